Source: an optimization exercise on an open RTL-to-GDS flow (aim: small area, a short achievable clock period and few clock cycles per item). Production flows keep margins and buffers that such runs may drop.
Only simulation tests tie the RTL to the original design; equivalence was not proved.
The runs stand in the order in which they began. Some may have run side by side, so a run need not build on the results above it, and the first need not be the original design.
Not every run is shown, and edits may drop behaviour that the tests do not exercise.
No activity file was given, so power comes from the tool's default toggle rates.

File: flow/config.mk
export PLATFORM = sky130hd
export DESIGN_NAME = iram_sfr_ctrl
export DESIGN_NICKNAME = iram_sfr_ctrl
export VERILOG_FILES = /design/flow/design.v
export SDC_FILE = /design/flow/constraint.sdc
export NUM_CORES = 4
export LEC_CHECK = 0
export CAP_MARGIN = 20
export CORE_MARGIN = 2
export CORE_UTILIZATION = 40
export SLEW_MARGIN = 20
File: flow/constraint.sdc
create_clock -name core_clock -period 9.0 [get_ports {clock}]
set_input_delay 1.8000 -clock core_clock [delete_from_list [all_inputs] [get_ports {clock}]]
set_output_delay 1.8000 -clock core_clock [all_outputs]
set_load 0.01 [all_outputs]
File: flow/design.v
module iram_sfr_ctrl #(
  parameter int ADDR_WIDTH = 8,
  parameter int DATA_WIDTH = 8,
  parameter int IRAM_DEPTH = 128,
  parameter int NUM_PORTS  = 4
) (
  input  logic                   clock,
  input  logic                   reset,
  input  logic                   req,
  input  logic                   we,
  input  logic                   is_bit,
  input  logic                   indirect,
  input  logic [ADDR_WIDTH-1:0]  addr,
  input  logic [DATA_WIDTH-1:0]  wdata,
  input  logic                   wbit,
  input  logic [NUM_PORTS*8-1:0] p_in,
  output logic                   busy,
  output logic                   rvalid,
  output logic [DATA_WIDTH-1:0]  rdata,
  output logic                   rbit,
  output logic [NUM_PORTS*8-1:0] p_out
);
  localparam int IW = $clog2(IRAM_DEPTH);
  localparam int CLR_TOTAL = IRAM_DEPTH + 128;
  localparam int CW = $clog2(CLR_TOTAL + 1);
  localparam logic [DATA_WIDTH-1:0] ZERO = {DATA_WIDTH{1'b0}};
  typedef enum logic [1:0] {CLEAR, IDLE, RMW_RD, RMW_WR} state_t;
  function automatic logic port_idx(input logic [6:0] idx);
    port_idx = (idx[3:0] == 4'h0) && ({1'b0, idx[6:4]} < 4'(NUM_PORTS));
  endfunction
  function automatic logic [DATA_WIDTH-1:0] sfr_reset_val(input logic [6:0] idx);
    logic [DATA_WIDTH-1:0] v;
    if (idx == 7'h01) v = DATA_WIDTH'(8'h07);
    else if (port_idx(idx)) v = DATA_WIDTH'(8'hFF);
    else v = ZERO;
    sfr_reset_val = v;
  endfunction
  function automatic logic [DATA_WIDTH-1:0] set_bit(input logic [DATA_WIDTH-1:0] b,
                                                    input logic [2:0] pos, input logic v);
    logic [DATA_WIDTH-1:0] r;
    r = b;
    r[pos] = v;
    set_bit = r;
  endfunction
  state_t                state_r, state_nxt_s;
  logic [CW-1:0]         clr_idx_r;
  logic [DATA_WIDTH-1:0] iram [IRAM_DEPTH];
  logic [DATA_WIDTH-1:0] sfr_r [128];
  logic [6:0]            rmw_idx_r;
  logic                  rmw_sfr_r, rmw_wbit_r;
  logic [2:0]            rmw_pos_r;
  logic [DATA_WIDTH-1:0] rmw_byte_r;
  logic                  rvalid_r, rbit_r;
  logic [DATA_WIDTH-1:0] rdata_r;
  logic [6:0]            dec_idx_s, acc_idx_s;
  logic                  dec_sfr_s, dec_upper_s, acc_sfr_s, acc_upper_s;
  logic [IW-1:0]         iram_idx_s;
  logic [DATA_WIDTH-1:0] upper_rd_s, latch_byte_s, pin_byte_s, port_pin_s, wr_data_s;
  logic                  wr_en_s;
  assign dec_idx_s   = !is_bit ? addr[6:0] :
                       (addr[ADDR_WIDTH-1] ? {addr[6:3], 3'b000} : {3'b010, addr[6:3]});
  assign dec_sfr_s   = addr[ADDR_WIDTH-1] & (is_bit | ~indirect);
  assign dec_upper_s = addr[ADDR_WIDTH-1] & ~is_bit & indirect;
  assign acc_idx_s   = (state_r == IDLE) ? dec_idx_s   : rmw_idx_r;
  assign acc_sfr_s   = (state_r == IDLE) ? dec_sfr_s   : rmw_sfr_r;
  assign acc_upper_s = (state_r == IDLE) ? dec_upper_s : 1'b0;
  assign iram_idx_s  = acc_idx_s[IW-1:0];
  always_comb begin
    port_pin_s = ZERO;
    for (int k = 0; k < NUM_PORTS; k++) begin
      port_pin_s = (acc_idx_s[6:4] == 3'(k)) ? DATA_WIDTH'(p_in[8*k +: 8]) : port_pin_s;
    end
  end
  assign latch_byte_s = acc_upper_s ? upper_rd_s :
                        (acc_sfr_s ? sfr_r[acc_idx_s] : iram[iram_idx_s]);
  assign pin_byte_s   = (acc_sfr_s && port_idx(acc_idx_s)) ? port_pin_s : latch_byte_s;
  always_comb begin
    state_nxt_s = state_r;
    wr_en_s     = 1'b0;
    wr_data_s   = wdata;
    case (state_r)
      CLEAR: begin
        if (clr_idx_r == CW'(CLR_TOTAL - 1)) state_nxt_s = IDLE;
        else state_nxt_s = CLEAR;
      end
      IDLE: begin
        if (req && we && is_bit) begin
          state_nxt_s = RMW_RD;
        end else if (req && we) begin
          wr_en_s   = 1'b1;
          wr_data_s = wdata;
        end else begin
          state_nxt_s = IDLE;
        end
      end
      RMW_RD: state_nxt_s = RMW_WR;
      RMW_WR: begin
        state_nxt_s = IDLE;
        wr_en_s     = 1'b1;
        wr_data_s   = set_bit(rmw_byte_r, rmw_pos_r, rmw_wbit_r);
      end
      default: state_nxt_s = CLEAR;
    endcase
  end
  always_ff @(posedge clock or negedge reset) begin
    if (!reset) begin
      state_r    <= CLEAR;
      clr_idx_r  <= {CW{1'b0}};
      rmw_idx_r  <= 7'h00;
      rmw_sfr_r  <= 1'b0;
      rmw_pos_r  <= 3'b000;
      rmw_wbit_r <= 1'b0;
      rmw_byte_r <= ZERO;
      rvalid_r   <= 1'b0;
      rdata_r    <= ZERO;
      rbit_r     <= 1'b0;
    end else begin
      state_r  <= state_nxt_s;
      rvalid_r <= (state_r == IDLE) && req && !we;
      if (state_r == CLEAR) clr_idx_r <= clr_idx_r + CW'(1);
      if ((state_r == IDLE) && req && !we) begin
        rdata_r <= pin_byte_s;
        if (is_bit) rbit_r <= pin_byte_s[addr[2:0]];
      end
      if ((state_r == IDLE) && req && we && is_bit) begin
        rmw_idx_r  <= dec_idx_s;
        rmw_sfr_r  <= dec_sfr_s;
        rmw_pos_r  <= addr[2:0];
        rmw_wbit_r <= wbit;
      end
      if (state_r == RMW_RD) rmw_byte_r <= latch_byte_s;
    end
  end
  always_ff @(posedge clock or negedge reset) begin
    if (!reset) begin
      for (int k = 0; k < 128; k++) sfr_r[k] <= sfr_reset_val(7'(k));
    end else if (wr_en_s && acc_sfr_s) begin
      sfr_r[acc_idx_s] <= wr_data_s;
    end
  end
  always_ff @(posedge clock) begin
    if (state_r == CLEAR) begin
      if (clr_idx_r < CW'(IRAM_DEPTH)) iram[clr_idx_r[IW-1:0]] <= ZERO;
    end else if (wr_en_s && !acc_sfr_s && !acc_upper_s) begin
      iram[iram_idx_s] <= wr_data_s;
    end
  end
  logic [DATA_WIDTH-1:0] uiram [128];
  logic [6:0]            clr_up_s;
  assign clr_up_s   = 7'(clr_idx_r - CW'(IRAM_DEPTH));
  assign upper_rd_s = uiram[acc_idx_s];
  always_ff @(posedge clock) begin
    if (state_r == CLEAR) begin
      if (clr_idx_r >= CW'(IRAM_DEPTH)) uiram[clr_up_s] <= ZERO;
    end else if (wr_en_s && acc_upper_s) begin
      uiram[acc_idx_s] <= wr_data_s;
    end
  end
  for (genvar k = 0; k < NUM_PORTS; k++) begin : g_pout
    assign p_out[8*k +: 8] = sfr_r[16*k][7:0];
  end
  assign busy   = (state_r != IDLE);
  assign rvalid = rvalid_r;
  assign rdata  = rdata_r;
  assign rbit   = rbit_r;
endmodule
File: flow/run.sh
#!/bin/bash
# synth_recipe.tcl (not shown) runs the flow's synth.tcl, then flattens the netlist and writes it again
# the make line also repeats each setting of config.mk as NAME=value (left out here)
make -C /OpenROAD-flow-scripts/flow DESIGN_CONFIG=/design/flow/config.mk WORK_HOME=/design/flow/orfs CLKGATE_MAP_FILE= SYNTH_SCRIPT=/design/flow/synth_recipe.tcl finish
==> impl_metrics.xml, run 1 <==
<?xml version="1.0" encoding="UTF-8"?>
<metrics>
  <group name="finish">
    <metric name="layout.cells.non_filler" unit="">14367</metric>
    <metric name="finalInstanceArea" unit="sq um">147700</metric>
    <metric name="post_route_cells_drive_above_1_share" unit="">0.1465</metric>
    <metric name="fill_cells" unit="">28287</metric>
    <metric name="syn_to_final_growth" unit="%">15.07</metric>
    <metric name="design.final.nets" unit="">9935</metric>
  </group>
  <group name="run_status">
    <metric name="outcome" unit="">no timing/DRC/antenna violations</metric>
  </group>
  <group name="clock_network">
    <metric name="worst_skew_pair.late_latency" unit="ns">1.02</metric>
    <metric name="clock_tree.root_cell" unit="">clkbuf_16</metric>
    <metric name="post-cts-setup-buffers" unit="">0</metric>
    <metric name="cts_htree_levels" unit="">5</metric>
    <metric name="cts_tree" unit="">done</metric>
    <metric name="cts_repair_resize_count" unit="">0</metric>
    <metric name="cts.clk_slew.worst_paths" unit="ns">0.06</metric>
    <metric name="deepest_clock_path_buffer_count" unit="">4</metric>
    <metric name="cts_hold_repair.buffers" unit="">0</metric>
    <metric name="cts-buffers-inserted" unit="">337</metric>
    <metric name="cts.sink_count" unit="">3113</metric>
  </group>
  <group name="synthesis">
    <metric name="number_of_enable_type_register_cells_in_the_synthesized_netlist" unit="">2048</metric>
    <metric name="asyncSetResetFlopFracSynth" unit="">0.3421</metric>
    <metric name="syn-mean-instance-area" unit="sq um">13.22</metric>
    <metric name="yosys.cell_count.top_type" unit="">edfxtp_1</metric>
    <metric name="synth.area.top_cells" unit="">edfxtp_1, dfrtp_1, nand2_1, mux4_2, o21ai_0</metric>
    <metric name="synth_mux_area_frac" unit="">0.06509</metric>
    <metric name="synth-main-ff-cell" unit="">edfxtp_1</metric>
    <metric name="synth_simple_gate_area_share" unit="">0.1008</metric>
    <metric name="dominant_combinational_cell_family_by_area_after_synthesis" unit="">compound AO/OA/AOI/OAI gates</metric>
    <metric name="sequential_element_share_of_the_synthesized_area" unit="">0.6871</metric>
    <metric name="post_synth_instance_area" unit="sq um">128400</metric>
    <metric name="synth-adder-area-share" unit="">0.0002924</metric>
    <metric name="synth-warning-count" unit="">2</metric>
    <metric name="synth.lib_cells_used.distinct" unit="">106</metric>
    <metric name="synth_commonest_cells" unit="">edfxtp_1, nand2_1, o21ai_0, dfrtp_1, nor2_1</metric>
    <metric name="post_synth_xor_area_fraction" unit="">0.0004777</metric>
    <metric name="synth_compound_gate_area_share" unit="">0.1186</metric>
    <metric name="yosys_register_bits" unit="">3113</metric>
    <metric name="synth_cells" unit="">9707</metric>
    <metric name="synth.top_cell.area_share" unit="">0.4791</metric>
    <metric name="syn-num-nets" unit="">9765</metric>
    <metric name="synth_largest_area_cell" unit="">edfxtp_1</metric>
  </group>
  <group name="timing">
    <metric name="final_setup_violation_count" unit="">0</metric>
    <metric name="achievable_frequency" unit="MHz">123.6</metric>
    <metric name="timing.final.hold_violations" unit="">0</metric>
    <metric name="finalMaxSlewViolations" unit="">0</metric>
    <metric name="period_needed" unit="ns">8.089</metric>
    <metric name="rsz0062_at_grt" unit="">no</metric>
    <metric name="worstMarginPinSlew" unit="ns">1.314</metric>
    <metric name="fin_worst_skew" unit="ns">0.1220</metric>
    <metric name="fin_ws" unit="ns">0.9113</metric>
    <metric name="worst_slew_margin_rel" unit="">0.1181</metric>
    <metric name="final_min_period_over_clock_period" unit="">0.8987</metric>
    <metric name="timing.setup.tns" unit="ns">0</metric>
  </group>
  <group name="global_route">
    <metric name="global_route_wire_length_before_repair" unit="microns">788600</metric>
    <metric name="grt_usage" unit="">0.3557</metric>
    <metric name="antenna_violations_before_repair" unit="">54</metric>
    <metric name="grt-ovfl-total" unit="">0</metric>
    <metric name="first_global_vias" unit="">88808</metric>
    <metric name="grt_max_degree" unit="">186</metric>
  </group>
  <group name="worst_hold_path">
    <metric name="holdCritPathClass" unit="">flip-flop to flip-flop</metric>
    <metric name="timing.hold.worst_endpoint" unit="">sfr_r[49][4]</metric>
    <metric name="hold_path_depth" unit="">2</metric>
    <metric name="timing.hold.worst.start" unit="">sfr_r[49][4]</metric>
  </group>
  <group name="worst_setup_path">
    <metric name="reg2reg_depth" unit="">15</metric>
    <metric name="setup.reg_to_reg.worst_slack" unit="ns">1.39</metric>
    <metric name="worst_ep_required_time" unit="ns">9.83</metric>
    <metric name="r2r-start" unit="">state_r[0]</metric>
    <metric name="critical_path.cell_chain" unit="">clkdlybuf4s50_1 &gt; nor2b_1 &gt; a2111o_1 &gt; nand2_2 &gt; a32oi_1 &gt; a31oi_1 &gt; a2111oi_0 &gt; o2111ai_1 &gt; nor4_1 &gt; buf_4 &gt; o32ai_1 &gt; o211a_1 &gt; o311ai_1 &gt; nor3_1</metric>
    <metric name="setup.worst_path.start_class" unit="">primary input</metric>
    <metric name="path_buf_inv" unit="">2</metric>
    <metric name="critical_path_class" unit="">primary input to flip-flop</metric>
    <metric name="worstSetupEndpointType" unit="">flip-flop</metric>
    <metric name="critical_path.max_stage_delay" unit="ns">1.01</metric>
    <metric name="worst-endpoint-arrival" unit="ns">8.91</metric>
    <metric name="worst_path_max_delay_cell" unit="">clkdlybuf4s50_1</metric>
    <metric name="worst_path_dominant_cell_family" unit="">compound AO/OA/AOI/OAI gates</metric>
    <metric name="regToRegEndpoint" unit="">rbit_r</metric>
    <metric name="crit_fanout" unit="">16</metric>
  </group>
  <group name="drt">
    <metric name="via_per_inst" unit="">6.588</metric>
    <metric name="post_drt_wl_per_cell" unit="microns">40.93</metric>
    <metric name="drc" unit="">0</metric>
    <metric name="drtPass1Iterations" unit="">10</metric>
    <metric name="route.antenna.remaining_nets" unit="">0</metric>
    <metric name="detail_route.iter0.violations" unit="">15650</metric>
    <metric name="post_route_wl" unit="microns">588000</metric>
    <metric name="route.vias.total" unit="">94651</metric>
  </group>
  <group name="placed_design">
    <metric name="dp_slack" unit="ns">0.3037</metric>
    <metric name="dpl.cell_count" unit="">13706</metric>
    <metric name="finalWeightedCongestion" unit="">1.046</metric>
    <metric name="detailed_place.area" unit="sq um">136200</metric>
    <metric name="hpwlAfterDp" unit="microns">391100</metric>
    <metric name="port_buffer_cells" unit="">97</metric>
  </group>
  <group name="floorplanning">
    <metric name="io_pins" unit="">98</metric>
    <metric name="floorplan.die_area" unit="sq um">325400</metric>
    <metric name="die-height" unit="microns">570.5</metric>
    <metric name="core_area" unit="sq um">318600</metric>
    <metric name="die_w" unit="microns">570.5</metric>
    <metric name="rows" unit="">207</metric>
    <metric name="initial_core_util" unit="">0.4029</metric>
  </group>
  <group name="run">
    <metric name="drv_cap" unit="">0</metric>
  </group>
  <group name="pwr">
    <metric name="total_leakage_power" unit="nW">52.21</metric>
    <metric name="power_density" unit="nW/um^2">311.7</metric>
    <metric name="peakVddDrop" unit="V">0.0002613</metric>
  </group>
</metrics>
[power breakdown]
part	switching (mW)	total, mW	internal (mW)
Clock	6.08	14.2	8.10
Combinational	11.6	15.6	4.09
Sequential	0.429	16.2	15.8
[how the worst max path moves through the flow]
stage,from,end,slack (ns),cells after the start
2_1_floorplan,is_bit,iram[0][7],1.80,10
3_3_place_gp,addr[4],rbit_r,0.41,15
3_5_place_dp,addr[4],rbit_r,0.30,16
4_1_cts,addr[4],rbit_r,1.29,16
5_1_grt,addr[4],rbit_r,1.20,16
6_report,addr[0],rbit_r,0.91,14
[flip-flops by register name (all words and copies together) (netlist names), named ones only]
register    count
iram         1024
sfr_r        1024
uiram        1024
clr_idx_r       9
rdata_r         8
rmw_byte_r      8
rmw_idx_r       7
rmw_pos_r       3
rbit_r          1
rmw_sfr_r       1
rmw_wbit_r      1
rvalid_r        1
state_r         1
[layer usage]
metal / up-vias / share of wire / global-route usage
met4: 24 / 0.097 / 0.2812
met5: - / 0.00044 / 0
met3: 1953 / 0.12 / 0.1043
met1: 48016 / 0.36 / 0.4478
met2: 7420 / 0.42 / 0.5128
li1: 37238 / - / -
[cell families after synthesis]
kind of cell               Yosys count
DFF                               3113
adders and majority gates            3
AOI/OAI and AO/OA                 2339
muxes                              477
xor gates and xnor gates             7
and+or+nand+nor                   3009
buffers and inverters              759
[worst register-to-register path: cells and delay by family (launching register included)]
family / cells / cell delay [ns]
flops: 1 / 0.43
compound gates: 7 / 3.03
simple gates: 4 / 1.99
buf+inv: 4 / 1.95
[cell usage in the layout (no fill, tap or decap), drive strengths merged, types with 96 or more instances in the layout]
master	n
nand4	115
clkinv	132
clkbuf	440
mux2i	181
a22oi	212
dfrtp	1030
a32oi	164
a21oi	102
clkdlybuf4s50	96
nand2	1826
o21ai	1166
and3	104
nand3	304
edfxtp	2048
buf	478
mux4	285
nor2	442
[cell type report]
| class | instances | area (sq um) | area share |
|---|---|---|---|
| Clock inverter | 177 | 1901 | 0.01287 |
| Antenna cell | 34 | 85.08 | 0.0005760 |
| Sequential cell | 3113 | 88190 | 0.5971 |
| Clock buffer | 438 | 9260 | 0.06270 |
| Timing Repair Buffer | 576 | 5509 | 0.03730 |
| Tap cell | 4180 | 5230 | 0.03541 |
| Multi-Input combinational cell | 5835 | 37470 | 0.2537 |
| Inverter | 14 | 52.55 | 0.0003558 |
[through the flow]
stage,hold slack [ns],total power [mW],util
after floorplan,0.4418,23.81,-
after detailed placement,0.4630,31.42,0.4275
after global placement,0.4543,31.30,0.4266
final,0.4768,46.04,0.4636
after global routing,0.4880,46.55,0.4635
after CTS,0.4766,45.38,0.4626
Testbench counts, summed over its fixed seeds: cycles 407,794, items 320,000.
==> inputs of run 2 (changes only) <==
==> flow/design.v (replaced) <==
module iram_sfr_ctrl #(
  parameter int ADDR_WIDTH = 8,
  parameter int DATA_WIDTH = 8,
  parameter int IRAM_DEPTH = 128,
  parameter int NUM_PORTS  = 4
) (
  input  logic                   clock,
  input  logic                   reset,
  input  logic                   req,
  input  logic                   we,
  input  logic                   is_bit,
  input  logic                   indirect,
  input  logic [ADDR_WIDTH-1:0]  addr,
  input  logic [DATA_WIDTH-1:0]  wdata,
  input  logic                   wbit,
  input  logic [NUM_PORTS*8-1:0] p_in,
  output logic                   busy,
  output logic                   rvalid,
  output logic [DATA_WIDTH-1:0]  rdata,
  output logic                   rbit,
  output logic [NUM_PORTS*8-1:0] p_out
);
  localparam int NR = 24;    
  localparam int NC = 16;    
  function automatic logic rc_is_port(input int r, input int c);
    rc_is_port = (r >= 16) && (c == 0) && ((r - 16) < NUM_PORTS);
  endfunction
  logic        busy_r;
  logic        acc_s;
  logic [6:0]  dec_idx_s;
  logic [1:0]  dec_sp_s;
  logic        dec_port_s;
  logic [7:0]  dec_pin_s;
  logic [NR-1:0] dec_row_s;
  logic [NC-1:0] dec_col_s;
  assign acc_s     = req & ~busy_r;
  assign dec_idx_s = !is_bit ? addr[6:0] : (addr[7] ? {addr[6:3], 3'b000} : {3'b010, addr[6:3]});
  assign dec_sp_s  = !addr[7] ? 2'd0 : ((!is_bit && indirect) ? 2'd1 : 2'd2);
  assign dec_port_s = addr[7] & (is_bit | ~indirect) & ~addr[6] & ~addr[3] & (is_bit | (addr[2:0] == 3'b000));
  always_comb begin
    dec_pin_s = p_in[7:0];
    for (int k = 1; k < NUM_PORTS; k++)
      if (addr[5:4] == 2'(k)) dec_pin_s = p_in[8*k +: 8];
    for (int r = 0; r < NR; r++) dec_row_s[r] = ({dec_sp_s, dec_idx_s[6:4]} == 5'(r));
    for (int c = 0; c < NC; c++) dec_col_s[c] = (dec_idx_s[3:0] == 4'(c));
  end
  logic [NUM_PORTS*8-1:0] port_r;
  always_ff @(posedge clock or negedge reset) begin
    if (!reset) begin
      port_r <= {NUM_PORTS*8{1'b1}};
    end else if (acc_s && we && dec_port_s) begin
      for (int k = 0; k < NUM_PORTS; k++) begin
        if (addr[5:4] == 2'(k)) begin
          if (is_bit) port_r[8*k + addr[2:0]] <= wbit;
          else port_r[8*k +: 8] <= wdata;
        end
      end
    end
  end
  assign p_out = port_r;
  logic          s1_v, s1_we, s1_bit, s1_port, s1_wbit;
  logic [8:0]    s1_id;
  logic [NR-1:0] s1_row;
  logic [NC-1:0] s1_col;
  logic [2:0]    s1_pos;
  logic [7:0]    s1_wdata, s1_pin;
  always_ff @(posedge clock or negedge reset) begin
    if (!reset) s1_v <= 1'b0;
    else        s1_v <= acc_s;
  end
  always_ff @(posedge clock) begin
    s1_we    <= we;
    s1_bit   <= is_bit;
    s1_port  <= dec_port_s;
    s1_wbit  <= wbit;
    s1_id    <= {dec_sp_s, dec_idx_s};
    s1_row   <= dec_row_s;
    s1_col   <= dec_col_s;
    s1_pos   <= addr[2:0];
    s1_wdata <= wdata;
    s1_pin   <= dec_pin_s;
  end
  logic          s2_v, s2_we, s2_bit, s2_port, s2_wbit;
  logic [8:0]    s2_id;
  logic [NR-1:0] s2_row;
  logic [NC-1:0] s2_col;
  logic [2:0]    s2_pos;
  logic [7:0]    s2_wdata, s2_byte;
  logic          s2_wr_s;
  logic [7:0] mem_q [NR][NC];
  logic [7:0] wd_s, wd_clr_s, wd_sp_s;
  logic [NR-1:0] wr_row_s;
  logic [NC-1:0] wr_col_s;
  assign s2_wr_s  = s2_v & s2_we & ~s2_port;
  always_comb begin
    wd_s = s2_bit ? s2_byte : s2_wdata;
    if (s2_bit) wd_s[s2_pos] = s2_wbit;
  end
  assign wd_clr_s = busy_r ? 8'h00 : wd_s;
  assign wd_sp_s  = busy_r ? 8'h07 : wd_s;    
  assign wr_row_s = ({NR{s2_wr_s}} & s2_row) | {NR{busy_r}};
  assign wr_col_s = s2_col | {NC{busy_r}};
  for (genvar r = 0; r < NR; r++) begin : g_row
    for (genvar c = 0; c < NC; c++) begin : g_col
      if (rc_is_port(r, c)) begin : g_port
        assign mem_q[r][c] = 8'h00;
      end else begin : g_byte
        logic [7:0] m;
        always_ff @(posedge clock) begin
          if (wr_row_s[r] && wr_col_s[c]) m <= (r == 16 && c == 1) ? wd_sp_s : wd_clr_s;
        end
        assign mem_q[r][c] = m;
      end
    end
  end
  logic [7:0] row_q [NR];
  logic [7:0] raw_s, fwd_s;
  always_comb begin
    for (int r = 0; r < NR; r++) begin
      row_q[r] = 8'h00;
      for (int c = 0; c < NC; c++) row_q[r] = row_q[r] | (mem_q[r][c] & {8{s1_col[c]}});
    end
    raw_s = 8'h00;
    for (int r = 0; r < NR; r++) raw_s = raw_s | (row_q[r] & {8{s1_row[r]}});
  end
  assign fwd_s = (s2_wr_s && s2_id == s1_id) ? wd_s : raw_s;
  always_ff @(posedge clock or negedge reset) begin
    if (!reset) s2_v <= 1'b0;
    else        s2_v <= s1_v;
  end
  always_ff @(posedge clock) begin
    s2_we    <= s1_we;
    s2_bit   <= s1_bit;
    s2_port  <= s1_port;
    s2_wbit  <= s1_wbit;
    s2_id    <= s1_id;
    s2_row   <= s1_row;
    s2_col   <= s1_col;
    s2_pos   <= s1_pos;
    s2_wdata <= s1_wdata;
    s2_byte  <= s1_port ? s1_pin : fwd_s;
  end
  logic       rvalid_r, rbit_r;
  logic [7:0] rdata_r;
  always_ff @(posedge clock or negedge reset) begin
    if (!reset) rvalid_r <= 1'b0;
    else        rvalid_r <= s2_v & ~s2_we;
  end
  always_ff @(posedge clock) begin
    rdata_r <= s2_byte;
    rbit_r  <= s2_byte[s2_pos];
  end
  always_ff @(posedge clock or negedge reset) begin
    if (!reset) busy_r <= 1'b1;
    else        busy_r <= 1'b0;
  end
  assign busy   = busy_r;
  assign rvalid = rvalid_r;
  assign rdata  = rdata_r;
  assign rbit   = rbit_r;
endmodule
--- a/flow/config.mk
+++ b/flow/config.mk
@@ -8,4 +8,5 @@
 export CAP_MARGIN = 20
 export CORE_MARGIN = 2
 export CORE_UTILIZATION = 40
+export SETUP_SLACK_MARGIN = 5
 export SLEW_MARGIN = 20
==> run 2 against run 1 <==
Net effect: register-to-register slack gained 3.5 ns; area after synthesis shrank 8.8%; critical path type is now flip-flop to flip-flop; sequential share of layout area up 12 points; largest power group unchanged; total power shrank 27%; via count fell by 27%; global-route usage decreased by 11 points; still clean; critical endpoint is now s2_byte[0]; critical path depth fell by 5; maximum frequency is 99% higher; combinational power fell by 85%.
==> impl_metrics.xml, run 2 <==
<?xml version="1.0" encoding="UTF-8"?>
<metrics>
  <group name="worst_setup_path">
    <metric name="r2r-start" unit="">s1_col[5]</metric>
    <metric name="crit_fanout" unit="">52</metric>
    <metric name="worst_ep_required_time" unit="ns">9.74</metric>
    <metric name="critical_path_class" unit="">flip-flop to flip-flop</metric>
    <metric name="setup.reg_to_reg.worst_slack" unit="ns">4.93</metric>
    <metric name="worst_setup_path_endpoint" unit="">s2_byte[0]</metric>
    <metric name="reg2reg_depth" unit="">9</metric>
    <metric name="worstSetupEndpointType" unit="">flip-flop</metric>
    <metric name="worst-endpoint-arrival" unit="ns">4.81</metric>
    <metric name="setup.worst_path.start_class" unit="">flip-flop</metric>
    <metric name="worstSetupStartpoint" unit="">s1_col[5]</metric>
    <metric name="regToRegEndpoint" unit="">s2_byte[0]</metric>
  </group>
  <group name="pwr">
    <metric name="total_leakage_power" unit="nW">43.44</metric>
    <metric name="power_share_of_the_sequential_group" unit="">0.539</metric>
    <metric name="p_sw_frac" unit="">0.2324</metric>
    <metric name="combinationalPowerShare" unit="">0.069</metric>
    <metric name="p_total" unit="mW">33.75</metric>
    <metric name="power_density" unit="nW/um^2">252.5</metric>
    <metric name="switchingPower" unit="mW">7.845</metric>
    <metric name="peakVddDrop" unit="V">0.0001613</metric>
    <metric name="cell_internal_pwr" unit="mW">25.91</metric>
    <metric name="share_clk_of_total_power" unit="">0.392</metric>
  </group>
  <group name="timing">
    <metric name="final_min_period_over_clock_period" unit="">0.4522</metric>
    <metric name="timing.setup.tns" unit="ns">0</metric>
    <metric name="whs" unit="ns">0.3251</metric>
    <metric name="timing.final.hold_violations" unit="">0</metric>
    <metric name="worst_slew_margin_rel" unit="">0.1314</metric>
    <metric name="achievable_frequency" unit="MHz">245.7</metric>
    <metric name="fin_ws" unit="ns">4.930</metric>
    <metric name="rsz0062_at_grt" unit="">yes</metric>
    <metric name="finalMaxSlewViolations" unit="">0</metric>
    <metric name="fin_worst_skew" unit="ns">0.04728</metric>
    <metric name="worstMarginPinSlew" unit="ns">1.294</metric>
    <metric name="final_setup_violation_count" unit="">0</metric>
    <metric name="period_needed" unit="ns">4.070</metric>
  </group>
  <group name="clock_network">
    <metric name="cts.sink_count" unit="">3229</metric>
    <metric name="deepest_clock_path_buffer_count" unit="">4</metric>
    <metric name="cts_tree" unit="">done</metric>
    <metric name="clock_tree.root_cell" unit="">clkbuf_16</metric>
    <metric name="worst_skew_pair.late_latency" unit="ns">0.89</metric>
    <metric name="cts-buffers-inserted" unit="">321</metric>
    <metric name="cts_htree_levels" unit="">5</metric>
    <metric name="cts.clk_slew.worst_paths" unit="ns">0.06</metric>
  </group>
  <group name="finish">
    <metric name="syn_to_final_growth" unit="%">14.15</metric>
    <metric name="post_route_cells_drive_above_1_share" unit="">0.1085</metric>
    <metric name="layout.cells.most_common" unit="">edfxtp_1</metric>
    <metric name="top_library_cells_by_usage_in_the_layout_fill_and_taps_aside" unit="">edfxtp_1, a22oi_1, nor2_1, clkbuf_16, a22o_1</metric>
    <metric name="design.final.nets" unit="">6930</metric>
    <metric name="largest_register" unit="">g_row.g_col.g_byte.m</metric>
    <metric name="layout.core_utilization" unit="">0.4592</metric>
    <metric name="largest_reg_flops" unit="">3040</metric>
    <metric name="layout_top_registers" unit="">g_row.g_col.g_byte.m x3040, port_r x31</metric>
    <metric name="fill_cells" unit="">24538</metric>
  </group>
  <group name="floorplanning">
    <metric name="io_pins" unit="">98</metric>
    <metric name="floorplan.die_area" unit="sq um">297100</metric>
    <metric name="die-height" unit="microns">545.1</metric>
    <metric name="core_area" unit="sq um">291100</metric>
    <metric name="die_w" unit="microns">545.1</metric>
    <metric name="rows" unit="">198</metric>
    <metric name="initial_core_util" unit="">0.4023</metric>
  </group>
  <group name="run">
    <metric name="drv_cap" unit="">0</metric>
  </group>
  <group name="run_status">
    <metric name="outcome" unit="">no timing/DRC/antenna violations</metric>
  </group>
  <group name="placed_design">
    <metric name="dp_slack" unit="ns">3.277</metric>
    <metric name="port_buffer_cells" unit="">97</metric>
    <metric name="finalWeightedCongestion" unit="">0.8723</metric>
    <metric name="hpwlAfterDp" unit="microns">210900</metric>
  </group>
  <group name="drt">
    <metric name="route.vias.total" unit="">69427</metric>
    <metric name="via_per_inst" unit="">6.294</metric>
    <metric name="post_route_wl" unit="microns">375300</metric>
    <metric name="post_drt_wl_per_cell" unit="microns">34.03</metric>
    <metric name="drc" unit="">0</metric>
    <metric name="route.antenna.remaining_nets" unit="">0</metric>
    <metric name="detail_route.iter0.violations" unit="">10236</metric>
    <metric name="drtPass1Iterations" unit="">9</metric>
  </group>
  <group name="worst_hold_path">
    <metric name="hold_path_depth" unit="">0</metric>
    <metric name="holdCritPathClass" unit="">flip-flop to flip-flop</metric>
  </group>
  <group name="global_route">
    <metric name="first_global_vias" unit="">66702</metric>
    <metric name="grt-ovfl-total" unit="">0</metric>
    <metric name="grt_max_degree" unit="">218</metric>
    <metric name="global_route_wire_length_before_repair" unit="microns">521100</metric>
    <metric name="grt_usage" unit="">0.2463</metric>
    <metric name="antenna_violations_before_repair" unit="">18</metric>
  </group>
  <group name="synthesis">
    <metric name="syn-mean-instance-area" unit="sq um">17.45</metric>
    <metric name="yosys.cell_count.top_type" unit="">edfxtp_1</metric>
    <metric name="synth-main-ff-cell" unit="">edfxtp_1</metric>
    <metric name="post_synth_instance_area" unit="sq um">117100</metric>
    <metric name="synth_cells" unit="">6709</metric>
    <metric name="synth.top_cell.area_share" unit="">0.7796</metric>
    <metric name="number_of_enable_type_register_cells_in_the_synthesized_netlist" unit="">3040</metric>
    <metric name="yosys_register_bits" unit="">3229</metric>
    <metric name="sequential_element_share_of_the_synthesized_area" unit="">0.8138</metric>
    <metric name="synth_commonest_cells" unit="">edfxtp_1, a22oi_1, nor2_1, a22o_1, a221oi_1</metric>
    <metric name="synth_largest_area_cell" unit="">edfxtp_1</metric>
    <metric name="asyncSetResetFlopFracSynth" unit="">0.01115</metric>
    <metric name="synth.area.top_cells" unit="">edfxtp_1, a22oi_1, dfxtp_1, a22o_1, a221oi_1</metric>
    <metric name="synth-warning-count" unit="">3</metric>
    <metric name="synth.lib_cells_used.distinct" unit="">60</metric>
    <metric name="syn-num-nets" unit="">6775</metric>
  </group>
</metrics>
[run 2: changes by cell type in the layout (fill, tap and decap cells not counted), moves of 295 or more]
| cell | change |
|---|---|
| dfrtp_1 | -1027 |
| o21ai_0 | -934 |
| a22oi_1 | +663 |
| a221oi_1 | +295 |
| edfxtp_1 | +992 |
| nand2_1 | -1723 |
[run 2: worst min path at each step]
stage,start,to,slack (ns)
floorplan,s1_pos[0],s2_pos[0],0.31
global placement,s1_we,s2_we,0.31
detailed placement,s1_bit,s2_bit,0.31
CTS,s1_wdata[2],s2_wdata[2],0.33
global route,s1_wdata[7],s2_wdata[7],0.33
finish,s1_wdata[1],s2_wdata[1],0.33
[run 2: cell type report]
type	count	area, sq um	area share
diodes	14	35.03	0.0002621
clock buffers	430	8891	0.06652
clock inverters	145	1323	0.009894
inverters	11	43.79	0.0003276
multi-input cells	3032	20410	0.1527
flip-flops and latches	3229	95360	0.7134
well taps	3900	4880	0.03651
repair buffers	269	2725	0.02039
[run 2: what timing repair did]
item / CTS / global route
pin swaps: 0 / 1
cloned: 0 / 3
setup endpoints to repair: 631 / 797
resized for setup: 9 / 19
hold buffers: 0 / 0
setup buffers: 3 / 1
hold endpoints to repair: 0 / 0
[run 2: power groups by stage]
stage / clock [mW] / sequential [mW] / combinational, mW
detailed placement: 0 / 18.5 / 2.27
global placement: 0 / 18.5 / 2.23
CTS: 13.3 / 18.2 / 2.28
floorplan: 0 / 18.4 / 1.13
global route: 13.9 / 18.3 / 2.44
finish: 13.2 / 18.2 / 2.34
[run 2: metrics by stage]
step / area [sq um] / instances
after floorplan: 117200 / 6709
after global placement: 123000 / 10420
after detailed placement: 123100 / 10428
after CTS: 133400 / 11006
after global routing: 133600 / 11020
final: 133700 / 11030
[run 2: metal layers]
layer,track usage,wire length [microns],vias up
li1,-,-,28108
met1,0.3405,146200,36106
met2,0.3779,171600,4430
met3,0.06156,42560,769
met4,0.08793,14660,14
met5,0,288,-
[run 2: critical path: stages, from the launching register on]
cell and delay, ns:
dfxtp_4 0.46, buf_12 0.27, buf_4 0.42, a22o_1 0.29, a221oi_1 0.36, nand4_1 0.35, a22oi_1 0.76, nand4_1 0.38
nor3_1 0.40, a21oi_1 0.12
[run 2: cell families (layout without fill, tap and decap cells)]
family	Yosys count	after routing	synth area share
xor+xnor	11	11	0.0008228
buf+inv	450	855	0.01498
compound gates	1903	1903	0.1233
simple gates	1088	1090	0.04341
other cells	1	15	0.00003203
flops	3229	3229	0.8138
fa+ha+maj	11	11	0.001175
mux	16	16	0.002458
Testbench counts for the RTL of run 2, summed over its fixed seeds: cycles 320,012, items 320,000.
==> inputs of run 3 (changes only) <==
==> flow/design.v (replaced) <==
module iram_sfr_ctrl #(
  parameter int ADDR_WIDTH = 8,
  parameter int DATA_WIDTH = 8,
  parameter int IRAM_DEPTH = 128,
  parameter int NUM_PORTS  = 4
) (
  input  logic                   clock,
  input  logic                   reset,
  input  logic                   req,
  input  logic                   we,
  input  logic                   is_bit,
  input  logic                   indirect,
  input  logic [ADDR_WIDTH-1:0]  addr,
  input  logic [DATA_WIDTH-1:0]  wdata,
  input  logic                   wbit,
  input  logic [NUM_PORTS*8-1:0] p_in,
  output logic                   busy,
  output logic                   rvalid,
  output logic [DATA_WIDTH-1:0]  rdata,
  output logic                   rbit,
  output logic [NUM_PORTS*8-1:0] p_out
);
  localparam int NR = 12;    
  localparam int NC = 16;    
  function automatic logic rc_is_port(input int r, input int c);
    rc_is_port = (r >= 8) && (c == 0) && ((r - 8) < 2);
  endfunction
  logic [1:0] n_r, busy_r;
  logic       ph_s, pol0_s, pol1_s, clr_s;
  always_ff @(posedge clock or negedge reset) begin
    if (!reset) begin
      n_r    <= 2'd0;
      busy_r <= 2'b11;
    end else begin
      n_r    <= n_r + 2'd1;
      busy_r <= {busy_r[0], 1'b0};
    end
  end
  assign ph_s   = n_r[0];
  assign pol0_s = n_r[1];
  assign pol1_s = ~(n_r[1] ^ n_r[0]);
  assign clr_s  = busy_r[1];
  logic        acc_s;
  logic [6:0]  dec_idx_s;
  logic [1:0]  dec_sp_s;
  logic        dec_port_s;
  logic [7:0]  dec_pin_s;
  logic [NR-1:0] dec_row_s;
  logic [NC-1:0] dec_col_s;
  assign acc_s     = req & ~busy_r[1];
  assign dec_idx_s = !is_bit ? addr[6:0] : (addr[7] ? {addr[6:3], 3'b000} : {3'b010, addr[6:3]});
  assign dec_sp_s  = !addr[7] ? 2'd0 : ((!is_bit && indirect) ? 2'd1 : 2'd2);
  assign dec_port_s = addr[7] & (is_bit | ~indirect) & ~addr[6] & ~addr[3] & (is_bit | (addr[2:0] == 3'b000));
  always_comb begin
    dec_pin_s = p_in[7:0];
    for (int k = 1; k < NUM_PORTS; k++)
      if (addr[5:4] == 2'(k)) dec_pin_s = p_in[8*k +: 8];
    for (int r = 0; r < NR; r++) dec_row_s[r] = ({dec_sp_s, dec_idx_s[6:5]} == 4'(r));
    for (int c = 0; c < NC; c++) dec_col_s[c] = (dec_idx_s[3:0] == 4'(c));
  end
  logic [NUM_PORTS*8-1:0] port_r, port_en_s;
  logic [7:0]             port_bit_s;
  logic                   port_wr_s;
  assign port_wr_s = acc_s & we & dec_port_s;
  always_comb begin
    for (int b = 0; b < 8; b++) port_bit_s[b] = ~is_bit | (addr[2:0] == 3'(b));
    for (int k = 0; k < NUM_PORTS; k++)
      for (int b = 0; b < 8; b++)
        port_en_s[8*k + b] = port_wr_s & (addr[5:4] == 2'(k)) & port_bit_s[b];
  end
  always_ff @(posedge clock or negedge reset) begin
    if (!reset) begin
      port_r <= {NUM_PORTS*8{1'b1}};
    end else begin
      for (int i = 0; i < NUM_PORTS*8; i++)
        if (port_en_s[i]) port_r[i] <= is_bit ? wbit : wdata[i % 8];
    end
  end
  assign p_out = port_r;
  logic          s1_v, s1_we, s1_bit, s1_port, s1_wbit;
  logic [8:0]    s1_id;
  logic [NR-1:0] s1_row;
  logic [NC-1:0] s1_col;
  logic [2:0]    s1_pos;
  logic [7:0]    s1_wdata, s1_pin;
  always_ff @(posedge clock or negedge reset) begin
    if (!reset) s1_v <= 1'b0;
    else        s1_v <= acc_s;
  end
  always_ff @(posedge clock) begin
    s1_we    <= we;
    s1_bit   <= is_bit;
    s1_port  <= dec_port_s;
    s1_wbit  <= wbit;
    s1_id    <= {dec_sp_s, dec_idx_s};
    s1_row   <= dec_row_s;
    s1_col   <= dec_col_s;
    s1_pos   <= addr[2:0];
    s1_wdata <= wdata;
    s1_pin   <= dec_pin_s;
  end
  logic          s2_v, s2_we, s2_bit, s2_port, s2_wbit;
  logic [8:0]    s2_id;
  logic [NR-1:0] s2_row;
  logic [NC-1:0] s2_col;
  logic [2:0]    s2_pos;
  logic [7:0]    s2_wdata, s2_byte;
  logic          s2_wr_s, s2_tap_s;
  logic [7:0]    wd2_s;
  logic          s3_wr, s3_def;
  logic [8:0]    s3_id;
  logic [NR-1:0] s3_row;
  logic [NC-1:0] s3_col;
  logic [7:0]    s3_wd;
  logic          s3_go_s;
  assign s2_wr_s  = s2_v & s2_we & ~s2_port;
  assign s2_tap_s = s2_id[4] ^ ph_s;            
  always_comb begin
    wd2_s = s2_bit ? s2_byte : s2_wdata;
    if (s2_bit) wd2_s[s2_pos] = s2_wbit;
  end
  assign s3_go_s = s3_wr & s3_def & ~(s2_wr_s && s2_id == s3_id);
  logic [7:0]    da_s, da_sp_s, db_s;
  logic [NR-1:0] ra_s, rb_s;
  logic [NC-1:0] ca_s, cb_s;
  logic [7:0]    s0_q [NR][NC];
  logic [7:0]    s1_q [NR][NC];
  assign da_s    = clr_s ? {8{pol1_s}} : (wd2_s ^ {8{pol1_s}});
  assign da_sp_s = clr_s ? ({5'b00000, {3{ph_s}}} ^ {8{pol1_s}}) : (wd2_s ^ {8{pol1_s}});   
  assign db_s    = s3_wd ^ {8{pol1_s}};
  assign ra_s    = ({NR{s2_wr_s & s2_tap_s}} & s2_row) | {NR{clr_s}};
  assign ca_s    = s2_col | {NC{clr_s}};
  assign rb_s    = {NR{s3_go_s}} & s3_row;
  assign cb_s    = s3_col;
  for (genvar r = 0; r < NR; r++) begin : g_row
    for (genvar c = 0; c < NC; c++) begin : g_col
      if (rc_is_port(r, c)) begin : g_port
        assign s0_q[r][c] = 8'h00;
        assign s1_q[r][c] = 8'h00;
      end else begin : g_ring
        logic [7:0] q0, q1;
        logic       ena, enb, hold;
        assign ena  = ra_s[r] & ca_s[c];
        assign enb  = rb_s[r] & cb_s[c];
        assign hold = ~(ena | enb);
        always_ff @(posedge clock) begin
          q1 <= q0;
          q0 <= ~((((r == 8 && c == 1) ? da_sp_s : da_s) & {8{ena}}) | (db_s & {8{enb}}) | (q1 & {8{hold}}));
        end
        assign s0_q[r][c] = q0;
        assign s1_q[r][c] = q1;
      end
    end
  end
  logic       rd_s0_s;
  logic [7:0] row_q [NR][2];
  logic [7:0] raw_s, fwd_s;
  assign rd_s0_s = (s1_id[4] == ph_s);    
  always_comb begin
    for (int r = 0; r < NR; r++) begin
      row_q[r][0] = 8'h00;
      row_q[r][1] = 8'h00;
      for (int c = 0; c < NC; c++) begin
        row_q[r][0] = row_q[r][0] | (s0_q[r][c] & {8{s1_col[c]}});
        row_q[r][1] = row_q[r][1] | (s1_q[r][c] & {8{s1_col[c]}});
      end
    end
    raw_s = 8'h00;
    for (int r = 0; r < NR; r++)
      raw_s = raw_s | (row_q[r][0] & {8{s1_row[r] & rd_s0_s}}) | (row_q[r][1] & {8{s1_row[r] & ~rd_s0_s}});
    raw_s = raw_s ^ {8{rd_s0_s ? pol0_s : pol1_s}};
  end
  always_comb begin
    if (s2_wr_s && s2_id == s1_id)                fwd_s = wd2_s;
    else if (s3_wr && s3_def && s3_id == s1_id)   fwd_s = s3_wd;
    else                                          fwd_s = raw_s;
  end
  always_ff @(posedge clock or negedge reset) begin
    if (!reset) begin
      s2_v  <= 1'b0;
      s3_wr <= 1'b0;
    end else begin
      s2_v  <= s1_v;
      s3_wr <= s2_wr_s;
    end
  end
  always_ff @(posedge clock) begin
    s2_we    <= s1_we;
    s2_bit   <= s1_bit;
    s2_port  <= s1_port;
    s2_wbit  <= s1_wbit;
    s2_id    <= s1_id;
    s2_row   <= s1_row;
    s2_col   <= s1_col;
    s2_pos   <= s1_pos;
    s2_wdata <= s1_wdata;
    s2_byte  <= s1_port ? s1_pin : fwd_s;
    s3_def   <= ~s2_tap_s;
    s3_id    <= s2_id;
    s3_row   <= s2_row;
    s3_col   <= s2_col;
    s3_wd    <= wd2_s;
  end
  logic       rvalid_r, rbit_r;
  logic [7:0] rdata_r;
  always_ff @(posedge clock or negedge reset) begin
    if (!reset) rvalid_r <= 1'b0;
    else        rvalid_r <= s2_v & ~s2_we;
  end
  always_ff @(posedge clock) begin
    rdata_r <= s2_byte;
    rbit_r  <= s2_byte[s2_pos];
  end
  assign busy   = busy_r[1];
  assign rvalid = rvalid_r;
  assign rdata  = rdata_r;
  assign rbit   = rbit_r;
endmodule
--- a/flow/config.mk
+++ b/flow/config.mk
@@ -7,6 +7,8 @@
 export LEC_CHECK = 0
 export CAP_MARGIN = 20
 export CORE_MARGIN = 2
-export CORE_UTILIZATION = 40
+export CORE_UTILIZATION = 55
+export CTS_CLUSTER_DIAMETER = 100
+export CTS_CLUSTER_SIZE = 20
 export SETUP_SLACK_MARGIN = 5
 export SLEW_MARGIN = 20
==> run 3 against run 2 <==
Net effect: sequential power grew 3%; worst hold slack lost 0.013 ns; first-iteration DRC count grew 74%; die area shrank 32%; worst setup slack lost 0.30 ns; core utilization grew 14 points; maximum frequency shrank 6.9%; clock power shrank 36%; critical path depth shrank 1; synthesized cell count grew 56%; sequential share of layout area shrank 15 points; cell count grew 15%; largest power group unchanged.
==> impl_metrics.xml, run 3 <==
<?xml version="1.0" encoding="UTF-8"?>
<metrics>
  <group name="timing">
    <metric name="timing.final.hold_violations" unit="">0</metric>
    <metric name="timing.setup.tns" unit="ns">0</metric>
    <metric name="achievable_frequency" unit="MHz">228.7</metric>
    <metric name="final_setup_violation_count" unit="">0</metric>
    <metric name="finalMaxSlewViolations" unit="">0</metric>
    <metric name="rsz0062_at_grt" unit="">yes</metric>
    <metric name="period_needed" unit="ns">4.373</metric>
    <metric name="fin_worst_skew" unit="ns">0.03350</metric>
    <metric name="whs" unit="ns">0.3124</metric>
    <metric name="worst_slew_margin_rel" unit="">0.04613</metric>
    <metric name="worstMarginPinSlew" unit="ns">1.424</metric>
    <metric name="final_min_period_over_clock_period" unit="">0.4859</metric>
  </group>
  <group name="synthesis">
    <metric name="yosys.cell_count.top_type" unit="">dfxtp_1</metric>
    <metric name="synth_largest_area_cell" unit="">dfxtp_1</metric>
    <metric name="synth_commonest_cells" unit="">dfxtp_1, a21oi_1, o22ai_1, clkbuf_1, a22oi_1</metric>
    <metric name="asyncSetResetFlopFracSynth" unit="">0.01229</metric>
    <metric name="synth-main-ff-cell" unit="">dfxtp_1</metric>
    <metric name="yosys_register_bits" unit="">3255</metric>
    <metric name="syn-mean-instance-area" unit="sq um">10.37</metric>
    <metric name="synth.top_cell.area_share" unit="">0.5940</metric>
    <metric name="synth_cells" unit="">10448</metric>
    <metric name="synth-warning-count" unit="">4</metric>
    <metric name="syn-num-nets" unit="">10506</metric>
    <metric name="synth.area.top_cells" unit="">dfxtp_1, o22ai_1, a21oi_1, a221oi_1, a22oi_1</metric>
    <metric name="sequential_element_share_of_the_synthesized_area" unit="">0.6037</metric>
    <metric name="number_of_enable_type_register_cells_in_the_synthesized_netlist" unit="">0</metric>
    <metric name="post_synth_instance_area" unit="sq um">108300</metric>
    <metric name="synth.lib_cells_used.distinct" unit="">66</metric>
  </group>
  <group name="finish">
    <metric name="post_route_cells_drive_above_1_share" unit="">0.05807</metric>
    <metric name="design.final.nets" unit="">9993</metric>
    <metric name="layout.cells.most_common" unit="">dfxtp_1</metric>
    <metric name="layout_top_registers" unit="">g_row.g_col.g_ring.q0 x1520, g_row.g_col.g_ring.q1 x1520, port_r x32</metric>
    <metric name="fill_cells" unit="">16689</metric>
    <metric name="syn_to_final_growth" unit="%">7.372</metric>
    <metric name="top_library_cells_by_usage_in_the_layout_fill_and_taps_aside" unit="">dfxtp_1, a21oi_1, o22ai_1, a22oi_1, a221oi_1</metric>
    <metric name="layout.core_utilization" unit="">0.5954</metric>
  </group>
  <group name="drt">
    <metric name="via_per_inst" unit="">7.763</metric>
    <metric name="route.antenna.remaining_nets" unit="">0</metric>
    <metric name="drc" unit="">0</metric>
    <metric name="route.vias.total" unit="">98057</metric>
    <metric name="post_route_wl" unit="microns">510300</metric>
    <metric name="detail_route.iter0.violations" unit="">17792</metric>
    <metric name="drtPass1Iterations" unit="">11</metric>
    <metric name="post_drt_wl_per_cell" unit="microns">40.40</metric>
  </group>
  <group name="floorplanning">
    <metric name="io_pins" unit="">98</metric>
    <metric name="die-height" unit="microns">447.8</metric>
    <metric name="rows" unit="">162</metric>
    <metric name="initial_core_util" unit="">0.5545</metric>
    <metric name="core_area" unit="sq um">195400</metric>
    <metric name="die_w" unit="microns">447.8</metric>
    <metric name="floorplan.die_area" unit="sq um">200600</metric>
  </group>
  <group name="worst_setup_path">
    <metric name="crit_fanout" unit="">24</metric>
    <metric name="critical_path.cell_chain" unit="">xor2_4 &gt; buf_4 &gt; nand2_1 &gt; a31oi_1 &gt; nor4_2 &gt; and4_1 &gt; nand4_1 &gt; mux2i_1</metric>
    <metric name="worst_ep_required_time" unit="ns">9.81</metric>
    <metric name="worstSetupEndpointType" unit="">flip-flop</metric>
    <metric name="critical_path.max_stage_delay" unit="ns">1.19</metric>
    <metric name="setup.worst_path.start_class" unit="">flip-flop</metric>
    <metric name="worst_path_max_delay_cell" unit="">a31oi_1</metric>
    <metric name="path_buf_inv" unit="">1</metric>
    <metric name="worst-endpoint-arrival" unit="ns">5.18</metric>
    <metric name="critical_path_class" unit="">flip-flop to flip-flop</metric>
    <metric name="worst_path_dominant_cell_family" unit="">simple AND/OR/NAND/NOR gates</metric>
  </group>
  <group name="clock_network">
    <metric name="cts_htree_levels" unit="">4</metric>
    <metric name="cts.clk_slew.worst_paths" unit="ns">0.09</metric>
    <metric name="cts_hold_repair.buffers" unit="">0</metric>
    <metric name="deepest_clock_path_buffer_count" unit="">3</metric>
    <metric name="worst_skew_pair.late_latency" unit="ns">0.90</metric>
    <metric name="clock_tree.root_cell" unit="">clkbuf_16</metric>
    <metric name="cts-buffers-inserted" unit="">180</metric>
    <metric name="cts.sink_count" unit="">3255</metric>
    <metric name="cts_tree" unit="">done</metric>
  </group>
  <group name="global_route">
    <metric name="antenna_violations_before_repair" unit="">56</metric>
    <metric name="grt-ovfl-total" unit="">0</metric>
    <metric name="grt_max_degree" unit="">160</metric>
    <metric name="grt_usage" unit="">0.4904</metric>
    <metric name="first_global_vias" unit="">91956</metric>
    <metric name="global_route_wire_length_before_repair" unit="microns">701100</metric>
  </group>
  <group name="pwr">
    <metric name="power_density" unit="nW/um^2">269.5</metric>
    <metric name="p_total" unit="mW">31.35</metric>
    <metric name="cell_internal_pwr" unit="mW">22.03</metric>
    <metric name="power_share_of_the_sequential_group" unit="">0.596</metric>
    <metric name="switchingPower" unit="mW">9.322</metric>
    <metric name="total_leakage_power" unit="nW">43.75</metric>
    <metric name="combinationalPowerShare" unit="">0.133</metric>
    <metric name="p_sw_frac" unit="">0.2973</metric>
    <metric name="share_clk_of_total_power" unit="">0.271</metric>
    <metric name="peakVddDrop" unit="V">0.0002277</metric>
  </group>
  <group name="worst_hold_path">
    <metric name="holdCritPathClass" unit="">flip-flop to flip-flop</metric>
  </group>
  <group name="placed_design">
    <metric name="hpwlAfterDp" unit="microns">301900</metric>
    <metric name="finalWeightedCongestion" unit="">0.9745</metric>
    <metric name="port_buffer_cells" unit="">97</metric>
  </group>
  <group name="run">
    <metric name="drv_cap" unit="">0</metric>
  </group>
  <group name="run_status">
    <metric name="outcome" unit="">no timing/DRC/antenna violations</metric>
  </group>
</metrics>
[run 3: changes by cell type after synthesis, moves of 391 or more]
cell and change:
o22ai_1 +1328, nand2_1 +391, edfxtp_1 -3040, dfxtp_1 +3062
clkbuf_1 +448, a21oi_1 +1260
[run 3: power groups by stage]
| stage | Sequential (mW) | Clock [mW] | Combinational (mW) |
|---|---|---|---|
| floorplan | 18.2 | 0 | 2.40 |
| global placement | 18.8 | 0 | 3.78 |
| detailed placement | 18.9 | 0 | 3.83 |
| CTS | 18.6 | 8.42 | 3.90 |
| global route | 18.9 | 8.93 | 4.24 |
| finish | 18.7 | 8.49 | 4.18 |
[run 3: kinds of logic (layout without fill, tap and decap cells)]
| family | count (synthesis) | in the layout | share of synthesized area |
|---|---|---|---|
| other | 1 | 54 | 0.00003461 |
| buffers and inverters | 1193 | 697 | 0.04260 |
| AOI/OAI and AO/OA | 4575 | 4575 | 0.2822 |
| DFF | 3255 | 3255 | 0.6037 |
| and+or+nand+nor | 1316 | 1316 | 0.06032 |
| adders and majority gates | 3 | 3 | 0.0003465 |
| xor gates and xnor gates | 53 | 55 | 0.004423 |
| muxes | 52 | 52 | 0.006363 |
[run 3: layer usage]
| metal | GRT usage | share of wire | vias up |
|---|---|---|---|
| met5 | 0.01294 | 0.0010 | - |
| met3 | 0.2109 | 0.16 | 2531 |
| met2 | 0.6636 | 0.39 | 9549 |
| met4 | 0.3431 | 0.088 | 46 |
| met1 | 0.6225 | 0.36 | 47190 |
| li1 | - | - | 38741 |
[run 3: final cells by class]
cell class	instances	area (sq um)	share of cell area
Sequential cell	3255	65490	0.5630
Tap cell	2624	3283	0.02822
Timing Repair Buffer	280	2959	0.02544
Multi-Input combinational cell	6002	38900	0.3344
Inverter	216	810.8	0.006969
Clock inverter	4	33.78	0.0002904
Clock buffer	197	4717	0.04055
Antenna cell	53	132.6	0.001140
[run 3: final timing paths]
| path | slack (ns) | depth (start not counted) | startpoint | end |
|---|---|---|---|---|
| worst min register to register | 0.31 | 0 | s1_wdata[7] | s2_wdata[7] |
| worst max-delay path | 4.63 | 8 | n_r[0] | s2_byte[3] |
| worst min-delay path | 0.31 | 0 | s1_wdata[7] | s2_wdata[7] |
| min in group asynchronous | 1.06 | 1 | reset | n_r[1] |
| max in group asynchronous | 7.35 | 1 | reset | rvalid_r |
| worst max register to register | 4.63 | 8 | n_r[0] | s2_byte[3] |
[run 3: repair_timing]
item                                    4_1_cts  5_1_grt
pin swaps                                     1        5
setup buffers                                 6        0
endpoints found under the setup margin      839      904
endpoints found under the hold margin         0        0
cloned                                        5        1
gates resized for setup                      42       33
[run 3: metrics by stage]
stage	area [sq um]	setup slack, ns	std cells
6_report	116300	4.627	12631
5_1_grt	116200	4.982	12588
4_1_cts	116000	4.820	12575
3_5_place_dp	110800	4.046	12363
3_3_place_gp	110800	3.911	12361
2_1_floorplan	108300	5.409	10448
[run 3: worst register-to-register path, cell delays in order (launching register included)]
cell,delay (ns)
dfrtp_1,0.65
xor2_4,0.17
buf_4,0.63
nand2_1,0.60
a31oi_1,1.19
nor4_2,0.37
and4_1,0.35
nand4_1,0.14
mux2i_1,0.19
Testbench counts for the RTL of run 3, summed over its fixed seeds: cycles 320,012, items 320,000.
==> inputs of run 4 (changes only) <==
==> flow/flow/run.sh (new file) <==
#!/bin/bash
set -euo pipefail
bash standard.sh SETUP_SLACK_MARGIN=6.2 finish > flow_standard.log 2>&1
==> flow/standard.sh (new file) <==
#!/bin/bash
# synth_recipe.tcl (not shown) runs the flow's synth.tcl, then flattens the netlist and writes it again
# the make line also repeats each setting of config.mk as NAME=value (left out here)
make -C /OpenROAD-flow-scripts/flow DESIGN_CONFIG=/design/flow/config.mk WORK_HOME=/design/flow/orfs CLKGATE_MAP_FILE= SYNTH_SCRIPT=/design/flow/synth_recipe.tcl "${@:-finish}"
--- a/flow/config.mk
+++ b/flow/config.mk
@@ -10,5 +10,4 @@
 export CORE_UTILIZATION = 55
 export CTS_CLUSTER_DIAMETER = 100
 export CTS_CLUSTER_SIZE = 20
-export SETUP_SLACK_MARGIN = 5
 export SLEW_MARGIN = 20
removed: flow/run.sh
==> run 4 against run 3 <==
Net effect: non-clock buffer count grew 364; combinational power grew 29%; wire length up 14%; register-to-register slack better by 0.70 ns; global-route usage increased by 5.9 points; maximum frequency up 19%; worst hold slack better by 0.021 ns; critical path depth stayed put; critical path type unchanged; critical endpoint unchanged.
==> impl_metrics.xml, run 4 <==
<?xml version="1.0" encoding="UTF-8"?>
<metrics>
  <group name="finish">
    <metric name="top_library_cells_by_usage_in_the_layout_fill_and_taps_aside" unit="">dfxtp_1, a21oi_1, o22ai_1, a22oi_1, a221oi_1</metric>
    <metric name="final-seq-area" unit="sq um">65540</metric>
    <metric name="layout.cells.most_common" unit="">dfxtp_1</metric>
    <metric name="design.final.nets" unit="">10364</metric>
    <metric name="fill_cells" unit="">15535</metric>
    <metric name="layout_top_registers" unit="">g_row.g_col.g_ring.q0 x1520, g_row.g_col.g_ring.q1 x1520, port_r x32</metric>
    <metric name="post_route_cells_drive_above_1_share" unit="">0.1792</metric>
    <metric name="multiInputGateArea" unit="sq um">42830</metric>
    <metric name="syn_to_final_growth" unit="%">17.25</metric>
  </group>
  <group name="worst_setup_path">
    <metric name="setup.worst_path.start_class" unit="">flip-flop</metric>
    <metric name="critical_path_class" unit="">flip-flop to flip-flop</metric>
    <metric name="worst-endpoint-arrival" unit="ns">4.48</metric>
    <metric name="worst_path_dominant_cell_family" unit="">simple AND/OR/NAND/NOR gates</metric>
    <metric name="path_buf_inv" unit="">1</metric>
    <metric name="worst_ep_required_time" unit="ns">9.81</metric>
    <metric name="worstSetupEndpointType" unit="">flip-flop</metric>
    <metric name="crit_fanout" unit="">86</metric>
    <metric name="critical_path.max_stage_delay" unit="ns">0.47</metric>
    <metric name="crit_path_frequent_cell" unit="">nand4_1</metric>
    <metric name="critical_path.cell_chain" unit="">buf_12 &gt; a22o_1 &gt; a221oi_1 &gt; nand4_1 &gt; a31oi_1 &gt; and4_4 &gt; nand4_1 &gt; mux2i_1</metric>
    <metric name="worst_path_max_delay_cell" unit="">a31oi_1</metric>
  </group>
  <group name="synthesis">
    <metric name="syn-mean-instance-area" unit="sq um">10.37</metric>
    <metric name="number_of_enable_type_register_cells_in_the_synthesized_netlist" unit="">0</metric>
    <metric name="asyncSetResetFlopFracSynth" unit="">0.01229</metric>
    <metric name="synth-main-ff-cell" unit="">dfxtp_1</metric>
    <metric name="synth_largest_area_cell" unit="">dfxtp_1</metric>
    <metric name="yosys.cell_count.top_type" unit="">dfxtp_1</metric>
    <metric name="synth.top_cell.area_share" unit="">0.5940</metric>
    <metric name="post_synth_instance_area" unit="sq um">108300</metric>
    <metric name="synth.area.top_cells" unit="">dfxtp_1, o22ai_1, a21oi_1, a221oi_1, a22oi_1</metric>
    <metric name="yosys_register_bits" unit="">3255</metric>
    <metric name="syn-num-nets" unit="">10506</metric>
    <metric name="synth_cells" unit="">10448</metric>
    <metric name="synth_commonest_cells" unit="">dfxtp_1, a21oi_1, o22ai_1, clkbuf_1, a22oi_1</metric>
    <metric name="sequential_element_share_of_the_synthesized_area" unit="">0.6037</metric>
    <metric name="synth-warning-count" unit="">4</metric>
    <metric name="synth.lib_cells_used.distinct" unit="">66</metric>
  </group>
  <group name="pwr">
    <metric name="peakVddDrop" unit="V">0.0002451</metric>
    <metric name="power_density" unit="nW/um^2">257.2</metric>
    <metric name="total_leakage_power" unit="nW">48.50</metric>
  </group>
  <group name="floorplanning">
    <metric name="die-height" unit="microns">447.8</metric>
    <metric name="rows" unit="">162</metric>
    <metric name="die_w" unit="microns">447.8</metric>
    <metric name="floorplan.die_area" unit="sq um">200600</metric>
    <metric name="io_pins" unit="">98</metric>
    <metric name="initial_core_util" unit="">0.5545</metric>
    <metric name="core_area" unit="sq um">195400</metric>
  </group>
  <group name="timing">
    <metric name="rsz0062_at_grt" unit="">yes</metric>
    <metric name="timing.setup.tns" unit="ns">0</metric>
    <metric name="achievable_frequency" unit="MHz">272.4</metric>
    <metric name="fin_worst_skew" unit="ns">0.03614</metric>
    <metric name="timing.final.hold_violations" unit="">0</metric>
    <metric name="finalMaxSlewViolations" unit="">0</metric>
    <metric name="worst_slew_margin_rel" unit="">0.04332</metric>
    <metric name="final_min_period_over_clock_period" unit="">0.4078</metric>
    <metric name="final_setup_violation_count" unit="">0</metric>
    <metric name="worstMarginPinSlew" unit="ns">1.435</metric>
    <metric name="fin_ws" unit="ns">5.330</metric>
    <metric name="period_needed" unit="ns">3.670</metric>
  </group>
  <group name="clock_network">
    <metric name="cts_hold_repair.buffers" unit="">0</metric>
    <metric name="cts_htree_levels" unit="">4</metric>
    <metric name="cts.clk_slew.worst_paths" unit="ns">0.09</metric>
    <metric name="cts-buffers-inserted" unit="">180</metric>
    <metric name="clock_tree.root_cell" unit="">clkbuf_16</metric>
    <metric name="cts_tree" unit="">done</metric>
    <metric name="cts.sink_count" unit="">3255</metric>
    <metric name="worst_skew_pair.late_latency" unit="ns">0.90</metric>
    <metric name="deepest_clock_path_buffer_count" unit="">3</metric>
  </group>
  <group name="drt">
    <metric name="top_signal_layer_used" unit="">met5</metric>
    <metric name="post_drt_wl_per_cell" unit="microns">44.82</metric>
    <metric name="met3WireLength" unit="microns">104100</metric>
    <metric name="route.antenna.remaining_nets" unit="">0</metric>
    <metric name="wl_met1" unit="microns">192100</metric>
    <metric name="route.vias.total" unit="">103812</metric>
    <metric name="drtPass1Iterations" unit="">11</metric>
    <metric name="drc" unit="">0</metric>
    <metric name="detail_route.iter0.violations" unit="">19573</metric>
    <metric name="via_per_inst" unit="">7.992</metric>
    <metric name="post_route_wl" unit="microns">582200</metric>
    <metric name="met2WireLength" unit="microns">220200</metric>
  </group>
  <group name="placed_design">
    <metric name="dp_slack" unit="ns">4.386</metric>
    <metric name="port_buffer_cells" unit="">97</metric>
    <metric name="finalWeightedCongestion" unit="">1.005</metric>
    <metric name="hpwlAfterDp" unit="microns">299700</metric>
  </group>
  <group name="global_route">
    <metric name="global_route_wire_length_before_repair" unit="microns">769900</metric>
    <metric name="first_global_vias" unit="">96319</metric>
    <metric name="grt-ovfl-total" unit="">0</metric>
    <metric name="antenna_violations_before_repair" unit="">41</metric>
    <metric name="grt_usage" unit="">0.5498</metric>
    <metric name="grt_max_degree" unit="">144</metric>
  </group>
  <group name="worst_hold_path">
    <metric name="holdCritPathClass" unit="">flip-flop to flip-flop</metric>
  </group>
  <group name="run">
    <metric name="drv_cap" unit="">0</metric>
  </group>
  <group name="run_status">
    <metric name="outcome" unit="">no timing/DRC/antenna violations</metric>
  </group>
</metrics>
-- run 4: metal layers --
layer,GRT usage,vias to the layer above
met5,0.03492,-
met4,0.4724,45
met3,0.2982,3555
met2,0.7259,10905
met1,0.6372,49723
li1,-,39584
-- run 4: timing repair --
action | CTS | global route
pin swaps | 82 | 159
gates resized for setup | 1271 | 444
setup buffers | 220 | 59
cloned | 74 | 29
setup endpoints to repair | 1626 | 1188
-- run 4: final cells by class --
cell class | count | area share
clock buffers | 196 | 0.03718
multi-input cells | 6009 | 0.3371
diodes | 41 | 0.0008076
repair buffers | 644 | 0.07651
flip-flops and latches | 3255 | 0.5159
well taps | 2624 | 0.02584
inverters | 216 | 0.006421
clock inverters | 4 | 0.0002462
-- run 4: worst paths after layout --
check	from	to	slack [ns]	depth (start not counted)
worst max-delay path	s1_col[6]	s2_byte[3]	5.33	8
worst min-delay path	s1_wbit	s2_wbit	0.33	0
worst max register to register	s1_col[6]	s2_byte[3]	5.33	8
worst min register to register	s1_wbit	s2_wbit	0.33	0
max in group asynchronous	reset	n_r[0]	7.31	1
min in group asynchronous	reset	n_r[1]	1.07	1
-- run 4: power by group --
group          total [mW]  leakage [nW]  internal, mW  switching [mW]
Combinational        5.40          18.5          1.83            3.57
Clock                8.55          2.34          3.71            4.84
Sequential           18.7          27.7          17.0            1.70
Total                32.7          48.5          22.6            10.1
-- run 4: kinds of logic (layout without fill, tap and decap cells) --
| kind of cell | count (synthesis) | count (layout) | share of synthesized area |
|---|---|---|---|
| other | 1 | 42 | 0.00003461 |
| buffers and inverters | 1193 | 1060 | 0.04260 |
| XOR/XNOR | 53 | 53 | 0.004423 |
| AND/OR/NAND/NOR | 1316 | 1325 | 0.06032 |
| flip-flops | 3255 | 3255 | 0.6037 |
| multiplexers | 52 | 52 | 0.006363 |
| AO/OA/AOI/OAI | 4575 | 4575 | 0.2822 |
| adder cells (fa/ha/maj) | 3 | 3 | 0.0003465 |
-- run 4: metrics by stage --
stage                       util  hold slack (ns)  cell area (sq um)  total power [mW]  cells
after floorplan                -           0.3096             108500             20.64  10448
after global placement    0.5680           0.3128             111000             22.64  12364
after detailed placement  0.5683           0.3121             111000             22.74  12366
after CTS                 0.6340           0.3324             123900             31.68  12860
after global routing      0.6497           0.3382             127000             33.13  12954
final                     0.6502           0.3338             127000             32.68  12989
==> inputs of run 5 (changes only) <==
==> flow/design.v (replaced) <==
module iram_sfr_ctrl #(
  parameter int ADDR_WIDTH = 8,
  parameter int DATA_WIDTH = 8,
  parameter int IRAM_DEPTH = 128,
  parameter int NUM_PORTS  = 4
) (
  input  logic                   clock,
  input  logic                   reset,
  input  logic                   req,
  input  logic                   we,
  input  logic                   is_bit,
  input  logic                   indirect,
  input  logic [ADDR_WIDTH-1:0]  addr,
  input  logic [DATA_WIDTH-1:0]  wdata,
  input  logic                   wbit,
  input  logic [NUM_PORTS*8-1:0] p_in,
  output logic                   busy,
  output logic                   rvalid,
  output logic [DATA_WIDTH-1:0]  rdata,
  output logic                   rbit,
  output logic [NUM_PORTS*8-1:0] p_out
);
  localparam int NR = 12;    
  localparam int NC = 16;    
  function automatic logic rc_is_port(input int r, input int c);
    rc_is_port = (r >= 8) && (c == 0) && ((r - 8) < 2);
  endfunction
  logic [1:0] n_r, rdy_r;
  logic       ph_s, pol0_s, pol1_s, clr_s;
  always_ff @(posedge clock or negedge reset) begin
    if (!reset) begin
      n_r   <= 2'd0;
      rdy_r <= 2'b00;
    end else begin
      n_r   <= n_r + 2'd1;
      rdy_r <= {rdy_r[0], 1'b1};
    end
  end
  assign ph_s   = n_r[0];
  assign pol0_s = n_r[1];
  assign pol1_s = ~(n_r[1] ^ n_r[0]);
  assign clr_s  = ~rdy_r[1];
  logic          acc_s;
  logic [6:0]    dec_idx_s;
  logic [1:0]    dec_sp_s;
  logic          dec_port_s;
  logic [7:0]    dec_pin_s;
  logic [NR-1:0] dec_row_s;
  logic [NC-1:0] dec_col_s;
  assign acc_s     = req & rdy_r[1];
  assign dec_idx_s = !is_bit ? addr[6:0] : (addr[7] ? {addr[6:3], 3'b000} : {3'b010, addr[6:3]});
  assign dec_sp_s  = !addr[7] ? 2'd0 : ((!is_bit && indirect) ? 2'd1 : 2'd2);
  assign dec_port_s = addr[7] & (is_bit | ~indirect) & ~addr[6] & ~addr[3] & (is_bit | (addr[2:0] == 3'b000));
  always_comb begin
    dec_pin_s = p_in[7:0];
    for (int k = 1; k < NUM_PORTS; k++)
      if (addr[5:4] == 2'(k)) dec_pin_s = p_in[8*k +: 8];
    for (int r = 0; r < NR; r++) dec_row_s[r] = ({dec_sp_s, dec_idx_s[6:5]} == 4'(r));
    for (int c = 0; c < NC; c++) dec_col_s[c] = (dec_idx_s[3:0] == 4'(c));
  end
  logic [NUM_PORTS*8-1:0] port_n_r, port_en_s;
  logic [7:0]             port_bit_s;
  logic                   port_wr_s;
  assign port_wr_s = acc_s & we & dec_port_s;
  always_comb begin
    for (int b = 0; b < 8; b++) port_bit_s[b] = ~is_bit | (addr[2:0] == 3'(b));
    for (int k = 0; k < NUM_PORTS; k++)
      for (int b = 0; b < 8; b++)
        port_en_s[8*k + b] = port_wr_s & (addr[5:4] == 2'(k)) & port_bit_s[b];
  end
  always_ff @(posedge clock or negedge reset) begin
    if (!reset) begin
      port_n_r <= {NUM_PORTS*8{1'b0}};
    end else begin
      for (int i = 0; i < NUM_PORTS*8; i++)
        if (port_en_s[i]) port_n_r[i] <= ~(is_bit ? wbit : wdata[i % 8]);
    end
  end
  assign p_out = ~port_n_r;
  logic          a_v, a_we, a_bit, a_port, a_wbit;
  logic [8:0]    a_id;
  logic [NR-1:0] a_row;
  logic [NC-1:0] a_col;
  logic [2:0]    a_pos;
  logic [7:0]    a_wdata, a_pin;
  logic          b_v, b_we, b_bit, b_port, b_wbit, b_pol, b_mc, b_md, b_me;
  logic [8:0]    b_id;
  logic [NR-1:0] b_row;
  logic [2:0]    b_pos;
  logic [7:0]    b_wdata, b_pin;
  logic [7:0]    b_lvl [NR];
  logic          c_v, c_we, c_bit, c_port, c_wbit;
  logic [8:0]    c_id;
  logic [2:0]    c_pos;
  logic [7:0]    c_wdata, c_byte;
  logic          d_wr, d_def;
  logic [8:0]    d_id;
  logic [7:0]    d_wd;
  logic          e_wr;
  logic [8:0]    e_id;
  logic [7:0]    e_wd;
  logic       c_wr_s, c_tap_s, d_go_s;
  logic [7:0] c_wd_s;
  assign c_wr_s  = c_v & c_we & ~c_port;
  assign c_tap_s = c_id[4] ^ ph_s;              
  always_comb begin
    c_wd_s = c_bit ? c_byte : c_wdata;
    if (c_bit) c_wd_s[c_pos] = c_wbit;
  end
  assign d_go_s = d_wr & d_def & ~(c_wr_s && c_id == d_id);
  logic [7:0]    da_s, da_sp_s, db_s;
  logic [NR-1:0] ra_s, rb_s;
  logic [NC-1:0] ca_s, cb_s;
  logic [7:0]    s0_q [NR][NC];
  logic [7:0]    s1_q [NR][NC];
  assign da_s    = clr_s ? {8{pol1_s}} : (c_wd_s ^ {8{pol1_s}});
  assign da_sp_s = clr_s ? ({5'b00000, {3{ph_s}}} ^ {8{pol1_s}}) : (c_wd_s ^ {8{pol1_s}});   
  assign db_s    = d_wd ^ {8{pol1_s}};
  always_comb begin
    for (int r = 0; r < NR; r++) begin
      ra_s[r] = (c_wr_s & c_tap_s & ({c_id[8:7], c_id[6:5]} == 4'(r))) | clr_s;
      rb_s[r] = d_go_s & ({d_id[8:7], d_id[6:5]} == 4'(r));
    end
    for (int c = 0; c < NC; c++) begin
      ca_s[c] = (c_id[3:0] == 4'(c)) | clr_s;
      cb_s[c] = (d_id[3:0] == 4'(c));
    end
  end
  for (genvar r = 0; r < NR; r++) begin : g_row
    for (genvar c = 0; c < NC; c++) begin : g_col
      if (rc_is_port(r, c)) begin : g_port
        assign s0_q[r][c] = 8'h00;
        assign s1_q[r][c] = 8'h00;
      end else begin : g_ring
        logic       ena, enb, hold;
        logic [7:0] da;
        assign ena  = ra_s[r] & ca_s[c];
        assign enb  = rb_s[r] & cb_s[c];
        assign hold = ~(ena | enb);
        assign da   = (r == 8 && c == 1) ? da_sp_s : da_s;
        for (genvar b = 0; b < 8; b++) begin : g_bit
          iram_ring_bit u_bit (
            .clock (clock),
            .ena   (ena),
            .enb   (enb),
            .hold  (hold),
            .da    (da[b]),
            .db    (db_s[b]),
            .q0    (s0_q[r][c][b]),
            .q1    (s1_q[r][c][b])
          );
        end
      end
    end
  end
  logic          a_s0_s;
  logic [NC-1:0] a_c0_s, a_c1_s;
  logic [7:0]    a_lvl_s [NR];
  assign a_s0_s = (a_id[4] == ph_s);            
  assign a_c0_s = a_col & {NC{a_s0_s}};
  assign a_c1_s = a_col & {NC{~a_s0_s}};
  always_comb begin
    for (int r = 0; r < NR; r++) begin
      a_lvl_s[r] = 8'h00;
      for (int c = 0; c < NC; c++)
        a_lvl_s[r] = a_lvl_s[r] | (s0_q[r][c] & {8{a_c0_s[c]}}) | (s1_q[r][c] & {8{a_c1_s[c]}});
    end
  end
  logic [7:0] b_raw_s, b_fwd_s;
  always_comb begin
    b_raw_s = {8{b_pol}};
    for (int r = 0; r < NR; r++) b_raw_s = b_raw_s ^ (b_lvl[r] & {8{b_row[r]}});
    if (b_mc)      b_fwd_s = c_wd_s;
    else if (b_md) b_fwd_s = d_wd;
    else if (b_me) b_fwd_s = e_wd;
    else           b_fwd_s = b_raw_s;
  end
  always_ff @(posedge clock or negedge reset) begin
    if (!reset) begin
      a_v  <= 1'b0;
      b_v  <= 1'b0;
      c_v  <= 1'b0;
      d_wr <= 1'b0;
      e_wr <= 1'b0;
    end else begin
      a_v  <= acc_s;
      b_v  <= a_v;
      c_v  <= b_v;
      d_wr <= c_wr_s;
      e_wr <= d_wr & d_def;
    end
  end
  always_ff @(posedge clock) begin
    a_we    <= we;
    a_bit   <= is_bit;
    a_port  <= dec_port_s;
    a_wbit  <= wbit;
    a_id    <= {dec_sp_s, dec_idx_s};
    a_row   <= dec_row_s;
    a_col   <= dec_col_s;
    a_pos   <= addr[2:0];
    a_wdata <= wdata;
    a_pin   <= dec_pin_s;
    b_we    <= a_we;
    b_bit   <= a_bit;
    b_port  <= a_port;
    b_wbit  <= a_wbit;
    b_id    <= a_id;
    b_row   <= a_row;
    b_pos   <= a_pos;
    b_wdata <= a_wdata;
    b_pin   <= a_pin;
    b_pol   <= a_s0_s ? pol0_s : pol1_s;
    for (int r = 0; r < NR; r++) b_lvl[r] <= a_lvl_s[r];
    b_mc    <= b_v & b_we & ~b_port & (b_id == a_id);
    b_md    <= c_wr_s & (c_id == a_id);
    b_me    <= d_wr & d_def & (d_id == a_id);
    c_we    <= b_we;
    c_bit   <= b_bit;
    c_port  <= b_port;
    c_wbit  <= b_wbit;
    c_id    <= b_id;
    c_pos   <= b_pos;
    c_wdata <= b_wdata;
    c_byte  <= b_port ? b_pin : b_fwd_s;
    d_def   <= ~c_tap_s;
    d_id    <= c_id;
    d_wd    <= c_wd_s;
    e_id    <= d_id;
    e_wd    <= d_wd;
  end
  logic       rvalid_r, rbit_r;
  logic [7:0] rdata_r;
  always_ff @(posedge clock or negedge reset) begin
    if (!reset) rvalid_r <= 1'b0;
    else        rvalid_r <= c_v & ~c_we;
  end
  always_ff @(posedge clock) begin
    rdata_r <= c_byte;
    rbit_r  <= c_byte[c_pos];
  end
  assign busy   = ~rdy_r[1];
  assign rvalid = rvalid_r;
  assign rdata  = rdata_r;
  assign rbit   = rbit_r;
endmodule
module iram_ring_bit (
  input  logic clock,
  input  logic ena,
  input  logic enb,
  input  logic hold,
  input  logic da,
  input  logic db,
  output logic q0,
  output logic q1
);
  always_ff @(posedge clock) begin
    q1 <= q0;
    q0 <= ~((da & ena) | (db & enb) | (q1 & hold));
  end
endmodule
==> flow/flow/run.sh (replaced) <==
#!/bin/bash
set -euo pipefail
bash standard.sh SETUP_SLACK_MARGIN=5.7 finish > flow_standard.log 2>&1
--- a/flow/config.mk
+++ b/flow/config.mk
@@ -7,7 +7,8 @@
 export LEC_CHECK = 0
 export CAP_MARGIN = 20
 export CORE_MARGIN = 2
-export CORE_UTILIZATION = 55
+export CORE_UTILIZATION = 45
 export CTS_CLUSTER_DIAMETER = 100
 export CTS_CLUSTER_SIZE = 20
 export SLEW_MARGIN = 20
+export SYNTH_HIERARCHICAL = 1
==> run 5 against run 4 <==
Net effect: still clean; worst hold slack worse by 0.018 ns; count of clock-buffer cells in the layout is 4 higher; clock power up 2.5%; design area is 3.8% lower; flip-flop and latch count rose by 97; combinational power rose by 0.7%; sequential share of layout area grew 3.5 points; synthesized cell count fell by 15%; largest cell class unchanged.
==> impl_metrics.xml, run 5 <==
<?xml version="1.0" encoding="UTF-8"?>
<metrics>
  <group name="worst_setup_path">
    <metric name="worst_ep_required_time" unit="ns">7.20</metric>
    <metric name="crit_fanout" unit="">5</metric>
    <metric name="crit_path_frequent_cell" unit="">buf_12</metric>
    <metric name="worst_path_max_delay_cell" unit="">dfrtp_2</metric>
    <metric name="path_buf_inv" unit="">4</metric>
    <metric name="worstSetupEndpointType" unit="">output pin</metric>
    <metric name="setup.worst_path.start_class" unit="">flip-flop</metric>
    <metric name="critical_path.max_stage_delay" unit="ns">0.43</metric>
    <metric name="critical_path_class" unit="">flip-flop to output pin</metric>
    <metric name="worst-endpoint-arrival" unit="ns">1.71</metric>
    <metric name="worst_path_dominant_cell_family" unit="">flip-flops</metric>
    <metric name="critical_path.cell_chain" unit="">buf_12 &gt; clkinv_8 &gt; buf_12 &gt; buf_8</metric>
  </group>
  <group name="synthesis">
    <metric name="synth-main-ff-cell" unit="">dfxtp_1</metric>
    <metric name="synth_simple_gate_area_share" unit="">0.06281</metric>
    <metric name="post_synth_xor_area_fraction" unit="">0.01384</metric>
    <metric name="synth.area.top_cells" unit="">dfxtp_1, a222oi_1, a22oi_1, a221oi_1, a22o_1</metric>
    <metric name="synth_cells" unit="">8928</metric>
    <metric name="syn-mean-instance-area" unit="sq um">12.09</metric>
    <metric name="yosys_register_bits" unit="">3352</metric>
    <metric name="syn-num-nets" unit="">8986</metric>
    <metric name="sequential_element_share_of_the_synthesized_area" unit="">0.6235</metric>
    <metric name="asyncSetResetFlopFracSynth" unit="">0.01223</metric>
    <metric name="synth.lib_cells_used.distinct" unit="">67</metric>
    <metric name="number_of_enable_type_register_cells_in_the_synthesized_netlist" unit="">0</metric>
    <metric name="synth.top_cell.area_share" unit="">0.6140</metric>
    <metric name="synth-adder-area-share" unit="">0.0003477</metric>
    <metric name="synth_commonest_cells" unit="">dfxtp_1, a222oi_1, a22oi_1, nand2_1, nor2_1</metric>
    <metric name="synth_mux_area_frac" unit="">0.004439</metric>
    <metric name="synth-warning-count" unit="">16</metric>
    <metric name="synth_compound_gate_area_share" unit="">0.2739</metric>
    <metric name="dominant_combinational_cell_family_by_area_after_synthesis" unit="">compound AO/OA/AOI/OAI gates</metric>
    <metric name="synth_largest_area_cell" unit="">dfxtp_1</metric>
    <metric name="yosys.cell_count.top_type" unit="">dfxtp_1</metric>
    <metric name="post_synth_instance_area" unit="sq um">108000</metric>
  </group>
  <group name="drt">
    <metric name="post_drt_wl_per_cell" unit="microns">42.62</metric>
    <metric name="detail_route.iter0.violations" unit="">25632</metric>
    <metric name="post_route_wl" unit="microns">525000</metric>
    <metric name="drtPass1Iterations" unit="">17</metric>
    <metric name="drc" unit="">0</metric>
    <metric name="via_per_inst" unit="">7.934</metric>
    <metric name="route.antenna.remaining_nets" unit="">0</metric>
    <metric name="route.vias.total" unit="">97734</metric>
  </group>
  <group name="clock_network">
    <metric name="worst_skew_pair.late_latency" unit="ns">0.90</metric>
    <metric name="cts.sink_count" unit="">3352</metric>
    <metric name="cts.clk_slew.worst_paths" unit="ns">0.08</metric>
    <metric name="cts-buffers-inserted" unit="">186</metric>
    <metric name="cts_htree_levels" unit="">4</metric>
    <metric name="clock_tree.root_cell" unit="">clkbuf_16</metric>
    <metric name="cts_tree" unit="">done</metric>
    <metric name="cts_hold_repair.buffers" unit="">0</metric>
    <metric name="deepest_clock_path_buffer_count" unit="">3</metric>
  </group>
  <group name="timing">
    <metric name="final_setup_violation_count" unit="">0</metric>
    <metric name="whs" unit="ns">0.3160</metric>
    <metric name="finalMaxSlewViolations" unit="">0</metric>
    <metric name="timing.setup.tns" unit="ns">0</metric>
    <metric name="fin_worst_skew" unit="ns">0.03796</metric>
    <metric name="worstMarginPinSlew" unit="ns">1.366</metric>
    <metric name="final_min_period_over_clock_period" unit="">0.3904</metric>
    <metric name="worst_slew_margin_rel" unit="">0.08920</metric>
    <metric name="timing.final.hold_violations" unit="">0</metric>
    <metric name="achievable_frequency" unit="MHz">284.6</metric>
    <metric name="rsz0062_at_grt" unit="">yes</metric>
    <metric name="period_needed" unit="ns">3.514</metric>
  </group>
  <group name="pwr">
    <metric name="switchingPower" unit="mW">10.27</metric>
    <metric name="peakVddDrop" unit="V">0.0001979</metric>
    <metric name="total_leakage_power" unit="nW">43.52</metric>
    <metric name="power_share_of_the_sequential_group" unit="">0.579</metric>
    <metric name="p_sw_frac" unit="">0.3043</metric>
    <metric name="power_density" unit="nW/um^2">276.0</metric>
    <metric name="share_clk_of_total_power" unit="">0.260</metric>
    <metric name="cell_internal_pwr" unit="mW">23.48</metric>
    <metric name="combinationalPowerShare" unit="">0.161</metric>
  </group>
  <group name="floorplanning">
    <metric name="core_area" unit="sq um">238300</metric>
    <metric name="initial_core_util" unit="">0.4530</metric>
    <metric name="rows" unit="">179</metric>
    <metric name="io_pins" unit="">98</metric>
    <metric name="die-height" unit="microns">493.8</metric>
    <metric name="floorplan.die_area" unit="sq um">243800</metric>
    <metric name="die_w" unit="microns">493.8</metric>
  </group>
  <group name="global_route">
    <metric name="global_route_hottest_layer" unit="">met2</metric>
    <metric name="first_global_vias" unit="">93200</metric>
    <metric name="antenna_violations_before_repair" unit="">21</metric>
    <metric name="global_route_wire_length_before_repair" unit="microns">716700</metric>
    <metric name="global_route.usage.met1" unit="">0.5050</metric>
    <metric name="grtUsageMet3" unit="">0.1831</metric>
    <metric name="grt-ovfl-total" unit="">0</metric>
    <metric name="grt_usage" unit="">0.4083</metric>
    <metric name="grt_max_degree" unit="">175</metric>
    <metric name="global_route_track_usage_on_met2" unit="">0.5601</metric>
  </group>
  <group name="finish">
    <metric name="layout.cells.most_common" unit="">dfxtp_1</metric>
    <metric name="top_library_cells_by_usage_in_the_layout_fill_and_taps_aside" unit="">dfxtp_1, a222oi_1, a22oi_1, nand2_1, a221oi_1</metric>
    <metric name="fill_cells" unit="">20656</metric>
    <metric name="syn_to_final_growth" unit="%">13.26</metric>
    <metric name="post_route_cells_drive_above_1_share" unit="">0.1335</metric>
    <metric name="layout_top_registers" unit="">g_row.g_col.g_ring.g_bit.u_bit.q0 x1520, g_row.g_col.g_ring.g_bit.u_bit.q1 x1520, b_lvl x96</metric>
    <metric name="design.final.nets" unit="">9164</metric>
  </group>
  <group name="run">
    <metric name="drv_cap" unit="">0</metric>
  </group>
  <group name="placed_design">
    <metric name="port_buffer_cells" unit="">97</metric>
    <metric name="hpwlAfterDp" unit="microns">295500</metric>
    <metric name="finalWeightedCongestion" unit="">0.9693</metric>
  </group>
  <group name="run_status">
    <metric name="outcome" unit="">no timing/DRC/antenna violations</metric>
  </group>
  <group name="worst_hold_path">
    <metric name="holdCritPathClass" unit="">flip-flop to flip-flop</metric>
  </group>
</metrics>
-- run 5: changes by cell type in the layout (fill, tap and decap cells not counted), moves of 155 or more --
cell      delta
nor2_2     +157
inv_1      -175
and2_4     -155
nand2_1    +357
a221oi_1   -202
o22ai_1   -1194
a21oi_1   -1200
nand2_2    -310
a222oi_1  +1591
-- run 5: through the flow --
stage / area, sq um / utilization / power, mW / setup WS [ns] / std cells
after floorplan: 108300 / - / 22.03 / 4.457 / 8928
after global placement: 114000 / 0.4786 / 24.49 / 4.358 / 11966
after detailed placement: 114300 / 0.4798 / 24.64 / 4.424 / 11977
after CTS: 121300 / 0.5090 / 33.20 / 5.378 / 12260
after global routing: 122200 / 0.5129 / 34.54 / 5.435 / 12298
final: 122300 / 0.5131 / 33.75 / 5.486 / 12318
-- run 5: cells by family (layout without fill, tap and decap cells) --
group,after synthesis,after routing
muxes,33,33
buffers and inverters,577,778
xor gates and xnor gates,136,137
adders and majority gates,3,3
DFF,3352,3352
and+or+nand+nor,1469,1469
other,1,22
AOI/OAI and AO/OA,3357,3357
-- run 5: final timing paths --
check / end / startpoint / cells after the start / slack [ns]
setup / recovery: busy / rdy_r[1] / 4 / 5.49
hold / removal: c_pos[0] / b_pos[0] / 0 / 0.32
setup reg to reg: b_lvl[3][0] / a_col[1] / 7 / 5.56
hold reg to reg: c_pos[0] / b_pos[0] / 0 / 0.32
max in group asynchronous: port_n_r[18] / reset / 1 / 7.63
min in group asynchronous: n_r[0] / reset / 1 / 0.91
-- run 5: per-layer routing --
layer  up-vias  routed length [microns]
met5         -                      542
met4        28                    46550
met3      2545                    89240
met2      9890                   207800
met1     47468                   180900
li1      37803                        -
-- run 5: area by class of cell --
type	count	area, sq um	area share
timing repair buffer	511	5051	0.04131
sequential	3352	67380	0.5511
inverter	55	221.5	0.001811
clock buffer	200	4835	0.03954
antenna	21	52.55	0.0004298
clock inverter	12	122.6	0.001003
multi-input combinational	5000	40640	0.3324
tap	3167	3963	0.03241
-- run 5: power groups by stage --
stage          clock (mW)  sequential, mW  combinational (mW)
2_1_floorplan           0            19.1                2.96
3_3_place_gp            0            19.7                4.82
3_5_place_dp            0            19.7                4.89
4_1_cts              8.72            19.4                5.04
5_1_grt              9.28            19.8                5.48
6_report             8.76            19.5                5.44
-- run 5: worst register-to-register path, stage by stage (launching register included) --
cell and delay [ns]:
dfxtp_4 0.58, buf_12 0.55, buf_4 0.98, a22o_1 0.28
a221oi_1 0.05, and3_1 0.23, nand3_1 0.08, a22o_1 0.53
-- run 5: Yosys stat by module, one instance, submodules excluded --
module	copies in the design	cells inside	flops+latches	area (sq um)
iram_sfr_ctrl	1	4368	312	31880
iram_ring_bit	1520	3	2	50.05
-- run 5: what timing repair did --
| item | 4_1_cts | 5_1_grt |
|---|---|---|
| cloned | 6 | 7 |
| endpoints found under the setup margin | 1591 | 920 |
| pin swaps | 26 | 12 |
| endpoints found under the hold margin | 0 | 0 |
| gates resized for setup | 546 | 100 |
| setup buffers | 65 | 27 |
Testbench counts for the RTL of run 5, summed over its fixed seeds: cycles 320,020, items 320,000.
==> inputs of run 6 (changes only) <==
--- a/flow/design.v
+++ b/flow/design.v
@@ -26,14 +26,17 @@
     rc_is_port = (r >= 8) && (c == 0) && ((r - 8) < 2);
   endfunction
   logic [1:0] n_r, rdy_r;
+  logic       rdy_o_r;
   logic       ph_s, pol0_s, pol1_s, clr_s;
   always_ff @(posedge clock or negedge reset) begin
     if (!reset) begin
-      n_r   <= 2'd0;
-      rdy_r <= 2'b00;
+      n_r     <= 2'd0;
+      rdy_r   <= 2'b00;
+      rdy_o_r <= 1'b0;
     end else begin
-      n_r   <= n_r + 2'd1;
-      rdy_r <= {rdy_r[0], 1'b1};
+      n_r     <= n_r + 2'd1;
+      rdy_r   <= {rdy_r[0], 1'b1};
+      rdy_o_r <= rdy_o_r | (n_r == 2'd1);
     end
   end
   assign ph_s   = n_r[0];
@@ -239,7 +242,7 @@
     rdata_r <= c_byte;
     rbit_r  <= c_byte[c_pos];
   end
-  assign busy   = ~rdy_r[1];
+  assign busy   = ~rdy_o_r;
   assign rvalid = rvalid_r;
   assign rdata  = rdata_r;
   assign rbit   = rbit_r;
--- a/flow/config.mk
+++ b/flow/config.mk
@@ -7,7 +7,7 @@
 export LEC_CHECK = 0
 export CAP_MARGIN = 20
 export CORE_MARGIN = 2
-export CORE_UTILIZATION = 45
+export CORE_UTILIZATION = 40
 export CTS_CLUSTER_DIAMETER = 100
 export CTS_CLUSTER_SIZE = 20
 export SLEW_MARGIN = 20
==> run 6 against run 5 <==
Net effect: still clean on timing, DRC and antenna; combinational power up 3%; non-clock buffer count down 31; worst setup slack got worse by 0.0022 ns; wire length increased by 0.84%; die area is 13% higher; area after synthesis rose by 0.26%; critical path depth increased by 4; flip-flop and latch count rose by 1; critical path type is now flip-flop to flip-flop; largest power group unchanged.
==> impl_metrics.xml, run 6 <==
<?xml version="1.0" encoding="UTF-8"?>
<metrics>
  <group name="timing">
    <metric name="timing.setup.tns" unit="ns">0</metric>
    <metric name="achievable_frequency" unit="MHz">284.4</metric>
    <metric name="finalMaxSlewViolations" unit="">0</metric>
    <metric name="rsz0062_at_grt" unit="">yes</metric>
    <metric name="whs" unit="ns">0.3094</metric>
    <metric name="period_needed" unit="ns">3.516</metric>
    <metric name="fin_worst_skew" unit="ns">0.08006</metric>
    <metric name="fin_ws" unit="ns">5.484</metric>
    <metric name="worstMarginPinSlew" unit="ns">1.394</metric>
    <metric name="timing.final.hold_violations" unit="">0</metric>
    <metric name="final_setup_violation_count" unit="">0</metric>
    <metric name="final_min_period_over_clock_period" unit="">0.3907</metric>
    <metric name="worst_slew_margin_rel" unit="">0.07059</metric>
  </group>
  <group name="global_route">
    <metric name="grt_usage" unit="">0.3630</metric>
    <metric name="global_route_wire_length_before_repair" unit="microns">718800</metric>
    <metric name="grt_max_degree" unit="">144</metric>
    <metric name="antenna_violations_before_repair" unit="">28</metric>
    <metric name="grt-ovfl-total" unit="">0</metric>
    <metric name="first_global_vias" unit="">93439</metric>
  </group>
  <group name="pwr">
    <metric name="p_sw_frac" unit="">0.3084</metric>
    <metric name="combinationalPowerShare" unit="">0.164</metric>
    <metric name="switchingPower" unit="mW">10.55</metric>
    <metric name="power_share_of_the_sequential_group" unit="">0.575</metric>
    <metric name="share_clk_of_total_power" unit="">0.261</metric>
    <metric name="power_density" unit="nW/um^2">278.5</metric>
    <metric name="peakVddDrop" unit="V">0.0002025</metric>
    <metric name="p_total" unit="mW">34.21</metric>
    <metric name="cell_internal_pwr" unit="mW">23.66</metric>
    <metric name="total_leakage_power" unit="nW">43.35</metric>
  </group>
  <group name="finish">
    <metric name="layout.cells.most_common" unit="">dfxtp_1</metric>
    <metric name="layout.core_utilization" unit="">0.4572</metric>
    <metric name="layout_top_registers" unit="">g_row.g_col.g_ring.g_bit.u_bit.q0 x1520, g_row.g_col.g_ring.g_bit.u_bit.q1 x1520, b_lvl x96</metric>
    <metric name="top_library_cells_by_usage_in_the_layout_fill_and_taps_aside" unit="">dfxtp_1, a222oi_1, a22oi_1, nand2_1, a221oi_1</metric>
    <metric name="post_route_cells_drive_above_1_share" unit="">0.1282</metric>
    <metric name="fill_cells" unit="">24163</metric>
    <metric name="finalInstanceArea" unit="sq um">122800</metric>
    <metric name="layout.cells.non_filler" unit="">12674</metric>
    <metric name="final-seq-area" unit="sq um">67420</metric>
    <metric name="multiInputGateArea" unit="sq um">40690</metric>
    <metric name="syn_to_final_growth" unit="%">13.49</metric>
    <metric name="design.final.nets" unit="">9135</metric>
  </group>
  <group name="drt">
    <metric name="via_per_inst" unit="">7.776</metric>
    <metric name="post_route_wl" unit="microns">529500</metric>
    <metric name="route.vias.total" unit="">98549</metric>
    <metric name="detail_route.iter0.violations" unit="">26877</metric>
    <metric name="drc" unit="">0</metric>
    <metric name="route.antenna.remaining_nets" unit="">0</metric>
    <metric name="drtPass1Iterations" unit="">15</metric>
    <metric name="post_drt_wl_per_cell" unit="microns">41.78</metric>
  </group>
  <group name="worst_setup_path">
    <metric name="regToRegEndpoint" unit="">g_row[1].g_col[4].g_ring.g_bit[7].u_bit.q0</metric>
    <metric name="worst-endpoint-arrival" unit="ns">4.27</metric>
    <metric name="worstSetupEndpointType" unit="">flip-flop</metric>
    <metric name="critical_path_class" unit="">flip-flop to flip-flop</metric>
    <metric name="setup.worst_path.start_class" unit="">flip-flop</metric>
    <metric name="r2r-start" unit="">c_id[0]</metric>
    <metric name="worst_path_max_delay_cell" unit="">dfxtp_1</metric>
    <metric name="worst_ep_required_time" unit="ns">9.76</metric>
    <metric name="critical_path.max_stage_delay" unit="ns">0.68</metric>
    <metric name="reg2reg_depth" unit="">8</metric>
    <metric name="critical_path.cell_chain" unit="">nand2b_1 &gt; o21a_4 &gt; buf_4 &gt; nor2_1 &gt; buf_4 &gt; a21oi_2 &gt; buf_4 &gt; a222oi_1</metric>
    <metric name="setup.reg_to_reg.worst_slack" unit="ns">5.48</metric>
    <metric name="crit_path_frequent_cell" unit="">buf_4</metric>
    <metric name="crit_fanout" unit="">9</metric>
  </group>
  <group name="worst_hold_path">
    <metric name="timing.hold.worst_endpoint" unit="">g_row[8].g_col[3].g_ring.g_bit[5].u_bit.q1</metric>
    <metric name="hold_path_depth" unit="">0</metric>
    <metric name="holdCritPathClass" unit="">flip-flop to flip-flop</metric>
    <metric name="timing.hold.worst.start" unit="">g_row[8].g_col[3].g_ring.g_bit[5].u_bit.q0</metric>
  </group>
  <group name="synthesis">
    <metric name="synth-warning-count" unit="">16</metric>
    <metric name="synth_largest_area_cell" unit="">dfxtp_1</metric>
    <metric name="number_of_enable_type_register_cells_in_the_synthesized_netlist" unit="">0</metric>
    <metric name="synth_cells" unit="">8938</metric>
    <metric name="synth-main-ff-cell" unit="">dfxtp_1</metric>
    <metric name="synth.area.top_cells" unit="">dfxtp_1, a222oi_1, a22oi_1, a221oi_1, a22o_1</metric>
    <metric name="sequential_element_share_of_the_synthesized_area" unit="">0.6221</metric>
    <metric name="yosys_register_bits" unit="">3353</metric>
    <metric name="syn-num-nets" unit="">8997</metric>
    <metric name="synth.lib_cells_used.distinct" unit="">67</metric>
    <metric name="synth.top_cell.area_share" unit="">0.6124</metric>
    <metric name="yosys.cell_count.top_type" unit="">dfxtp_1</metric>
    <metric name="post_synth_instance_area" unit="sq um">108200</metric>
    <metric name="syn-mean-instance-area" unit="sq um">12.11</metric>
    <metric name="synth_commonest_cells" unit="">dfxtp_1, a222oi_1, a22oi_1, nand2_1, nor2_1</metric>
    <metric name="asyncSetResetFlopFracSynth" unit="">0.01253</metric>
  </group>
  <group name="run">
    <metric name="drv_cap" unit="">0</metric>
  </group>
  <group name="floorplanning">
    <metric name="rows" unit="">190</metric>
    <metric name="core_area" unit="sq um">268600</metric>
    <metric name="floorplan.die_area" unit="sq um">274800</metric>
    <metric name="initial_core_util" unit="">0.4029</metric>
    <metric name="io_pins" unit="">98</metric>
    <metric name="die_w" unit="microns">524.2</metric>
    <metric name="die-height" unit="microns">524.2</metric>
  </group>
  <group name="clock_network">
    <metric name="cts_hold_repair.buffers" unit="">0</metric>
    <metric name="deepest_clock_path_buffer_count" unit="">4</metric>
    <metric name="cts.sink_count" unit="">3353</metric>
    <metric name="clock_tree.root_cell" unit="">clkbuf_16</metric>
    <metric name="cts.clk_slew.worst_paths" unit="ns">0.08</metric>
    <metric name="cts_htree_levels" unit="">4</metric>
    <metric name="worst_skew_pair.late_latency" unit="ns">0.98</metric>
    <metric name="cts-buffers-inserted" unit="">194</metric>
    <metric name="cts_tree" unit="">done</metric>
  </group>
  <group name="placed_design">
    <metric name="dpl.cell_count" unit="">12341</metric>
    <metric name="hpwlAfterDp" unit="microns">307200</metric>
    <metric name="finalWeightedCongestion" unit="">0.9960</metric>
    <metric name="port_buffer_cells" unit="">97</metric>
    <metric name="dp_slack" unit="ns">4.454</metric>
    <metric name="detailed_place.area" unit="sq um">114700</metric>
  </group>
  <group name="run_status">
    <metric name="outcome" unit="">no timing/DRC/antenna violations</metric>
  </group>
</metrics>
run 6: changes by cell type after synthesis, moves of 16 or more:
cell      delta
a221oi_1    -16
a22oi_1     +92
a22o_1      -17
clkbuf_1    +35
a31oi_1     +19
buf_1       -23
mux2_2      +16
o21ai_1     +20
a21oi_1     -68
nand3_1     -21
o21ai_0     -17
nand2_1     -35
run 6: Yosys stat by module (local to each module, per instance):
module | cell area (sq um) | cells inside | flops+latches | times used
iram_sfr_ctrl | 32160 | 4378 | 313 | 1
iram_ring_bit | 50.05 | 3 | 2 | 1520
run 6: worst max-delay path by stage:
| stage | slack [ns] | end | start | depth (start not counted) |
|---|---|---|---|---|
| 4_1_cts | 5.60 | g_row[9].g_col[6].g_ring.g_bit[1].u_bit.q0 | n_r[0] | 6 |
| 3_3_place_gp | 4.45 | port_n_r[20] | is_bit | 6 |
| 5_1_grt | 5.57 | g_row[7].g_col[2].g_ring.g_bit[0].u_bit.q0 | c_id[1] | 5 |
| 6_report | 5.48 | g_row[1].g_col[4].g_ring.g_bit[7].u_bit.q0 | c_id[0] | 8 |
| 3_5_place_dp | 4.45 | port_n_r[20] | is_bit | 6 |
| 2_1_floorplan | 4.34 | g_row[0].g_col[0].g_ring.g_bit[0].u_bit.q0 | c_pos[0] | 9 |
run 6: timing repair:
item	in CTS	in global routing
pin swaps	20	8
setup buffers	42	25
cloned	8	11
endpoints found under the setup margin	1632	1125
gates resized for setup	538	123
run 6: per-layer routing:
metal / share of wire / wire length (microns) / vias to the layer above / track usage
li1: - / - / 37775 / -
met1: 0.35 / 182700 / 48025 / 0.4524
met2: 0.39 / 206300 / 10279 / 0.4946
met3: 0.18 / 94020 / 2429 / 0.1667
met4: 0.085 / 44990 / 41 / 0.2464
met5: 0.0027 / 1409 / - / 0.01767
run 6: area by class of cell:
type / count / area share
Antenna cell: 26 / 0.0005297
Sequential cell: 3353 / 0.5489
Tap cell: 3552 / 0.03618
Clock buffer: 207 / 0.04027
Timing Repair Buffer: 480 / 0.04032
Clock inverter: 9 / 0.0007232
Inverter: 60 / 0.001834
Multi-Input combinational cell: 4987 / 0.3312
run 6: logic make-up (layout without fill, tap and decap cells):
| logic type | Yosys count | after routing | synth area share |
|---|---|---|---|
| and+or+nand+nor | 1432 | 1432 | 0.06165 |
| DFF | 3353 | 3353 | 0.6221 |
| buffers and inverters | 598 | 756 | 0.02179 |
| xor gates and xnor gates | 138 | 138 | 0.01346 |
| muxes | 48 | 48 | 0.006000 |
| AOI/OAI and AO/OA | 3364 | 3364 | 0.2745 |
| adders and majority gates | 4 | 4 | 0.0004624 |
| other | 1 | 27 | 0.00003465 |
run 6: power by group through the flow:
| stage | logic, mW | registers [mW] | clock network, mW |
|---|---|---|---|
| floorplan | 2.98 | 19.1 | 0 |
| global placement | 4.86 | 19.8 | 0 |
| detailed placement | 4.93 | 19.8 | 0 |
| CTS | 5.13 | 19.5 | 8.87 |
| global route | 5.64 | 19.9 | 9.39 |
| finish | 5.61 | 19.7 | 8.93 |
run 6: worst max-delay path: cells and delay by family, from the launching register on:
| family | cells | cell delay (ns) |
|---|---|---|
| AND/OR/NAND/NOR | 2 | 0.60 |
| AO/OA/AOI/OAI | 3 | 1.09 |
| flip-flops | 1 | 0.68 |
| buffers and inverters | 3 | 0.95 |
Testbench counts for the RTL of run 6, summed over its fixed seeds: cycles 320,020, items 320,000.

## re-timing with driven ports
In the flow no input, the clock included, has a driving cell. The finished layouts below were timed again as built, in two steps.
Step 1 sets driving cells, clkbuf_16 on the clock port and buf_2 on the other inputs (assumed; they add their load-dependent delay and slew).
Step 2, shift: input delay + t, output delay - t, t = (earliest + latest rising clock arrival at the registers) / 2. This alone moves slack from input paths to output paths.
a / b / c = ideal ports / drivers / drivers and shift; a / b = the first two.
run	t (ns)	setup slack, ns	worst data-port slew with drivers (ns)
run 1	1.071	0.911 / 0.940 / -0.131	0.20
run 2	0.973	4.930 / 4.930 / 4.080	0.07
run 3	0.972	4.627 / 4.627 / 4.405	0.05
run 4	0.984	5.330 / 5.330 / 5.330	0.05
run 5	0.992	5.486 / 5.373 / 4.860	0.06
run 6	1.021	5.484 / 5.484 / 4.946	0.07
Met with ideal ports but missed after step 2: setup timing in run 1. The setup slack of run 1, which loses most, moves by +0.029 ns with the drivers and by -1.042 ns with both steps.
